Source: an optimization exercise on an open RTL-to-GDS flow (aim: a short achievable clock period and few clock cycles). Production flows keep margins and buffers that such runs may drop.
In this exercise RTL edits were held to simulation tests only and were not proved equivalent to the original.
The runs stand in the order in which they began. Some may have run side by side, so a run need not build on the results above it, and the first need not be the original design.
The series may have gaps, and a smaller design here may also do less where the tests do not look.
No activity file was given, so power comes from the tool's default toggle rates.

<file path="design/flow/design.v">
package cpu_pkg;
    typedef logic [31:0] word_t;
    typedef logic [4:0]  reg_addr_t;
    typedef enum logic [4:0] {
        op_rtype = 5'b00000,
        op_j     = 5'b00001,
        op_bne   = 5'b00010,
        op_jal   = 5'b00011,
        op_addi  = 5'b00101,
        op_sw    = 5'b00111,
        op_lw    = 5'b01000
    } opcode_e;
    typedef enum logic [4:0] {
        alu_add = 5'd0,
        alu_sub = 5'd1,
        alu_and = 5'd2,
        alu_or  = 5'd3,
        alu_sll = 5'd4,
        alu_sra = 5'd5
    } alu_op_e;
    localparam int fld_op_hi    = 31;
    localparam int fld_op_lo    = 27;
    localparam int fld_rd_hi    = 26;
    localparam int fld_rd_lo    = 22;
    localparam int fld_rs_hi    = 21;
    localparam int fld_rs_lo    = 17;
    localparam int fld_rt_hi    = 16;
    localparam int fld_rt_lo    = 12;
    localparam int fld_shamt_hi = 11;
    localparam int fld_shamt_lo = 7;
    localparam int fld_alu_hi   = 6;
    localparam int fld_alu_lo   = 2;
    localparam int fld_imm_hi   = 15;
    localparam int fld_tgt_hi   = 26;
    localparam reg_addr_t link_reg = 5'd31;
    typedef struct packed {
        logic is_rtype;
        logic is_addi;
        logic is_lw;
        logic is_sw;
        logic is_bne;
        logic is_jal;
        logic reg_write;
    } ctrl_t;
    typedef struct packed {
        logic  valid;
        word_t pc_plus_1;
        word_t instr;
    } fd_t;
    typedef struct packed {
        logic       valid;
        ctrl_t      ctrl;
        word_t      pc_plus_1;
        reg_addr_t  rd;
        reg_addr_t  rs_num;
        reg_addr_t  reg2_num;
        word_t      rs_val;
        word_t      reg2_val;
        word_t      imm;
        alu_op_e    alu_op;
        logic [4:0] shamt;
    } dx_t;
    typedef struct packed {
        logic      valid;
        ctrl_t     ctrl;
        reg_addr_t rd;
        word_t     result;
        word_t     store_data;
    } xm_t;
    typedef struct packed {
        logic      valid;
        logic      reg_write;
        reg_addr_t dest;
        word_t     wdata;
    } mw_t;
endpackage
`timescale 1ns/100ps
module cpu_top #(
    parameter int IMEM_ADDR_W = 12,
    parameter int DMEM_ADDR_W = 12
) (
    input  logic                   clk,
    input  logic                   reset,
    output logic [IMEM_ADDR_W-1:0] imem_addr,
    input  cpu_pkg::word_t         imem_data,
    output logic                   wb_cyc,
    output logic                   wb_stb,
    output logic                   wb_we,
    output logic [DMEM_ADDR_W-1:0] wb_adr,
    output cpu_pkg::word_t         wb_dat_o,
    input  cpu_pkg::word_t         wb_dat_i,
    input  logic                   wb_ack
);
    localparam int QD = 4;    
    logic        fd_valid;
    logic [31:0] fd_instr;
    logic [31:0] fd_pc1;
    logic [31:0] fd_need;     
    logic        dx_valid;
    logic        dx_wx;       
    logic [4:0]  dx_dest;
    logic        dx_mem;
    logic        dx_st;
    logic        dx_ldwb;     
    logic        dx_bne;
    logic        dx_fa;       
    logic        dx_fb;       
    logic [31:0] dx_a;
    logic [31:0] dx_b;
    logic [31:0] dx_imm;
    logic        dx_fbop;     
    logic        dx_fbop_n;   
    logic        dx_fbop_p;   
    logic [31:0] dx_bop;      
    logic [31:0] dx_bin;      
    logic        dx_s_arith;
    logic        dx_sub;
    logic        dx_s_and;
    logic        dx_s_or;
    logic        dx_s_sll;
    logic        dx_s_sra;
    logic        dx_s_link;
    logic [4:0]  dx_shamt;
    logic [31:0] dx_pc1;
    logic        xr_we;
    logic [4:0]  xr_dest;
    logic [31:0] xr_val;
    logic [31:0] xr_n;        
    logic        ldr_valid;
    logic [4:0]  ldr_dest;
    logic [31:0] ldr_data;
    logic [31:0] regs [1:31];
    logic [31:0] pending;     
    logic                   bh_valid;
    logic                   bh_we;
    logic [DMEM_ADDR_W-1:0] bh_adr;
    logic [31:0]            bh_dat;
    logic                   bh_ldwb;
    logic [4:0]             bh_dest;
    logic                   q_we   [QD];
    logic [DMEM_ADDR_W-1:0] q_adr  [QD];
    logic [31:0]            q_dat  [QD];
    logic                   q_ldwb [QD];
    logic [4:0]             q_dest [QD];
    logic [1:0]             q_rptr;    
    logic [1:0]             q_wptr;
    logic [2:0]             q_cnt;
    logic [11:0] pc_lo;
    logic [19:0] pc_hi;
    logic [3:0]  adj_imm;
    logic        adj_c;
    logic [19:0] true_hi;
    logic [12:0] f_inc;
    logic [12:0] f_bsum;
    logic [31:0] pc1;
    logic [4:0]  f_op;
    logic        f_jmp;
    logic        f_bne;
    assign imem_addr = pc_lo;
    assign true_hi   = pc_hi + {{16{adj_imm[3]}}, adj_imm} + {19'd0, adj_c};
    assign pc1       = {true_hi, pc_lo} + 32'd1;
    assign f_op  = imem_data[31:27];
    assign f_jmp = (f_op == 5'b00001) || (f_op == 5'b00011);
    assign f_bne = (f_op == 5'b00010);
    logic [4:0]  f_rs, f_rt, f_rd;
    logic        f_rtype, f_addi, f_lw, f_sw, f_jal;
    logic [31:0] f_need;
    assign f_rd    = imem_data[26:22];
    assign f_rs    = imem_data[21:17];
    assign f_rt    = imem_data[16:12];
    assign f_rtype = (f_op == 5'b00000);
    assign f_addi  = (f_op == 5'b00101);
    assign f_lw    = (f_op == 5'b01000);
    assign f_sw    = (f_op == 5'b00111);
    assign f_jal   = (f_op == 5'b00011);
    always_comb begin
        f_need = '0;
        if (f_rtype | f_addi | f_lw | f_sw | f_bne) f_need[f_rs] = 1'b1;
        if (f_rtype) f_need[f_rt] = 1'b1;
        if (f_sw | f_bne | f_rtype | f_addi | f_lw) f_need[f_rd] = 1'b1;
        if (f_jal) f_need[31] = 1'b1;
        f_need[0] = 1'b0;
    end
    assign f_inc  = {1'b0, pc_lo} + 13'd1;
    assign f_bsum = {1'b0, pc_lo} + {1'b0, imem_data[11:0]} + 13'd1;
    logic [4:0]  d_op;
    logic        d_rtype, d_addi, d_lw, d_sw, d_bne, d_jal;
    logic [4:0]  d_rs, d_rt, d_rdf, d_r2, d_dest;
    logic        d_use_rs, d_use_r2, d_wx, d_wr;
    logic [31:0] d_rs_val, d_r2_val;
    logic        d_hazard;
    logic        d_stall;
    logic [4:0]  d_aluop;
    assign d_op    = fd_instr[31:27];
    assign d_rtype = (d_op == 5'b00000);
    assign d_addi  = (d_op == 5'b00101);
    assign d_lw    = (d_op == 5'b01000);
    assign d_sw    = (d_op == 5'b00111);
    assign d_bne   = (d_op == 5'b00010);
    assign d_jal   = (d_op == 5'b00011);
    assign d_rdf   = fd_instr[26:22];
    assign d_rs    = fd_instr[21:17];
    assign d_rt    = fd_instr[16:12];
    assign d_aluop = fd_instr[6:2];
    assign d_use_rs = d_rtype | d_addi | d_lw | d_sw | d_bne;
    assign d_use_r2 = d_rtype | d_sw | d_bne;
    assign d_r2     = d_rtype ? d_rt : d_rdf;
    assign d_dest   = d_jal ? 5'd31 : d_rdf;
    assign d_wx     = (d_rtype | d_addi | d_jal) && (d_dest != 5'd0);
    assign d_wr     = (d_rtype | d_addi | d_jal | d_lw) && (d_dest != 5'd0);
    function automatic logic [31:0] rf_read(input logic [4:0] n);
        if (n == 5'd0)
            rf_read = '0;
        else if (xr_we && xr_dest == n)
            rf_read = xr_val;
        else if (ldr_valid && ldr_dest == n)
            rf_read = ldr_data;
        else
            rf_read = regs[n];
    endfunction
    assign d_rs_val = rf_read(d_rs);
    assign d_r2_val = rf_read(d_r2);
    assign d_hazard = |(pending & fd_need);
    assign d_stall = fd_valid && d_hazard;
    logic [31:0] x_a, x_b2, x_bop, x_bin, x_sum, x_res;
    logic [31:0] d_bop;
    logic [DMEM_ADDR_W-1:0] x_adr;
    logic        x_stall;
    logic        x_fire;
    logic        redirect;
    logic        d_adv;
    assign x_a   = dx_fa ? xr_val : dx_a;
    assign x_b2  = dx_fb ? xr_val : dx_b;
    assign x_bop = dx_fbop ? xr_val : dx_bop;
    assign x_bin = dx_fbop_n ? xr_n : dx_fbop_p ? xr_val : dx_bin;
    logic [32:0] x_sum33;
    assign x_sum33 = {x_a, 1'b1} + {x_bin, dx_sub};
    assign x_sum   = x_sum33[32:1];
    assign x_res = ({32{dx_s_arith}} & x_sum)
                 | ({32{dx_s_and}}   & (x_a & x_bop))
                 | ({32{dx_s_or}}    & (x_a | x_bop))
                 | ({32{dx_s_sll}}   & (x_a << dx_shamt))
                 | ({32{dx_s_sra}}   & 32'($signed(x_a) >>> dx_shamt))
                 | ({32{dx_s_link}}  & dx_pc1);
    assign x_adr = x_a[DMEM_ADDR_W-1:0] + dx_imm[DMEM_ADDR_W-1:0];
    assign x_stall  = dx_valid && dx_mem && (q_cnt == QD);
    assign x_fire   = dx_valid && !x_stall;
    assign redirect = dx_valid && dx_bne && (x_a == x_b2);
    assign d_adv    = !redirect && !x_stall && !d_stall;
    logic ack;
    logic head_free;
    logic q_empty;
    logic enq;
    logic enq_q;
    logic pop;
    assign ack       = wb_ack && bh_valid;
    assign head_free = !bh_valid || ack;
    assign q_empty   = (q_cnt == '0);
    assign enq       = x_fire && dx_mem;
    assign pop       = head_free && !q_empty;
    assign enq_q     = enq && !(head_free && q_empty);
    assign wb_cyc   = bh_valid;
    assign wb_stb   = bh_valid;
    assign wb_we    = bh_we;
    assign wb_adr   = bh_adr;
    assign wb_dat_o = bh_dat;
    always_ff @(posedge clk) begin
        if (reset) begin
            bh_valid <= 1'b0;
            q_rptr   <= '0;
            q_wptr   <= '0;
            q_cnt    <= '0;
        end else begin
            if (head_free) begin
                if (!q_empty) begin
                    bh_valid <= 1'b1;
                    bh_we    <= q_we[q_rptr];
                    bh_adr   <= q_adr[q_rptr];
                    bh_dat   <= q_dat[q_rptr];
                    bh_ldwb  <= q_ldwb[q_rptr];
                    bh_dest  <= q_dest[q_rptr];
                end else begin
                    bh_valid <= enq;
                    bh_we    <= dx_st;
                    bh_adr   <= x_adr;
                    bh_dat   <= x_b2;
                    bh_ldwb  <= dx_ldwb;
                    bh_dest  <= dx_dest;
                end
            end
            if (pop) q_rptr <= q_rptr + 1'b1;
            if (enq_q) q_wptr <= q_wptr + 1'b1;
            q_cnt <= q_cnt + {2'b0, enq_q} - {2'b0, pop};
        end
    end
    always_ff @(posedge clk) begin
        if (enq_q) begin
            q_we[q_wptr]   <= dx_st;
            q_adr[q_wptr]  <= x_adr;
            q_dat[q_wptr]  <= x_b2;
            q_ldwb[q_wptr] <= dx_ldwb;
            q_dest[q_wptr] <= dx_dest;
        end
    end
    always_ff @(posedge clk) begin
        if (reset)
            ldr_valid <= 1'b0;
        else
            ldr_valid <= ack && bh_ldwb && !bh_we;
        ldr_dest <= bh_dest;
        ldr_data <= wb_dat_i;
    end
    always_ff @(posedge clk) begin
        if (reset) begin
            for (int i = 1; i < 32; i++) regs[i] <= '0;
        end else begin
            for (int i = 1; i < 32; i++) begin
                if (xr_we && xr_dest == 5'(i))
                    regs[i] <= xr_val;
                else if (ldr_valid && ldr_dest == 5'(i))
                    regs[i] <= ldr_data;
            end
        end
    end
    always_ff @(posedge clk) begin
        if (reset) begin
            pending <= '0;
        end else begin
            for (int i = 1; i < 32; i++) begin
                if (d_adv && fd_valid && d_lw && d_rdf == 5'(i))
                    pending[i] <= 1'b1;
                else if (ack && bh_ldwb && bh_dest == 5'(i))
                    pending[i] <= 1'b0;
            end
            pending[0] <= 1'b0;
        end
    end
    always_ff @(posedge clk) begin
        if (!x_stall && !d_stall) begin
            fd_instr <= imem_data;
            fd_pc1   <= pc1;
            fd_need  <= f_need;
        end
    end
    always_ff @(posedge clk) begin
        if (reset) begin
            pc_lo    <= '0;
            pc_hi    <= '0;
            adj_imm  <= '0;
            adj_c    <= 1'b0;
            fd_valid <= 1'b0;
        end else if (redirect) begin
            pc_lo    <= dx_pc1[11:0];
            pc_hi    <= dx_pc1[31:12];
            adj_imm  <= '0;
            adj_c    <= 1'b0;
            fd_valid <= 1'b0;
        end else if (!x_stall && !d_stall) begin
            fd_valid <= 1'b1;
            if (f_jmp) begin
                pc_lo   <= imem_data[11:0];
                pc_hi   <= {5'b0, imem_data[26:12]};
                adj_imm <= '0;
                adj_c   <= 1'b0;
            end else if (f_bne) begin
                pc_lo   <= f_bsum[11:0];
                pc_hi   <= true_hi;
                adj_imm <= imem_data[15:12];
                adj_c   <= f_bsum[12];
            end else begin
                pc_lo   <= f_inc[11:0];
                pc_hi   <= true_hi;
                adj_imm <= '0;
                adj_c   <= f_inc[12];
            end
        end
    end
    assign d_bop = d_rtype ? d_r2_val : {{16{fd_instr[15]}}, fd_instr[15:0]};
    always_ff @(posedge clk) begin
        if (reset)
            dx_valid <= 1'b0;
        else if (redirect || (!x_stall && d_stall))
            dx_valid <= 1'b0;
        else if (!x_stall)
            dx_valid <= fd_valid;
    end
    always_ff @(posedge clk) begin
        if (!x_stall) begin
            dx_wx      <= d_wx;
            dx_dest    <= d_dest;
            dx_mem     <= d_lw | d_sw;
            dx_st      <= d_sw;
            dx_ldwb    <= d_lw && (d_rdf != 5'd0);
            dx_bne     <= d_bne;
            dx_fa      <= dx_valid && dx_wx && (dx_dest == d_rs);
            dx_fb      <= dx_valid && dx_wx && (dx_dest == d_r2);
            dx_fbop    <= dx_valid && dx_wx && (dx_dest == d_r2) && d_rtype;
            dx_fbop_n  <= dx_valid && dx_wx && (dx_dest == d_r2) && d_rtype && (d_aluop == 5'd1);
            dx_fbop_p  <= dx_valid && dx_wx && (dx_dest == d_r2) && d_rtype && (d_aluop != 5'd1);
            dx_a       <= d_rs_val;
            dx_b       <= d_r2_val;
            dx_bop     <= d_bop;
            dx_bin     <= (d_rtype && (d_aluop == 5'd1)) ? ~d_bop : d_bop;
            dx_imm     <= {{16{fd_instr[15]}}, fd_instr[15:0]};
            dx_s_arith <= (d_rtype && (d_aluop == 5'd0 || d_aluop == 5'd1)) || d_addi || d_lw || d_sw;
            dx_sub     <= d_rtype && (d_aluop == 5'd1);
            dx_s_and   <= d_rtype && (d_aluop == 5'd2);
            dx_s_or    <= d_rtype && (d_aluop == 5'd3);
            dx_s_sll   <= d_rtype && (d_aluop == 5'd4);
            dx_s_sra   <= d_rtype && (d_aluop == 5'd5);
            dx_s_link  <= d_jal;
            dx_shamt   <= fd_instr[11:7];
            dx_pc1     <= fd_pc1;
        end else begin
            dx_a    <= x_a;
            dx_b    <= x_b2;
            dx_fa   <= 1'b0;
            dx_fb   <= 1'b0;
        end
    end
    always_ff @(posedge clk) begin
        if (reset) begin
            xr_we <= 1'b0;
        end else begin
            xr_we <= x_fire && dx_wx;
        end
        xr_dest <= dx_dest;
        xr_val  <= x_res;
        xr_n    <= ~x_res;
    end
endmodule
</file>
<file path="design/flow/run.sh">
#!/bin/bash
# synth_recipe.tcl (not shown) runs the flow's synth.tcl, then flattens the netlist and writes it again
# the make line also repeats each setting of config.mk as NAME=value (left out here)
make -C /OpenROAD-flow-scripts/flow DESIGN_CONFIG=/design/flow/config.mk WORK_HOME=/design/flow/orfs CLKGATE_MAP_FILE= SYNTH_SCRIPT=/design/flow/synth_recipe.tcl finish
</file>
<file path="design/flow/config.mk">
export PLATFORM = sky130hd
export DESIGN_NAME = cpu_top
export DESIGN_NICKNAME = cpu_top
export VERILOG_FILES = /design/flow/design.v
export SDC_FILE = /design/flow/constraint.sdc
export NUM_CORES = 4
export LEC_CHECK = 0
export ABC_CLOCK_PERIOD_IN_PS = 3000
export CAP_MARGIN = 20
export CORE_MARGIN = 2
export CORE_UTILIZATION = 30
export PLACE_DENSITY = 0.35
export SETUP_SLACK_MARGIN = 5
export SLEW_MARGIN = 20
</file>
<file path="design/flow/constraint.sdc">
create_clock -name core_clock -period 8.0 [get_ports {clk}]
set_input_delay 1.6000 -clock core_clock [delete_from_list [all_inputs] [get_ports {clk}]]
set_output_delay 1.6000 -clock core_clock [all_outputs]
set_load 0.01 [all_outputs]
</file>
==> results_dict.tcl, run 1 <==
set metrics [dict create \
    synth_area_um2 95700 \
    ios 126 \
    worstPathCellList "nor3_4 -> buf_12 -> buf_12 -> buf_16 -> buf_12 -> a211oi_4 -> or2_4 -> buf_6 -> a222oi_1 -> nor4b_4 -> nand4_1 -> o211ai_1 -> a21oi_2 -> nand3_1 -> o211ai_1" \
    status "complete, no violations" \
    ctsHoldBuffers 0 \
    clock-root-buffer "clkbuf_16" \
    synth_common_cells "nor2_1, dfxtp_1, clkbuf_1" \
    finish.instance_area_um2 129000 \
    skew_ns 0.0835 \
    avgSynthCellArea_um2 8.96 \
    port_buffers 125 \
    cts.path.max_buffers 4 \
    die-area_um2 324000 \
    grt_start_max_net_pins 159 \
    hold_path.class "reg -> reg" \
    ys_seq_area_share_pct 41.1 \
    numCtsBuffers 219 \
    place_hpwl_um 424000 \
    max_freq_mhz 246 \
    rsz0062_at_grt "true" \
    end_kind "register" \
    grt_pass1_wl_um 920000 \
    place_congestion 1.00 \
    die_h_um 569 \
    post_dp_cell_area_um2 103000 \
    drt-vias-per-instance 6.77 \
    crit_path_start "fd_instr[28]" \
    final.period_utilization_pct 50.8 \
    critical_path_arrival_ns 4.72 \
    drtIter0Drc 18800 \
    grt_pass1_vias 94500 \
    fin_nets 11300 \
    drive_above_1_share_pct 26.7 \
    ir_drop_v 0.000200 \
    finalPower_uw 24000 \
    slew-limit-headroom_pct 14.8 \
    synth_edf_count 478 \
    clkSinkCount 1724 \
    synth_area_leader_cell "dfxtp_1" \
    worst_skew_pair.late_latency_ns 0.98 \
    netlist_instances 10700 \
    reg2reg_slack_ns 3.94 \
    timing.hold.ws_ns 0.415 \
    antenna_found_initial 75 \
    max-cap-violations 0 \
    timing.rr.start "fd_instr[28]" \
    max_stage_delay_ns 0.46 \
    path_class "reg -> reg" \
    hold_violations 0 \
    ys_async_sr_fraction_pct 0 \
    wirelength_um 718000 \
    grt-ovfl-total 0 \
    min_from "fd_pc1[20]" \
    power.density_nw_per_um2 187 \
    initial_utilization_pct 30.1 \
    yosysWarnings 34 \
    min_period_ns 4.06 \
    areaGrowthSynthToFinish_pct 34.6 \
    finalSetupViolations 0 \
    utilization_pct 40.5 \
    start_kind "register" \
    worstPathRequired_ns 8.66 \
    avgRoutedWirePerCell_um 46.1 \
    htreeDepth 4 \
    cpMostUsedCell "buf_12" \
    yosysUniqueCellTypes 97 \
    core_area_um2 318000 \
    vias 105000 \
    report.final.slew_viol_count 0 \
    tns_ns 0 \
    synth_most_common_cell "nor2_1" \
    clk_pin_slew_worst_paths_ns 0.06 \
    tightest_slew_ns 1.28 \
    num_rows 207 \
    grtUsageTotal_pct 42.0 \
    cts_tree "done" \
    post-route-drc-count 0 \
    synth_ff_type "dfxtp_1" \
    slowest_stage "edfxtp_1" \
    synth_seq_cells 1724 \
    leakage_uw 0.0457 \
    die_width_um 569 \
    yosys.area.top_type_share_pct 26.1 \
    antenna_left 0 \
    critPathMaxFanout 5 \
    synth_area_leaders "dfxtp_1, edfxtp_1, mux2i_1" \
    syn-num-nets 10800 \
    drt_pre_antenna_iters 13 \
]
[sequential cells by signal, indices dropped and copies added, names as in the netlist, 12 cells and up, named ones only]
| register | count |
|---|---|
| regs | 992 |
| q_dat | 128 |
| q_adr | 48 |
| bh_dat | 32 |
| dx_a | 32 |
| dx_b | 32 |
| dx_bin | 32 |
| dx_bop | 32 |
| dx_pc1 | 32 |
| fd_instr | 32 |
| fd_pc1 | 32 |
| ldr_data | 32 |
| xr_n | 32 |
| xr_val | 32 |
| fd_need | 31 |
| pending | 31 |
| pc_hi | 20 |
| q_dest | 20 |
| bh_adr | 12 |
| dx_imm | 12 |
| pc_lo | 12 |
[worst max-delay path: cells and delay by family (launching register included)]
family,cells,cell delay (ns)
buf+inv,5,0.72
flops,1,0.46
simple gates,5,1.52
compound gates,5,1.06
[cell type report]
class                      instances  area (µm²)
multi-input combinational       7654       59300
clock inverter                    88        1020
fill                           31100      189000
sequential                      1724       39400
clock buffer                     315        6260
tap                             4180        5230
inverter                         136         624
antenna                           42         105
timing repair buffer            1434       16800
[logic make-up after synthesis]
kind of cell | Yosys count | share of synthesized area (%)
DFF | 1724 | 41.1
AOI/OAI and AO/OA | 3243 | 24.3
muxes | 1093 | 12.4
buffers and inverters | 1324 | 5.36
and+or+nand+nor | 3036 | 14.1
xor gates and xnor gates | 164 | 1.50
adders and majority gates | 94 | 1.28
[report_power, final]
| part | switching (µW) | internal, µW | leakage (µW) |
|---|---|---|---|
| clock network | 4410 | 6010 | 0.00354 |
| registers | 384 | 9280 | 0.0150 |
| logic | 2600 | 1350 | 0.0271 |
[timing repair]
item	CTS	global route
cloned	48	24
resized for setup	1673	590
pin swaps	350	397
setup endpoints to repair	1530	1113
setup buffers	652	233
[cells in the final DEF (no fill, tap or decap), drive strengths merged, types with 58 or more instances in the layout]
master  count
o22ai      61
nor4       71
o21ai     469
a222oi     58
nand2     716
xor2       65
mux2       81
xnor2      99
nor3       85
a22o      117
a211oi    867
a311oi    195
buf      1344
clkinv     62
a21oi     364
nor2     1339
a22oi     646
nand3     334
or3        78
clkbuf    338
a221oi    126
mux2i     947
ha         88
or2        67
edfxtp    478
inv       128
nand4     163
mux4       65
dfxtp    1246
[layer usage]
metal | global-route usage [%] | part of all wire [%]
met5 | 0.625 | 0.11
met4 | 22.4 | 6.8
met1 | 56.9 | 41
met3 | 15.5 | 13
met2 | 57.1 | 39
[metrics by stage]
stage / std cells / worst slack [ns]
6_report: 15600 / 3.94
2_1_floorplan: 10700 / 4.58
4_1_cts: 15300 / 4.05
3_5_place_dp: 14200 / 2.68
5_1_grt: 15500 / 3.95
3_3_place_gp: 14200 / 2.64
[path summary, 6_finish.rpt]
kind | endpoint | cells past startpoint
max | dx_bin[2] | 15
min | dx_pc1[20] | 0
max reg2reg | dx_bin[2] | 15
min reg2reg | dx_pc1[20] | 0
Testbench counts, summed over its fixed seeds: cycles 40,822.
==> inputs of run 2 (changes only) <==
--- a/design/flow/design.v
+++ b/design/flow/design.v
@@ -94,2 +94,7 @@
     localparam int QD = 4;    
+    logic [11:0] pc_lo;
+    logic [19:0] pc_hi;
+    logic [3:0]  adj_imm;
+    logic        adj_c;
+    logic [63:0] bp;
     logic        fd_valid;
@@ -97,5 +102,24 @@
     logic [31:0] fd_pc1;
+    logic        fd_pred;     
+    logic [5:0]  fd_bidx;     
     logic [31:0] fd_need;     
+    logic [4:0]  fd_rs;       
+    logic [4:0]  fd_r2;       
+    logic [31:0] fd_rs_oh;    
+    logic [31:0] fd_r2_oh;
+    logic [4:0]  fd_dest;     
+    logic        fd_wx;       
+    logic        fd_lw;
+    logic        fd_sw;
+    logic        fd_bne;
+    logic        fd_rtype;
+    logic        fd_sub;
+    logic        fd_arith;
+    logic        fd_and;
+    logic        fd_or;
+    logic        fd_sll;
+    logic        fd_sra;
+    logic        fd_jal;
     logic        dx_valid;
-    logic        dx_wx;       
+    logic        dx_wx;
     logic [4:0]  dx_dest;
@@ -105,12 +129,10 @@
     logic        dx_bne;
-    logic        dx_fa;       
-    logic        dx_fb;       
-    logic [31:0] dx_a;
-    logic [31:0] dx_b;
-    logic [31:0] dx_imm;
-    logic        dx_fbop;     
-    logic        dx_fbop_n;   
-    logic        dx_fbop_p;   
+    logic        dx_pred;
+    logic [5:0]  dx_bidx;
+    logic [31:0] dx_rtgt;     
+    logic [31:0] dx_a;        
+    logic [31:0] dx_b;        
     logic [31:0] dx_bop;      
     logic [31:0] dx_bin;      
+    logic [11:0] dx_imm;
     logic        dx_s_arith;
@@ -127,3 +149,2 @@
     logic [31:0] xr_val;
-    logic [31:0] xr_n;        
     logic        ldr_valid;
@@ -147,6 +168,3 @@
     logic [2:0]             q_cnt;
-    logic [11:0] pc_lo;
-    logic [19:0] pc_hi;
-    logic [3:0]  adj_imm;
-    logic        adj_c;
+    logic                   q_full;    
     logic [19:0] true_hi;
@@ -158,2 +176,3 @@
     logic        f_bne;
+    logic        f_pred;
     assign imem_addr = pc_lo;
@@ -161,8 +180,12 @@
     assign pc1       = {true_hi, pc_lo} + 32'd1;
-    assign f_op  = imem_data[31:27];
-    assign f_jmp = (f_op == 5'b00001) || (f_op == 5'b00011);
-    assign f_bne = (f_op == 5'b00010);
-    logic [4:0]  f_rs, f_rt, f_rd;
+    assign f_op   = imem_data[31:27];
+    assign f_jmp  = (f_op == 5'b00001) || (f_op == 5'b00011);
+    assign f_bne  = (f_op == 5'b00010);
+    assign f_pred = bp[pc_lo[5:0]];
+    assign f_inc  = {1'b0, pc_lo} + 13'd1;
+    assign f_bsum = {1'b0, pc_lo} + {1'b0, imem_data[11:0]} + 13'd1;
+    logic [4:0]  f_rs, f_rt, f_rd, f_rs_n, f_r2_n, f_dest;
+    logic [4:0]  f_aluop;
     logic        f_rtype, f_addi, f_lw, f_sw, f_jal;
-    logic [31:0] f_need;
+    logic [31:0] f_need, f_rs_oh, f_r2_oh;
     assign f_rd    = imem_data[26:22];
@@ -170,2 +193,3 @@
     assign f_rt    = imem_data[16:12];
+    assign f_aluop = imem_data[6:2];
     assign f_rtype = (f_op == 5'b00000);
@@ -175,53 +199,38 @@
     assign f_jal   = (f_op == 5'b00011);
+    assign f_rs_n = (f_rtype | f_addi | f_lw | f_sw | f_bne) ? f_rs : 5'd0;
+    assign f_r2_n = f_rtype ? f_rt : (f_sw | f_bne) ? f_rd : 5'd0;
+    assign f_dest = f_jal ? 5'd31 : (f_rtype | f_addi | f_lw) ? f_rd : 5'd0;
     always_comb begin
-        f_need = '0;
-        if (f_rtype | f_addi | f_lw | f_sw | f_bne) f_need[f_rs] = 1'b1;
-        if (f_rtype) f_need[f_rt] = 1'b1;
-        if (f_sw | f_bne | f_rtype | f_addi | f_lw) f_need[f_rd] = 1'b1;
-        if (f_jal) f_need[31] = 1'b1;
+        f_rs_oh = '0;
+        f_rs_oh[f_rs_n] = 1'b1;
+        f_rs_oh[0] = 1'b0;
+        f_r2_oh = '0;
+        f_r2_oh[f_r2_n] = 1'b1;
+        f_r2_oh[0] = 1'b0;
+        f_need = f_rs_oh | f_r2_oh;
+        f_need[f_dest] = 1'b1;
         f_need[0] = 1'b0;
     end
-    assign f_inc  = {1'b0, pc_lo} + 13'd1;
-    assign f_bsum = {1'b0, pc_lo} + {1'b0, imem_data[11:0]} + 13'd1;
-    logic [4:0]  d_op;
-    logic        d_rtype, d_addi, d_lw, d_sw, d_bne, d_jal;
-    logic [4:0]  d_rs, d_rt, d_rdf, d_r2, d_dest;
-    logic        d_use_rs, d_use_r2, d_wx, d_wr;
-    logic [31:0] d_rs_val, d_r2_val;
-    logic        d_hazard;
+    logic [31:0] d_rf_rs, d_rf_r2, d_rs_val, d_r2_val;
     logic        d_stall;
-    logic [4:0]  d_aluop;
-    assign d_op    = fd_instr[31:27];
-    assign d_rtype = (d_op == 5'b00000);
-    assign d_addi  = (d_op == 5'b00101);
-    assign d_lw    = (d_op == 5'b01000);
-    assign d_sw    = (d_op == 5'b00111);
-    assign d_bne   = (d_op == 5'b00010);
-    assign d_jal   = (d_op == 5'b00011);
-    assign d_rdf   = fd_instr[26:22];
-    assign d_rs    = fd_instr[21:17];
-    assign d_rt    = fd_instr[16:12];
-    assign d_aluop = fd_instr[6:2];
-    assign d_use_rs = d_rtype | d_addi | d_lw | d_sw | d_bne;
-    assign d_use_r2 = d_rtype | d_sw | d_bne;
-    assign d_r2     = d_rtype ? d_rt : d_rdf;
-    assign d_dest   = d_jal ? 5'd31 : d_rdf;
-    assign d_wx     = (d_rtype | d_addi | d_jal) && (d_dest != 5'd0);
-    assign d_wr     = (d_rtype | d_addi | d_jal | d_lw) && (d_dest != 5'd0);
-    function automatic logic [31:0] rf_read(input logic [4:0] n);
-        if (n == 5'd0)
-            rf_read = '0;
-        else if (xr_we && xr_dest == n)
-            rf_read = xr_val;
-        else if (ldr_valid && ldr_dest == n)
-            rf_read = ldr_data;
-        else
-            rf_read = regs[n];
-    endfunction
-    assign d_rs_val = rf_read(d_rs);
-    assign d_r2_val = rf_read(d_r2);
-    assign d_hazard = |(pending & fd_need);
-    assign d_stall = fd_valid && d_hazard;
-    logic [31:0] x_a, x_b2, x_bop, x_bin, x_sum, x_res;
-    logic [31:0] d_bop;
+    logic        d_fwd_a, d_fwd_b;
+    logic [31:0] d_imm;
+    always_comb begin
+        d_rf_rs = '0;
+        d_rf_r2 = '0;
+        for (int i = 1; i < 32; i++) begin
+            d_rf_rs = d_rf_rs | (regs[i] & {32{fd_rs_oh[i]}});
+            d_rf_r2 = d_rf_r2 | (regs[i] & {32{fd_r2_oh[i]}});
+        end
+    end
+    assign d_rs_val = (xr_we && xr_dest == fd_rs) ? xr_val
+                    : (ldr_valid && ldr_dest == fd_rs) ? ldr_data : d_rf_rs;
+    assign d_r2_val = (xr_we && xr_dest == fd_r2) ? xr_val
+                    : (ldr_valid && ldr_dest == fd_r2) ? ldr_data : d_rf_r2;
+    assign d_fwd_a = dx_valid && dx_wx && (dx_dest == fd_rs);
+    assign d_fwd_b = dx_valid && dx_wx && (dx_dest == fd_r2);
+    assign d_stall = fd_valid && |(pending & fd_need);
+    assign d_imm = {{16{fd_instr[15]}}, fd_instr[15:0]};
+    logic [32:0] x_sum33;
+    logic [31:0] x_sum, x_res;
     logic [DMEM_ADDR_W-1:0] x_adr;
@@ -229,21 +238,18 @@
     logic        x_fire;
+    logic        x_taken;
     logic        redirect;
     logic        d_adv;
-    assign x_a   = dx_fa ? xr_val : dx_a;
-    assign x_b2  = dx_fb ? xr_val : dx_b;
-    assign x_bop = dx_fbop ? xr_val : dx_bop;
-    assign x_bin = dx_fbop_n ? xr_n : dx_fbop_p ? xr_val : dx_bin;
-    logic [32:0] x_sum33;
-    assign x_sum33 = {x_a, 1'b1} + {x_bin, dx_sub};
+    assign x_sum33 = {dx_a, 1'b1} + {dx_bin, dx_sub};
     assign x_sum   = x_sum33[32:1];
     assign x_res = ({32{dx_s_arith}} & x_sum)
-                 | ({32{dx_s_and}}   & (x_a & x_bop))
-                 | ({32{dx_s_or}}    & (x_a | x_bop))
-                 | ({32{dx_s_sll}}   & (x_a << dx_shamt))
-                 | ({32{dx_s_sra}}   & 32'($signed(x_a) >>> dx_shamt))
+                 | ({32{dx_s_and}}   & (dx_a & dx_bop))
+                 | ({32{dx_s_or}}    & (dx_a | dx_bop))
+                 | ({32{dx_s_sll}}   & (dx_a << dx_shamt))
+                 | ({32{dx_s_sra}}   & 32'($signed(dx_a) >>> dx_shamt))
                  | ({32{dx_s_link}}  & dx_pc1);
-    assign x_adr = x_a[DMEM_ADDR_W-1:0] + dx_imm[DMEM_ADDR_W-1:0];
-    assign x_stall  = dx_valid && dx_mem && (q_cnt == QD);
+    assign x_adr = dx_a[DMEM_ADDR_W-1:0] + dx_imm[DMEM_ADDR_W-1:0];
+    assign x_stall  = dx_valid && dx_mem && q_full;
     assign x_fire   = dx_valid && !x_stall;
-    assign redirect = dx_valid && dx_bne && (x_a == x_b2);
+    assign x_taken  = (dx_a != dx_b);
+    assign redirect = dx_valid && dx_bne && (x_taken != dx_pred);
     assign d_adv    = !redirect && !x_stall && !d_stall;
@@ -272,2 +278,3 @@
             q_cnt    <= '0;
+            q_full   <= 1'b0;
         end else begin
@@ -285,3 +292,3 @@
                     bh_adr   <= x_adr;
-                    bh_dat   <= x_b2;
+                    bh_dat   <= dx_b;
                     bh_ldwb  <= dx_ldwb;
@@ -292,3 +299,4 @@
             if (enq_q) q_wptr <= q_wptr + 1'b1;
-            q_cnt <= q_cnt + {2'b0, enq_q} - {2'b0, pop};
+            q_cnt  <= q_cnt + {2'b0, enq_q} - {2'b0, pop};
+            q_full <= (q_cnt + {2'b0, enq_q} - {2'b0, pop}) == 3'(QD);
         end
@@ -299,3 +307,3 @@
             q_adr[q_wptr]  <= x_adr;
-            q_dat[q_wptr]  <= x_b2;
+            q_dat[q_wptr]  <= dx_b;
             q_ldwb[q_wptr] <= dx_ldwb;
@@ -329,3 +337,3 @@
             for (int i = 1; i < 32; i++) begin
-                if (d_adv && fd_valid && d_lw && d_rdf == 5'(i))
+                if (d_adv && fd_valid && fd_lw && fd_dest == 5'(i))
                     pending[i] <= 1'b1;
@@ -338,2 +346,8 @@
     always_ff @(posedge clk) begin
+        if (reset)
+            bp <= '1;
+        else if (dx_valid && dx_bne)
+            bp[dx_bidx] <= x_taken;
+    end
+    always_ff @(posedge clk) begin
         if (!x_stall && !d_stall) begin
@@ -341,3 +355,22 @@
             fd_pc1   <= pc1;
+            fd_pred  <= f_pred;
+            fd_bidx  <= pc_lo[5:0];
             fd_need  <= f_need;
+            fd_rs    <= f_rs_n;
+            fd_r2    <= f_r2_n;
+            fd_rs_oh <= f_rs_oh;
+            fd_r2_oh <= f_r2_oh;
+            fd_dest  <= f_dest;
+            fd_wx    <= (f_rtype | f_addi | f_jal) && (f_dest != 5'd0);
+            fd_lw    <= f_lw;
+            fd_sw    <= f_sw;
+            fd_bne   <= f_bne;
+            fd_rtype <= f_rtype;
+            fd_sub   <= f_rtype && (f_aluop == 5'd1);
+            fd_arith <= (f_rtype && (f_aluop == 5'd0 || f_aluop == 5'd1)) || f_addi || f_lw || f_sw;
+            fd_and   <= f_rtype && (f_aluop == 5'd2);
+            fd_or    <= f_rtype && (f_aluop == 5'd3);
+            fd_sll   <= f_rtype && (f_aluop == 5'd4);
+            fd_sra   <= f_rtype && (f_aluop == 5'd5);
+            fd_jal   <= f_jal;
         end
@@ -352,4 +385,4 @@
         end else if (redirect) begin
-            pc_lo    <= dx_pc1[11:0];
-            pc_hi    <= dx_pc1[31:12];
+            pc_lo    <= dx_rtgt[11:0];
+            pc_hi    <= dx_rtgt[31:12];
             adj_imm  <= '0;
@@ -364,3 +397,3 @@
                 adj_c   <= 1'b0;
-            end else if (f_bne) begin
+            end else if (f_bne && f_pred) begin
                 pc_lo   <= f_bsum[11:0];
@@ -377,3 +410,2 @@
     end
-    assign d_bop = d_rtype ? d_r2_val : {{16{fd_instr[15]}}, fd_instr[15:0]};
     always_ff @(posedge clk) begin
@@ -386,34 +418,29 @@
     end
+    logic [31:0] d_b_fwd;
+    assign d_b_fwd = d_fwd_b ? x_res : d_r2_val;
     always_ff @(posedge clk) begin
         if (!x_stall) begin
-            dx_wx      <= d_wx;
-            dx_dest    <= d_dest;
-            dx_mem     <= d_lw | d_sw;
-            dx_st      <= d_sw;
-            dx_ldwb    <= d_lw && (d_rdf != 5'd0);
-            dx_bne     <= d_bne;
-            dx_fa      <= dx_valid && dx_wx && (dx_dest == d_rs);
-            dx_fb      <= dx_valid && dx_wx && (dx_dest == d_r2);
-            dx_fbop    <= dx_valid && dx_wx && (dx_dest == d_r2) && d_rtype;
-            dx_fbop_n  <= dx_valid && dx_wx && (dx_dest == d_r2) && d_rtype && (d_aluop == 5'd1);
-            dx_fbop_p  <= dx_valid && dx_wx && (dx_dest == d_r2) && d_rtype && (d_aluop != 5'd1);
-            dx_a       <= d_rs_val;
-            dx_b       <= d_r2_val;
-            dx_bop     <= d_bop;
-            dx_bin     <= (d_rtype && (d_aluop == 5'd1)) ? ~d_bop : d_bop;
-            dx_imm     <= {{16{fd_instr[15]}}, fd_instr[15:0]};
-            dx_s_arith <= (d_rtype && (d_aluop == 5'd0 || d_aluop == 5'd1)) || d_addi || d_lw || d_sw;
-            dx_sub     <= d_rtype && (d_aluop == 5'd1);
-            dx_s_and   <= d_rtype && (d_aluop == 5'd2);
-            dx_s_or    <= d_rtype && (d_aluop == 5'd3);
-            dx_s_sll   <= d_rtype && (d_aluop == 5'd4);
-            dx_s_sra   <= d_rtype && (d_aluop == 5'd5);
-            dx_s_link  <= d_jal;
+            dx_wx      <= fd_wx;
+            dx_dest    <= fd_dest;
+            dx_mem     <= fd_lw | fd_sw;
+            dx_st      <= fd_sw;
+            dx_ldwb    <= fd_lw && (fd_dest != 5'd0);
+            dx_bne     <= fd_bne;
+            dx_pred    <= fd_pred;
+            dx_bidx    <= fd_bidx;
+            dx_rtgt    <= fd_pred ? fd_pc1 : fd_pc1 + d_imm;
+            dx_a       <= d_fwd_a ? x_res : d_rs_val;
+            dx_b       <= d_b_fwd;
+            dx_bop     <= fd_rtype ? d_b_fwd : d_imm;
+            dx_bin     <= fd_rtype ? (fd_sub ? ~d_b_fwd : d_b_fwd) : d_imm;
+            dx_imm     <= fd_instr[11:0];
+            dx_s_arith <= fd_arith;
+            dx_sub     <= fd_sub;
+            dx_s_and   <= fd_and;
+            dx_s_or    <= fd_or;
+            dx_s_sll   <= fd_sll;
+            dx_s_sra   <= fd_sra;
+            dx_s_link  <= fd_jal;
             dx_shamt   <= fd_instr[11:7];
             dx_pc1     <= fd_pc1;
-        end else begin
-            dx_a    <= x_a;
-            dx_b    <= x_b2;
-            dx_fa   <= 1'b0;
-            dx_fb   <= 1'b0;
         end
@@ -421,10 +448,8 @@
     always_ff @(posedge clk) begin
-        if (reset) begin
+        if (reset)
             xr_we <= 1'b0;
-        end else begin
+        else
             xr_we <= x_fire && dx_wx;
-        end
         xr_dest <= dx_dest;
         xr_val  <= x_res;
-        xr_n    <= ~x_res;
     end
--- a/design/flow/config.mk
+++ b/design/flow/config.mk
@@ -7,3 +7,2 @@
 export LEC_CHECK = 0
-export ABC_CLOCK_PERIOD_IN_PS = 3000
 export CAP_MARGIN = 20
==> run 2 against run 1 <==
Net effect:
- combinational power decreased by 24%
- critical path depth decreased by 5
- largest power group unchanged
- area after synthesis increased by 4.7%
- highest routed layer unchanged
- clock skew increased by 0.0066 ns
- first-iteration DRC count decreased by 20%
- still clean
==> results_dict.tcl, run 2 <==
set metrics [dict create \
    clkSinkCount 1871 \
    htreeDepth 4 \
    vias 97300 \
    areaGrowthSynthToFinish_pct 25.0 \
    antenna_found_initial 59 \
    ios 126 \
    cts.path.max_buffers 4 \
    grt_start_max_net_pins 147 \
    synthMuxAreaShare_pct 13.8 \
    drtIter0Drc 15100 \
    grt_pass1_wl_um 839000 \
    tns_ns 0 \
    initial_utilization_pct 30.1 \
    yosys.area.top_type_share_pct 24.2 \
    place_congestion 0.901 \
    post_dp_cell_area_um2 107000 \
    mostFrequentLayoutCells "nor2_1, dfxtp_1, a211oi_1, mux2i_1, edfxtp_1" \
    synth_area_leaders "dfxtp_1, edfxtp_1, mux2i_1" \
    fillCellCount 32600 \
    fin_nets 10500 \
    final.period_utilization_pct 42.5 \
    die-area_um2 339000 \
    min_period_ns 3.40 \
    numCtsBuffers 237 \
    finalPower_uw 24700 \
    top_register "regs" \
    report.final.slew_viol_count 0 \
    reg2reg_slack_ns 4.60 \
    slew-limit-headroom_pct 19.1 \
    r2r_cells 10 \
    clock-root-buffer "clkbuf_16" \
    ys_seq_area_share_pct 44.0 \
    drive_above_1_share_pct 21.7 \
    grtUsageTotal_pct 36.0 \
    synth_most_common_cell "nor2_1" \
    rsz0062_at_grt "true" \
    synthSimpleGateAreaFrac_pct 11.5 \
    synth_seq_cells 1871 \
    synth_common_cells "nor2_1, dfxtp_1, a211oi_1" \
    timing.rr.end "dx_bin[28]" \
    wirelength_um 639000 \
    synth_edf_count 658 \
    die_h_um 582 \
    synth_area_um2 100000 \
    critical_path_arrival_ns 4.08 \
    die_width_um 582 \
    skew_ns 0.0901 \
    timing.rr.start "fd_r2_oh[3]" \
    avgSynthCellArea_um2 9.80 \
    yosysWarnings 2 \
    ir_drop_v 0.000219 \
    grt_pass1_vias 90700 \
    finish.instance_area_um2 125000 \
    port_buffers 125 \
    synth_compound_area_share_pct 22.3 \
    hold_violations 0 \
    hold_path.class "reg -> reg" \
    cp-endpoint "dx_bin[28]" \
    layout_commonest_cell "nor2_1" \
    max-cap-violations 0 \
    yosysUniqueCellTypes 96 \
    end_kind "register" \
    max_freq_mhz 294 \
    drt-vias-per-instance 6.51 \
    netlist_instances 10200 \
    num_rows 212 \
    ys_async_sr_fraction_pct 0 \
    cts_tree "done" \
    core_area_um2 333000 \
    place_hpwl_um 358000 \
    synth_area_leader_cell "dfxtp_1" \
    worst_skew_pair.late_latency_ns 1.03 \
    antenna_left 0 \
    start_kind "register" \
    clk_pin_slew_worst_paths_ns 0.06 \
    largest_register_ffs 992 \
    crit_path_start "fd_r2_oh[3]" \
    tightest_slew_ns 1.21 \
    post-route-drc-count 0 \
    synth_comb_area_leader "compound AO/OA/AOI/OAI gates" \
    worstPathRequired_ns 8.68 \
    syn-num-nets 10400 \
    drt_pre_antenna_iters 10 \
    avgRoutedWirePerCell_um 42.7 \
    path_class "reg -> reg" \
    critPathMaxFanout 32 \
    synth_ff_type "dfxtp_1" \
    status "complete, no violations" \
    power.density_nw_per_um2 198 \
    synth_xor_area_share_pct 1.82 \
    ctsHoldBuffers 0 \
    finalSetupViolations 0 \
    top_regs "regs: 992 flops, q_dat: 128 flops, bp: 64 flops" \
    leakage_uw 0.0486 \
    grt-ovfl-total 0 \
    synthAdderAreaFrac_pct 1.69 \
]
==> run 2: layout make-up <==
| cell class | count | area (µm²) | share of cell area [%] |
|---|---|---|---|
| Antenna cell | 36 | 90.1 | 0.0719 |
| Clock buffer | 365 | 7010 | 5.60 |
| Clock inverter | 74 | 898 | 0.717 |
| Inverter | 105 | 452 | 0.361 |
| Multi-Input combinational cell | 7127 | 56700 | 45.3 |
| Sequential cell | 1871 | 44100 | 35.2 |
| Tap cell | 4387 | 5490 | 4.38 |
| Timing Repair Buffer | 988 | 10400 | 8.33 |
| Timing Repair inverter | 4 | 33.8 | 0.0270 |
==> run 2: worst min-delay path by stage <==
| stage | depth (start not counted) | slack, ns | startpoint | endpoint |
|---|---|---|---|---|
| global placement | 0 | 0.40 | fd_bidx[3] | dx_bidx[3] |
| finish | 0 | 0.42 | fd_sra | dx_s_sra |
| detailed placement | 0 | 0.41 | fd_sra | dx_s_sra |
| global route | 0 | 0.43 | fd_sra | dx_s_sra |
| CTS | 0 | 0.42 | fd_sra | dx_s_sra |
| floorplan | 0 | 0.40 | bh_dest[0] | ldr_dest[0] |
==> run 2: where the power goes <==
part,total (µW),internal (µW),switching [µW]
sequential,10400,10100,290
combinational,3000,1070,1920
clock,11300,6580,4770
total,24700,17800,6990
==> run 2: per-stage QoR <==
step                std cells  utilization [%]  hold WS [ns]  setup WS [ns]
floorplan               10200                -         0.398           3.02
global placement        13900             32.0         0.402           2.45
detailed placement      13900             32.0         0.405           2.43
CTS                     14800             36.7         0.417           4.66
global route            14900             37.6         0.429           4.55
finish                  15000             37.6         0.415           4.60
==> run 2: kinds of logic after synthesis <==
group / Yosys count
compound gates: 2929
xor+xnor: 208
fa+ha+maj: 131
buf+inv: 1232
flops: 1871
mux: 1205
simple gates: 2648
==> run 2: what timing repair did <==
action,in CTS,in global routing
setup buffers,367,125
pin swaps,255,226
resized for setup,1209,434
setup endpoints to repair,1434,809
cloned,33,9
==> run 2: routing by layer <==
metal	track usage, %	up-vias	wire (µm)
li1	-	39400	-
met5	0.213	-	341
met3	9.73	1699	67600
met1	49.4	49500	269000
met4	18.6	36	38600
met2	51.2	6649	263000
==> run 2: critical path: stages, from the launching register on <==
cell	delay [ns]
edfxtp_1	0.42
buf_12	0.27
a22o_1	0.30
a221oi_1	0.30
nand4_1	0.24
nor3_4	0.41
nor3_1	0.16
a211oi_4	0.61
a31oi_4	0.07
xnor2_1	0.17
a21oi_1	0.08
Testbench counts for the RTL of run 2, summed over its fixed seeds: cycles 40,489.
==> inputs of run 3 (changes only) <==
--- a/design/flow/design.v
+++ b/design/flow/design.v
@@ -101,3 +101,4 @@
     logic [31:0] fd_instr;
-    logic [31:0] fd_pc1;
+    logic [31:0] fd_pc;       
+    logic [31:0] fd_immp1;    
     logic        fd_pred;     
@@ -133,2 +134,3 @@
     logic [31:0] dx_a;        
+    logic [DMEM_ADDR_W-1:0] dx_ab;    
     logic [31:0] dx_b;        
@@ -160,2 +162,3 @@
     logic [4:0]             bh_dest;
+    logic [31:0]            bh_dest_oh;    
     logic                   q_we   [QD];
@@ -172,3 +175,2 @@
     logic [12:0] f_bsum;
-    logic [31:0] pc1;
     logic [4:0]  f_op;
@@ -179,3 +181,2 @@
     assign true_hi   = pc_hi + {{16{adj_imm[3]}}, adj_imm} + {19'd0, adj_c};
-    assign pc1       = {true_hi, pc_lo} + 32'd1;
     assign f_op   = imem_data[31:27];
@@ -225,9 +226,18 @@
     end
+    logic        ack_ld;
+    assign ack_ld = wb_ack && bh_valid && bh_ldwb;
     assign d_rs_val = (xr_we && xr_dest == fd_rs) ? xr_val
-                    : (ldr_valid && ldr_dest == fd_rs) ? ldr_data : d_rf_rs;
+                    : (ldr_valid && ldr_dest == fd_rs) ? ldr_data
+                    : (ack_ld && bh_dest == fd_rs) ? wb_dat_i : d_rf_rs;
     assign d_r2_val = (xr_we && xr_dest == fd_r2) ? xr_val
-                    : (ldr_valid && ldr_dest == fd_r2) ? ldr_data : d_rf_r2;
+                    : (ldr_valid && ldr_dest == fd_r2) ? ldr_data
+                    : (ack_ld && bh_dest == fd_r2) ? wb_dat_i : d_rf_r2;
     assign d_fwd_a = dx_valid && dx_wx && (dx_dest == fd_rs);
     assign d_fwd_b = dx_valid && dx_wx && (dx_dest == fd_r2);
-    assign d_stall = fd_valid && |(pending & fd_need);
+    logic [31:0] d_blk;
+    logic        d_blk_any, d_blk_other;
+    assign d_blk       = pending & fd_need;
+    assign d_blk_any   = |d_blk;
+    assign d_blk_other = |(d_blk & ~bh_dest_oh);
+    assign d_stall     = fd_valid && (ack_ld ? d_blk_other : d_blk_any);
     assign d_imm = {{16{fd_instr[15]}}, fd_instr[15:0]};
@@ -249,3 +259,3 @@
                  | ({32{dx_s_link}}  & dx_pc1);
-    assign x_adr = dx_a[DMEM_ADDR_W-1:0] + dx_imm[DMEM_ADDR_W-1:0];
+    assign x_adr = dx_ab + dx_imm[DMEM_ADDR_W-1:0];
     assign x_stall  = dx_valid && dx_mem && q_full;
@@ -280,17 +290,12 @@
         end else begin
+            bh_valid <= (bh_valid && !ack) || !q_empty || enq;
             if (head_free) begin
                 if (!q_empty) begin
-                    bh_valid <= 1'b1;
-                    bh_we    <= q_we[q_rptr];
-                    bh_adr   <= q_adr[q_rptr];
-                    bh_dat   <= q_dat[q_rptr];
                     bh_ldwb  <= q_ldwb[q_rptr];
                     bh_dest  <= q_dest[q_rptr];
+                    bh_dest_oh <= 32'd1 << q_dest[q_rptr];
                 end else begin
-                    bh_valid <= enq;
-                    bh_we    <= dx_st;
-                    bh_adr   <= x_adr;
-                    bh_dat   <= dx_b;
                     bh_ldwb  <= dx_ldwb;
                     bh_dest  <= dx_dest;
+                    bh_dest_oh <= 32'd1 << dx_dest;
                 end
@@ -303,2 +308,13 @@
     end
+    logic bh_keep, bh_from_q, bh_from_x;
+    assign bh_keep   = bh_valid && !ack;
+    assign bh_from_q = !bh_keep && !q_empty;
+    assign bh_from_x = !bh_keep && q_empty;
+    always_ff @(posedge clk) begin
+        bh_we  <= (bh_keep & bh_we) | (bh_from_q & q_we[q_rptr]) | (bh_from_x & dx_st);
+        bh_adr <= ({DMEM_ADDR_W{bh_keep}} & bh_adr) | ({DMEM_ADDR_W{bh_from_q}} & q_adr[q_rptr])
+                | ({DMEM_ADDR_W{bh_from_x}} & x_adr);
+        bh_dat <= ({32{bh_keep}} & bh_dat) | ({32{bh_from_q}} & q_dat[q_rptr])
+                | ({32{bh_from_x}} & dx_b);
+    end
     always_ff @(posedge clk) begin
@@ -354,3 +370,4 @@
             fd_instr <= imem_data;
-            fd_pc1   <= pc1;
+            fd_pc    <= {true_hi, pc_lo};
+            fd_immp1 <= {{16{imem_data[15]}}, imem_data[15:0]} + 32'd1;
             fd_pred  <= f_pred;
@@ -430,19 +447,22 @@
             dx_bidx    <= fd_bidx;
-            dx_rtgt    <= fd_pred ? fd_pc1 : fd_pc1 + d_imm;
-            dx_a       <= d_fwd_a ? x_res : d_rs_val;
+            dx_rtgt    <= fd_pred ? fd_pc + 32'd1 : fd_pc + fd_immp1;
+            dx_ab      <= d_fwd_a ? x_res[DMEM_ADDR_W-1:0] : d_rs_val[DMEM_ADDR_W-1:0];
             dx_b       <= d_b_fwd;
-            dx_bop     <= fd_rtype ? d_b_fwd : d_imm;
-            dx_bin     <= fd_rtype ? (fd_sub ? ~d_b_fwd : d_b_fwd) : d_imm;
             dx_imm     <= fd_instr[11:0];
-            dx_s_arith <= fd_arith;
-            dx_sub     <= fd_sub;
-            dx_s_and   <= fd_and;
-            dx_s_or    <= fd_or;
-            dx_s_sll   <= fd_sll;
-            dx_s_sra   <= fd_sra;
-            dx_s_link  <= fd_jal;
-            dx_shamt   <= fd_instr[11:7];
-            dx_pc1     <= fd_pc1;
         end
     end
+    always_ff @(posedge clk) begin
+        dx_a       <= d_fwd_a ? x_res : d_rs_val;
+        dx_bop     <= fd_rtype ? d_b_fwd : d_imm;
+        dx_bin     <= fd_rtype ? (fd_sub ? ~d_b_fwd : d_b_fwd) : d_imm;
+        dx_s_arith <= fd_arith;
+        dx_sub     <= fd_sub;
+        dx_s_and   <= fd_and;
+        dx_s_or    <= fd_or;
+        dx_s_sll   <= fd_sll;
+        dx_s_sra   <= fd_sra;
+        dx_s_link  <= fd_jal;
+        dx_shamt   <= fd_instr[11:7];
+        dx_pc1     <= fd_pc + 32'd1;
+    end
     always_ff @(posedge clk) begin
==> run 3 against run 2 <==
Net effect:
- sequential power up 9.6%
- die area up 1.8%
- combinational power increased by 120%
- still clean
- setup slack got worse by 0.064 ns
- flip-flop and latch count increased by 59
- register-to-register slack got worse by 0.06 ns
- critical endpoint is now dx_bin[28]
- worst hold slack worse by 0.089 ns
- synthesized cell count rose by 4.4%
- count of clock-buffer cells in the layout is 7 lower
==> results_dict.tcl, run 3 <==
set metrics [dict create \
    netlist_instances 10700 \
    final.period_utilization_pct 43.3 \
    r2r_cells 9 \
    antenna_found_initial 57 \
    place_congestion 0.915 \
    path_class "reg -> reg" \
    yosys.area.top_type_share_pct 27.4 \
    mostFrequentLayoutCells "nor2_1, dfxtp_1, a211oi_1, mux2i_1, buf_4" \
    skew_ns 0.0644 \
    fin_cells 15600 \
    critical_path_arrival_ns 4.30 \
    die_h_um 587 \
    min_from "fd_and" \
    grt_pass1_wl_um 870000 \
    report.final.slew_viol_count 0 \
    htreeDepth 4 \
    cts.path.max_buffers 4 \
    synth_most_common_cell "nor2_1" \
    reg2reg_slack_ns 4.54 \
    fin_nets 11000 \
    drt-vias-per-instance 6.46 \
    hold_violations 0 \
    start_kind "register" \
    synth_seq_cells 1930 \
    syn-num-nets 10900 \
    clock-root-buffer "clkbuf_16" \
    numCtsBuffers 240 \
    synth_common_cells "nor2_1, dfxtp_1, a211oi_1" \
    vias 101000 \
    initial_utilization_pct 30.1 \
    ys_async_sr_fraction_pct 0 \
    die_width_um 587 \
    status "complete, no violations" \
    wirelength_um 664000 \
    largest_register_ffs 992 \
    ios 126 \
    synth_area_leader_cell "dfxtp_1" \
    finish.instance_area_um2 129000 \
    worst_skew_pair.late_latency_ns 1.01 \
    port_buffers 125 \
    drt_pre_antenna_iters 9 \
    max_freq_mhz 289 \
    place_hpwl_um 380000 \
    clkSinkCount 1930 \
    layout_commonest_cell "nor2_1" \
    hold_path.class "reg -> reg" \
    top_register "regs" \
    timing.rr.start "fd_r2_oh[20]" \
    min_delay_worst_endpoint "dx_s_and" \
    grt-ovfl-total 0 \
    grtUsageTotal_pct 36.6 \
    end_kind "register" \
    synth_ff_type "dfxtp_1" \
    power.density_nw_per_um2 228 \
    top_regs "regs: 992 flops, q_dat: 128 flops, bp: 64 flops" \
    rsz0062_at_grt "true" \
    worstHoldPathCells 0 \
    grt_start_max_net_pins 187 \
    ys_seq_area_share_pct 43.1 \
    avgSynthCellArea_um2 9.56 \
    yosysWarnings 2 \
    drtIter0Drc 15500 \
    min_period_ns 3.46 \
    areaGrowthSynthToFinish_pct 26.0 \
    grt_pass1_vias 92400 \
    synth_area_leaders "dfxtp_1, edfxtp_1, mux2i_1" \
    fillCellCount 33200 \
    drive_above_1_share_pct 22.0 \
    tightest_slew_ns 1.29 \
    ir_drop_v 0.000180 \
    post-route-drc-count 0 \
    cts_tree "done" \
    leakage_uw 0.0501 \
    tns_ns 0 \
    finalSetupViolations 0 \
    critPathMaxFanout 16 \
    clk_pin_slew_worst_paths_ns 0.06 \
    max-cap-violations 0 \
    yosysUniqueCellTypes 91 \
    post_dp_cell_area_um2 108000 \
    core_area_um2 339000 \
    die-area_um2 345000 \
    worstPathRequired_ns 8.84 \
    slew-limit-headroom_pct 13.9 \
    synth_area_um2 102000 \
    layout_setup_ws_ns 4.54 \
    antenna_left 0 \
    num_rows 214 \
    place_ws_ns 2.54 \
    post-place-cells 14500 \
    avgRoutedWirePerCell_um 42.6 \
    synth_edf_count 532 \
    timing.rr.end "dx_bin[28]" \
    finalPower_uw 29300 \
    ctsHoldBuffers 0 \
]
run 3: cell types whose count changed after synthesis, moves of 19 or more:
cell / before / now
dfxtp_1: 1213 / 1398
nor2_1: 1369 / 1537
edfxtp_1: 658 / 532
clkbuf_1: 911 / 948
a31oi_1: 23 / 58
or3_1: 62 / 95
nand2_1: 574 / 549
nor3_1: 125 / 150
nand3_1: 104 / 128
mux2i_1: 1030 / 1053
a211oi_1: 1047 / 1069
buf_1: 138 / 159
inv_1: 100 / 119
run 3: where the power goes:
part	leakage, µW	total [µW]	switching (µW)	internal (µW)
logic	0.0291	6520	4320	2210
registers	0.0171	11400	773	10700
clock network	0.00389	11300	4890	6450
total	0.0501	29300	9980	19300
run 3: worst max path at each step:
stage,from,end,slack [ns],depth (start not counted)
3_5_place_dp,imem_data[29],fd_need[23],2.54,11
5_1_grt,fd_r2_oh[25],dx_bin[28],4.55,9
4_1_cts,dx_a[1],dx_bin[25],4.64,15
2_1_floorplan,imem_data[27],fd_need[18],3.94,13
3_3_place_gp,imem_data[29],fd_need[22],2.59,11
6_report,fd_r2_oh[20],dx_bin[28],4.54,9
run 3: logic make-up after synthesis:
logic type      Yosys count  share of synthesized area (%)
fa+ha+maj               133                           1.68
buf+inv                1266                           4.75
simple gates           2888                           12.4
compound gates         3007                           22.4
flops                  1930                           43.1
mux                    1235                           13.9
xor+xnor                216                           1.85
run 3: metal layers:
metal / track usage, % / share of wire, % / up-vias
li1: - / - / 41000
met1: 50.8 / 43 / 51100
met2: 51.5 / 40 / 6812
met3: 9.92 / 11 / 1695
met4: 18.9 / 6.3 / 38
met5: 0.471 / 0.086 / -
run 3: worst max-delay path, cell delays in order, from the launching register on:
cell      delay (ns)
edfxtp_1        0.44
buf_12          0.21
a22o_1          0.27
a221oi_2        0.22
nand4_1         0.68
nor3_2          0.45
or3_4           0.19
a311oi_4        0.12
or3_1           0.42
a31o_1          0.23
run 3: per-stage QoR:
stage,util [%],hold WS (ns)
2_1_floorplan,-,0.323
6_report,37.9,0.327
4_1_cts,36.8,0.344
3_3_place_gp,31.9,0.330
3_5_place_dp,31.9,0.330
5_1_grt,37.9,0.348
run 3: layout make-up:
type / count / area [µm²] / area share [%]
inverters: 122 / 499 / 0.388
diodes: 33 / 82.6 / 0.0642
repair buffers: 1028 / 11600 / 9.04
well taps: 4536 / 5680 / 4.41
clock inverters: 88 / 806 / 0.627
flip-flops and latches: 1930 / 44200 / 34.4
clock buffers: 358 / 7060 / 5.50
multi-input cells: 7485 / 58600 / 45.6
repair inverters: 2 / 12.5 / 0.00973
run 3: repair_timing:
item | 4_1_cts | 5_1_grt
setup buffers | 374 | 156
cloned | 41 | 9
gates resized for setup | 1322 | 495
endpoints found under the setup margin | 1486 | 923
pin swaps | 255 | 294
Testbench counts for the RTL of run 3, summed over its fixed seeds: cycles 39,814.
==> inputs of run 4 (changes only) <==
--- a/design/flow/design.v
+++ b/design/flow/design.v
@@ -102,3 +102,2 @@
     logic [31:0] fd_pc;       
-    logic [31:0] fd_immp1;    
     logic        fd_pred;     
@@ -132,3 +131,6 @@
     logic [5:0]  dx_bidx;
-    logic [31:0] dx_rtgt;     
+    logic [11:0] dx_rlo;
+    logic [19:0] dx_rhi;
+    logic [3:0]  dx_radj;
+    logic        dx_rc;
     logic [31:0] dx_a;        
@@ -211,4 +213,2 @@
         f_need = f_rs_oh | f_r2_oh;
-        f_need[f_dest] = 1'b1;
-        f_need[0] = 1'b0;
     end
@@ -265,2 +265,7 @@
     assign d_adv    = !redirect && !x_stall && !d_stall;
+    logic d_kill;
+    assign d_kill = d_adv && fd_valid && (fd_wx || fd_lw) && pending[fd_dest];
+    function automatic logic killed(input logic [4:0] n);
+        killed = d_kill && (n == fd_dest);
+    endfunction
     logic ack;
@@ -293,3 +298,3 @@
                 if (!q_empty) begin
-                    bh_ldwb  <= q_ldwb[q_rptr];
+                    bh_ldwb  <= q_ldwb[q_rptr] && !killed(q_dest[q_rptr]);
                     bh_dest  <= q_dest[q_rptr];
@@ -297,3 +302,3 @@
                 end else begin
-                    bh_ldwb  <= dx_ldwb;
+                    bh_ldwb  <= dx_ldwb && !killed(dx_dest);
                     bh_dest  <= dx_dest;
@@ -301,2 +306,4 @@
                 end
+            end else if (killed(bh_dest)) begin
+                bh_ldwb  <= 1'b0;
             end
@@ -324,5 +331,10 @@
             q_dat[q_wptr]  <= dx_b;
-            q_ldwb[q_wptr] <= dx_ldwb;
             q_dest[q_wptr] <= dx_dest;
         end
+        for (int i = 0; i < QD; i++) begin
+            if (enq_q && q_wptr == 2'(i))
+                q_ldwb[i] <= dx_ldwb && !killed(dx_dest);
+            else if (killed(q_dest[i]))
+                q_ldwb[i] <= 1'b0;
+        end
     end
@@ -355,2 +367,4 @@
                     pending[i] <= 1'b1;
+                else if (d_adv && fd_valid && fd_wx && fd_dest == 5'(i))
+                    pending[i] <= 1'b0;
                 else if (ack && bh_ldwb && bh_dest == 5'(i))
@@ -371,3 +385,2 @@
             fd_pc    <= {true_hi, pc_lo};
-            fd_immp1 <= {{16{imem_data[15]}}, imem_data[15:0]} + 32'd1;
             fd_pred  <= f_pred;
@@ -402,6 +415,6 @@
         end else if (redirect) begin
-            pc_lo    <= dx_rtgt[11:0];
-            pc_hi    <= dx_rtgt[31:12];
-            adj_imm  <= '0;
-            adj_c    <= 1'b0;
+            pc_lo    <= dx_rlo;
+            pc_hi    <= dx_rhi;
+            adj_imm  <= dx_radj;
+            adj_c    <= dx_rc;
             fd_valid <= 1'b0;
@@ -435,2 +448,4 @@
     end
+    logic [12:0] d_rsum;
+    assign d_rsum = {1'b0, fd_pc[11:0]} + (fd_pred ? 13'd0 : {1'b0, fd_instr[11:0]}) + 13'd1;
     logic [31:0] d_b_fwd;
@@ -447,3 +462,5 @@
             dx_bidx    <= fd_bidx;
-            dx_rtgt    <= fd_pred ? fd_pc + 32'd1 : fd_pc + fd_immp1;
+            {dx_rc, dx_rlo} <= d_rsum;
+            dx_rhi     <= fd_pc[31:12];
+            dx_radj    <= fd_pred ? 4'd0 : fd_instr[15:12];
             dx_ab      <= d_fwd_a ? x_res[DMEM_ADDR_W-1:0] : d_rs_val[DMEM_ADDR_W-1:0];
==> run 4 against run 3 <==
Net effect:
- still clean on timing, DRC and antenna
- critical path depth rose by 3
- first-iteration DRC count grew 0.48%
- wire length fell by 0.74%
- power down 3.2%
- critical path type unchanged
- critical endpoint is now dx_bin[7]
==> results_dict.tcl, run 4 <==
set metrics [dict create \
    numCtsBuffers 241 \
    synth_common_cells "nor2_1, dfxtp_1, mux2i_1" \
    report.final.slew_viol_count 0 \
    synth_ff_type "dfxtp_1" \
    synth_seq_cells 1918 \
    wirelength_um 660000 \
    cts_tree "done" \
    drtIter0Drc 15600 \
    synth_most_common_cell "nor2_1" \
    synth_area_leaders "dfxtp_1, edfxtp_1, mux2i_1" \
    place_hpwl_um 382000 \
    final.period_utilization_pct 46.2 \
    rsz0062_at_grt "true" \
    top_regs "regs: 992 flops, q_dat: 128 flops, bp: 64 flops" \
    synth_area_leader_cell "dfxtp_1" \
    p_comb_share_pct 20.9 \
    die-area_um2 341000 \
    core_area_um2 336000 \
    top_register "regs" \
    start_kind "register" \
    max_freq_mhz 271 \
    die_h_um 584 \
    grtUsageTotal_pct 36.7 \
    antenna_left 0 \
    hold_violations 0 \
    ys_async_sr_fraction_pct 0 \
    grt-ovfl-total 0 \
    clock-root-buffer "clkbuf_16" \
    areaGrowthSynthToFinish_pct 25.7 \
    drt-vias-per-instance 6.49 \
    drive_above_1_share_pct 21.5 \
    fillCellCount 32900 \
    avgRoutedWirePerCell_um 43.1 \
    max-cap-violations 0 \
    min_period_ns 3.69 \
    cts.path.max_buffers 4 \
    worst_skew_pair.late_latency_ns 0.99 \
    multi_input_area_um2 57100 \
    grt_start_max_net_pins 187 \
    initial_utilization_pct 30.1 \
    hold_path.class "reg -> reg" \
    antenna_found_initial 68 \
    p_int_uw 19000 \
    grt_pass1_wl_um 857000 \
    ctsHoldBuffers 0 \
    synth_edf_count 520 \
    die_width_um 584 \
    yosysWarnings 3 \
    utilization_pct 37.8 \
    finalSetupViolations 0 \
    netlist_instances 10500 \
    critPathMaxFanout 4 \
    clk_pin_slew_worst_paths_ns 0.06 \
    htreeDepth 4 \
    ys_seq_area_share_pct 43.2 \
    layout_commonest_cell "nor2_1" \
    place_congestion 0.943 \
    synth_area_um2 101000 \
    critical_path_arrival_ns 4.55 \
    port_buffers 125 \
    tns_ns 0 \
    num_rows 213 \
    tightest_slew_ns 1.20 \
    power.density_nw_per_um2 223 \
    vias 99400 \
    p_sw_share_pct 33.0 \
    ir_drop_v 0.000214 \
    ios 126 \
    worstPathRequired_ns 8.85 \
    grt_pass1_vias 91200 \
    yosys.area.top_type_share_pct 27.7 \
    post-route-drc-count 0 \
    avgSynthCellArea_um2 9.60 \
    path_class "reg -> reg" \
    ff_latch_area_um2 43800 \
    largest_register_ffs 992 \
    drt_pre_antenna_iters 10 \
    mostFrequentLayoutCells "nor2_1, dfxtp_1, mux2i_1, a211oi_1, buf_4" \
    syn-num-nets 10700 \
    yosysUniqueCellTypes 92 \
    fin_nets 10800 \
    p_clk_share_pct 39.5 \
    slew-limit-headroom_pct 20.1 \
    seq_power_share_pct 39.6 \
    status "complete, no violations" \
    switchingPower_uw 9370 \
    skew_ns 0.0500 \
    leakage_uw 0.0497 \
    end_kind "register" \
    clkSinkCount 1918 \
]
==> run 4: worst max-delay path, stage by stage, from the launching register on <==
cell,delay [ns]
edfxtp_1,0.47
buf_12,0.18
buf_16,0.14
buf_4,0.13
buf_8,0.13
a222oi_1,0.28
nand4_1,0.69
or3_1,0.59
o211ai_1,0.17
a31oi_4,0.16
mux2i_2,0.24
xnor2_1,0.09
mux2_2,0.28
==> run 4: area by class of cell <==
type | instances | area share (%)
Tap cell | 4407 | 4.35
Clock inverter | 88 | 0.577
Clock buffer | 356 | 5.56
Multi-Input combinational cell | 7351 | 45.0
Sequential cell | 1918 | 34.5
Inverter | 90 | 0.323
Antenna cell | 49 | 0.0966
Timing Repair Buffer | 1051 | 9.60
==> run 4: through the flow <==
step                      area, µm²  hold WS (ns)  worst slack [ns]  total power [µW]  cells
after detailed placement     107000         0.329              2.57             16000  14200
final                        127000         0.341              4.31             28400  15300
after global routing         127000         0.355              4.40             29000  15300
after CTS                    123000         0.343              4.55             27900  15100
after global placement       107000         0.326              2.64             16000  14200
after floorplan              101000         0.323              4.20             13500  10500
==> run 4: cells by family after synthesis <==
| family | Yosys count | synth area share, % |
|---|---|---|
| fa+ha+maj | 113 | 1.45 |
| mux | 1276 | 14.6 |
| buf+inv | 1247 | 4.77 |
| flops | 1918 | 43.2 |
| simple gates | 2753 | 11.8 |
| compound gates | 2966 | 22.1 |
| xor+xnor | 237 | 2.06 |
==> run 4: final timing paths <==
path,start,to,slack (ns),cells past startpoint
min,fd_and,dx_s_and,0.34,0
min reg2reg,fd_and,dx_s_and,0.34,0
max reg2reg,fd_r2_oh[30],dx_bin[7],4.31,12
max,fd_r2_oh[30],dx_bin[7],4.31,12
==> run 4: power by group through the flow <==
stage,logic [µW],registers [µW],clock network [µW]
3_5_place_dp,4530,11400,0
6_report,5920,11200,11200
5_1_grt,6070,11300,11700
4_1_cts,5350,11200,11300
2_1_floorplan,2500,11000,0
3_3_place_gp,4510,11400,0
==> run 4: routing by layer <==
layer,global-route usage (%),vias to the layer above,part of all wire [%]
met3,10.4,1752,11
met2,51.2,6953,40
met4,19.7,27,6.3
met5,0.168,-,0.056
met1,50.8,50300,42
li1,-,40400,-
==> run 4: repair_timing <==
action                      CTS  global route
pin swaps                   181           225
cloned                       28            18
gates resized for setup    1270           537
setup endpoints to repair  1616          1011
setup buffers               356           170
Testbench counts for the RTL of run 4, summed over its fixed seeds: cycles 39,438.
==> inputs of run 5 (changes only) <==
--- a/design/flow/design.v
+++ b/design/flow/design.v
@@ -186,3 +186,4 @@
     assign f_bne  = (f_op == 5'b00010);
-    assign f_pred = bp[pc_lo[5:0]];
+    assign f_pred = (imem_data[21:17] != imem_data[26:22])
+                 && (imem_data[15] || bp[pc_lo[5:0]]);
     assign f_inc  = {1'b0, pc_lo} + 13'd1;
==> run 5 against run 4 <==
Net effect:
- critical path depth decreased by 2
- count of clock-buffer cells in the layout decreased by 11
- still clean on timing, DRC and antenna
- worst hold slack improved by 0.0020 ns
==> results_dict.tcl, run 5 <==
set metrics [dict create \
    status "complete, no violations" \
    worstPathCellList "buf_12 -> a22o_1 -> a221oi_2 -> nand4_1 -> or3_1 -> o211ai_1 -> a31oi_2 -> mux2_4 -> xor2_1 -> mux2_4" \
    ys_async_sr_fraction_pct 0 \
    port_buffers 125 \
    timing.rr.start "fd_r2_oh[24]" \
    synthAdderAreaFrac_pct 1.45 \
    rsz0062_at_grt "true" \
    report.final.slew_viol_count 0 \
    initial_utilization_pct 30.2 \
    avgSynthCellArea_um2 9.62 \
    max_stage_delay_ns 0.56 \
    cts_tree "done" \
    ios 126 \
    max_freq_mhz 282 \
    yosys.area.top_type_share_pct 27.7 \
    drive_above_1_share_pct 22.3 \
    post-route-drc-count 0 \
    tns_ns 0 \
    drtIter0Drc 16100 \
    top_regs "regs: 992 flops, q_dat: 128 flops, bp: 64 flops" \
    place_ws_ns 2.58 \
    netlist_instances 10500 \
    multi_input_area_um2 57400 \
    timing.hold.ws_ns 0.343 \
    slew-limit-headroom_pct 16.4 \
    avgRoutedWirePerCell_um 43.9 \
    layout_commonest_cell "nor2_1" \
    synth_edf_count 520 \
    ctsHoldBuffers 0 \
    fin_nets 10800 \
    synth_ff_type "dfxtp_1" \
    skew_ns 0.0488 \
    min_period_ns 3.54 \
    slowest_stage "nand4_1" \
    mostFrequentLayoutCells "nor2_1, dfxtp_1, mux2i_1, a211oi_1, buf_4" \
    die-area_um2 341000 \
    largest_register_ffs 992 \
    synthSimpleGateAreaFrac_pct 11.8 \
    synth_common_cells "nor2_1, dfxtp_1, mux2i_1" \
    synth_area_um2 101000 \
    leakage_uw 0.0498 \
    critical_path_arrival_ns 4.40 \
    synth_comb_area_leader "compound AO/OA/AOI/OAI gates" \
    power.density_nw_per_um2 225 \
    yosysWarnings 3 \
    min_delay_worst_endpoint "dx_s_and" \
    ff_latch_area_um2 43800 \
    areaGrowthSynthToFinish_pct 26.3 \
    clk_pin_slew_worst_paths_ns 0.06 \
    drt_pre_antenna_iters 10 \
    antenna_found_initial 49 \
    path_class "reg -> reg" \
    clkSinkCount 1918 \
    fillCellCount 32700 \
    cts.path.max_buffers 4 \
    ys_seq_area_share_pct 43.2 \
    timing.rr.end "dx_bin[9]" \
    numCtsBuffers 238 \
    die_h_um 584 \
    core_area_um2 334000 \
    critPathMaxFanout 21 \
    synth_compound_area_share_pct 22.2 \
    grt_start_max_net_pins 196 \
    worstHoldPathCells 0 \
    clock-root-buffer "clkbuf_16" \
    synth_area_leader_cell "dfxtp_1" \
    yosysUniqueCellTypes 84 \
    final.period_utilization_pct 44.3 \
    htreeDepth 4 \
    tightest_slew_ns 1.25 \
    synth_area_leaders "dfxtp_1, edfxtp_1, mux2i_1" \
    synth_xor_area_share_pct 2.02 \
    synth_seq_cells 1918 \
    antenna_left 0 \
    synth_most_common_cell "nor2_1" \
    layout_setup_ws_ns 4.46 \
    vias 100000 \
    place_congestion 0.931 \
    reg2reg_slack_ns 4.46 \
    hold_violations 0 \
    end_kind "register" \
    die_width_um 584 \
    num_rows 212 \
    drt-vias-per-instance 6.55 \
    worstPathRequired_ns 8.85 \
    worst_skew_pair.late_latency_ns 0.98 \
    r2r_cells 10 \
    ir_drop_v 0.000194 \
    min_from "fd_and" \
    grt_pass1_vias 91600 \
    grt_pass1_wl_um 871000 \
    max-cap-violations 0 \
    hold_path.class "reg -> reg" \
    cpMostUsedCell "mux2_4" \
    start_kind "register" \
    finalSetupViolations 0 \
    synthMuxAreaShare_pct 14.6 \
    wirelength_um 671000 \
    grt-ovfl-total 0 \
    grtUsageTotal_pct 37.5 \
    syn-num-nets 10700 \
    place_hpwl_um 385000 \
    top_register "regs" \
]
==> run 5: cell count changes after synthesis, moves of 18 or more <==
| cell | before | now |
|---|---|---|
| clkbuf_1 | 947 | 928 |
| a31oi_1 | 92 | 28 |
| o21ai_0 | 220 | 256 |
| mux2i_1 | 1059 | 1086 |
| nor3_1 | 145 | 191 |
| nand2_1 | 539 | 501 |
| inv_1 | 83 | 101 |
| nor2_1 | 1468 | 1416 |
==> run 5: worst max-delay path: cells and delay by family, from the launching register on <==
family	cells	cell delay (ns)
xor gates and xnor gates	1	0.14
and+or+nand+nor	2	1.11
buffers and inverters	1	0.24
DFF	1	0.41
AOI/OAI and AO/OA	4	0.86
muxes	2	0.61
==> run 5: per-layer routing <==
layer  share of wire [%]  up-vias  track usage (%)
li1                    -    40400                -
met1                  43    51000             51.7
met2                  40     6985             51.7
met3                  11     1723             11.0
met4                 6.6       30             20.8
met5               0.071        -                0
==> run 5: worst max path at each step <==
| stage | startpoint | end | slack, ns |
|---|---|---|---|
| 2_1_floorplan | wb_ack | bh_ldwb | 4.11 |
| 3_3_place_gp | wb_ack | dx_ab[9] | 2.64 |
| 3_5_place_dp | wb_ack | dx_ab[9] | 2.58 |
| 4_1_cts | fd_r2_oh[9] | dx_bin[7] | 4.50 |
| 5_1_grt | fd_r2_oh[9] | dx_bin[9] | 4.47 |
| 6_report | fd_r2_oh[24] | dx_bin[9] | 4.46 |
==> run 5: timing repair <==
item	4_1_cts	5_1_grt
endpoints found under the setup margin	1522	958
gates resized for setup	1313	547
cloned	40	22
pin swaps	262	312
setup buffers	416	136
==> run 5: kinds of logic (layout without fill, tap and decap cells) <==
logic type / after synthesis / in the layout
mux: 1284 / 1284
fa+ha+maj: 113 / 113
flops: 1918 / 1918
buf+inv: 1253 / 1605
other cells: 0 / 40
xor+xnor: 233 / 233
simple gates: 2715 / 2733
compound gates: 2968 / 2968
==> run 5: cell type report <==
class,instances,area share [%]
Clock inverter,93,0.728
Tap cell,4387,4.31
Clock buffer,345,5.41
Antenna cell,40,0.0786
Inverter,107,0.344
Multi-Input combinational cell,7331,45.1
Sequential cell,1918,34.4
Timing Repair Buffer,1060,9.68
==> run 5: power breakdown <==
group	switching (µW)	internal, µW
registers	682	10600
logic	3980	2110
clock network	4840	6450
total	9510	19100
==> run 5: per-stage QoR <==
stage | util (%) | total power, µW | std cells | instance area (µm²)
2_1_floorplan | - | 13500 | 10500 | 102000
3_3_place_gp | 32.0 | 16000 | 14200 | 107000
3_5_place_dp | 32.0 | 16000 | 14200 | 107000
4_1_cts | 37.0 | 28200 | 15100 | 124000
5_1_grt | 38.1 | 29300 | 15200 | 127000
6_report | 38.1 | 28600 | 15300 | 127000
Testbench counts for the RTL of run 5, summed over its fixed seeds: cycles 39,273.
==> inputs of run 6 (changes only) <==
--- a/design/flow/design.v
+++ b/design/flow/design.v
@@ -98,3 +98,3 @@
     logic        adj_c;
-    logic [63:0] bp;
+    logic [15:0] bp;
     logic        fd_valid;
@@ -107,4 +107,5 @@
     logic [4:0]  fd_r2;       
-    logic [31:0] fd_rs_oh;    
-    logic [31:0] fd_r2_oh;
+    logic [31:0] fd_rs_val;   
+    logic [31:0] fd_rt_val;
+    logic [31:0] fd_rd_val;
     logic [4:0]  fd_dest;     
@@ -136,5 +137,6 @@
     logic [31:0] dx_a;        
-    logic [DMEM_ADDR_W-1:0] dx_ab;    
     logic [31:0] dx_b;        
-    logic [31:0] dx_bop;      
+    logic                   x_held;
+    logic [DMEM_ADDR_W-1:0] dx_ab;
+    logic [31:0]            dx_sd;
     logic [31:0] dx_bin;      
@@ -153,2 +155,5 @@
     logic [31:0] xr_val;
+    logic        xr2_we;      
+    logic [4:0]  xr2_dest;
+    logic [31:0] xr2_val;
     logic        ldr_valid;
@@ -156,2 +161,5 @@
     logic [31:0] ldr_data;
+    logic        ldr2_valid;  
+    logic [4:0]  ldr2_dest;
+    logic [31:0] ldr2_data;
     logic [31:0] regs [1:31];
@@ -187,3 +195,3 @@
     assign f_pred = (imem_data[21:17] != imem_data[26:22])
-                 && (imem_data[15] || bp[pc_lo[5:0]]);
+                 && (imem_data[15] || bp[pc_lo[3:0]]);
     assign f_inc  = {1'b0, pc_lo} + 13'd1;
@@ -215,22 +223,39 @@
     end
-    logic [31:0] d_rf_rs, d_rf_r2, d_rs_val, d_r2_val;
-    logic        d_stall;
-    logic        d_fwd_a, d_fwd_b;
-    logic [31:0] d_imm;
+    logic [31:0] f_rs_sel, f_rt_sel, f_rd_sel;
+    logic [31:0] f_rs_val, f_rt_val, f_rd_val;
+    always_comb begin
+        for (int i = 0; i < 32; i++) begin
+            f_rs_sel[i] = (f_rs == 5'(i)) && (i != 0);
+            f_rt_sel[i] = (f_rt == 5'(i)) && (i != 0);
+            f_rd_sel[i] = (f_rd == 5'(i)) && (i != 0);
+        end
+    end
     always_comb begin
-        d_rf_rs = '0;
-        d_rf_r2 = '0;
+        f_rs_val = '0;
+        f_rt_val = '0;
+        f_rd_val = '0;
         for (int i = 1; i < 32; i++) begin
-            d_rf_rs = d_rf_rs | (regs[i] & {32{fd_rs_oh[i]}});
-            d_rf_r2 = d_rf_r2 | (regs[i] & {32{fd_r2_oh[i]}});
+            f_rs_val = f_rs_val | (regs[i] & {32{f_rs_sel[i]}});
+            f_rt_val = f_rt_val | (regs[i] & {32{f_rt_sel[i]}});
+            f_rd_val = f_rd_val | (regs[i] & {32{f_rd_sel[i]}});
         end
     end
+    logic [31:0] d_rs_val, d_r2_val;
+    logic        d_stall;
+    logic        d_fwd_a, d_fwd_b;
+    logic [31:0] d_imm;
     logic        ack_ld;
     assign ack_ld = wb_ack && bh_valid && bh_ldwb;
+    logic [31:0] fd_r2_val;
+    assign fd_r2_val = fd_rtype ? fd_rt_val : fd_rd_val;
     assign d_rs_val = (xr_we && xr_dest == fd_rs) ? xr_val
                     : (ldr_valid && ldr_dest == fd_rs) ? ldr_data
-                    : (ack_ld && bh_dest == fd_rs) ? wb_dat_i : d_rf_rs;
+                    : (ack_ld && bh_dest == fd_rs) ? wb_dat_i
+                    : (xr2_we && xr2_dest == fd_rs) ? xr2_val
+                    : (ldr2_valid && ldr2_dest == fd_rs) ? ldr2_data : fd_rs_val;
     assign d_r2_val = (xr_we && xr_dest == fd_r2) ? xr_val
                     : (ldr_valid && ldr_dest == fd_r2) ? ldr_data
-                    : (ack_ld && bh_dest == fd_r2) ? wb_dat_i : d_rf_r2;
+                    : (ack_ld && bh_dest == fd_r2) ? wb_dat_i
+                    : (xr2_we && xr2_dest == fd_r2) ? xr2_val
+                    : (ldr2_valid && ldr2_dest == fd_r2) ? ldr2_data : fd_r2_val;
     assign d_fwd_a = dx_valid && dx_wx && (dx_dest == fd_rs);
@@ -255,4 +280,4 @@
     assign x_res = ({32{dx_s_arith}} & x_sum)
-                 | ({32{dx_s_and}}   & (dx_a & dx_bop))
-                 | ({32{dx_s_or}}    & (dx_a | dx_bop))
+                 | ({32{dx_s_and}}   & (dx_a & dx_b))
+                 | ({32{dx_s_or}}    & (dx_a | dx_b))
                  | ({32{dx_s_sll}}   & (dx_a << dx_shamt))
@@ -260,3 +285,7 @@
                  | ({32{dx_s_link}}  & dx_pc1);
-    assign x_adr = dx_ab + dx_imm[DMEM_ADDR_W-1:0];
+    logic [DMEM_ADDR_W-1:0] x_base;
+    logic [31:0]            x_sd;
+    assign x_base = x_held ? dx_ab : dx_a[DMEM_ADDR_W-1:0];
+    assign x_sd   = x_held ? dx_sd : dx_b;
+    assign x_adr  = x_base + dx_imm[DMEM_ADDR_W-1:0];
     assign x_stall  = dx_valid && dx_mem && q_full;
@@ -325,3 +354,3 @@
         bh_dat <= ({32{bh_keep}} & bh_dat) | ({32{bh_from_q}} & q_dat[q_rptr])
-                | ({32{bh_from_x}} & dx_b);
+                | ({32{bh_from_x}} & x_sd);
     end
@@ -331,3 +360,3 @@
             q_adr[q_wptr]  <= x_adr;
-            q_dat[q_wptr]  <= dx_b;
+            q_dat[q_wptr]  <= x_sd;
             q_dest[q_wptr] <= dx_dest;
@@ -380,3 +409,14 @@
         else if (dx_valid && dx_bne)
-            bp[dx_bidx] <= x_taken;
+            bp[dx_bidx[3:0]] <= x_taken;
+    end
+    always_ff @(posedge clk) begin
+        if (!x_stall && !d_stall) begin
+            fd_rs_val <= f_rs_val;
+            fd_rt_val <= f_rt_val;
+            fd_rd_val <= f_rd_val;
+        end else begin
+            fd_rs_val <= d_rs_val;
+            fd_rt_val <= d_r2_val;
+            fd_rd_val <= d_r2_val;
+        end
     end
@@ -387,3 +427,3 @@
             fd_pred  <= f_pred;
-            fd_bidx  <= pc_lo[5:0];
+            fd_bidx  <= 6'(pc_lo[3:0]);
             fd_need  <= f_need;
@@ -391,4 +431,2 @@
             fd_r2    <= f_r2_n;
-            fd_rs_oh <= f_rs_oh;
-            fd_r2_oh <= f_r2_oh;
             fd_dest  <= f_dest;
@@ -466,4 +504,2 @@
             dx_radj    <= fd_pred ? 4'd0 : fd_instr[15:12];
-            dx_ab      <= d_fwd_a ? x_res[DMEM_ADDR_W-1:0] : d_rs_val[DMEM_ADDR_W-1:0];
-            dx_b       <= d_b_fwd;
             dx_imm     <= fd_instr[11:0];
@@ -472,4 +508,14 @@
     always_ff @(posedge clk) begin
+        if (reset)
+            x_held <= 1'b0;
+        else
+            x_held <= x_stall;
+        if (!x_held) begin
+            dx_ab <= dx_a[DMEM_ADDR_W-1:0];
+            dx_sd <= dx_b;
+        end
+    end
+    always_ff @(posedge clk) begin
         dx_a       <= d_fwd_a ? x_res : d_rs_val;
-        dx_bop     <= fd_rtype ? d_b_fwd : d_imm;
+        dx_b       <= d_b_fwd;
         dx_bin     <= fd_rtype ? (fd_sub ? ~d_b_fwd : d_b_fwd) : d_imm;
@@ -485,2 +531,15 @@
     end
+    always_ff @(posedge clk) begin
+        if (reset) begin
+            xr2_we     <= 1'b0;
+            ldr2_valid <= 1'b0;
+        end else begin
+            xr2_we     <= xr_we;
+            ldr2_valid <= ldr_valid;
+        end
+        xr2_dest  <= xr_dest;
+        xr2_val   <= xr_val;
+        ldr2_dest <= ldr_dest;
+        ldr2_data <= ldr_data;
+    end
     always_ff @(posedge clk) begin
==> run 6 against run 5 <==
Net effect:
- power is 3.6% higher
- die area is 7.4% higher
- area after synthesis is 7.4% higher
- clock power is 4% higher
==> results_dict.tcl, run 6 <==
set metrics [dict create \
    multi_input_area_um2 66200 \
    fin_nets 12300 \
    hold_violations 0 \
    worst_skew_pair.late_latency_ns 1.04 \
    die_h_um 605 \
    synth_area_um2 108000 \
    finalSetupViolations 0 \
    drive_above_1_share_pct 24.7 \
    ys_seq_area_share_pct 40.4 \
    antenna_left 0 \
    r2r_cells 11 \
    synth_area_leader_cell "dfxtp_1" \
    drtIter0Drc 18400 \
    max-cap-violations 0 \
    min_from "fd_jal" \
    worstHoldPathCells 0 \
    grt_pass1_vias 105000 \
    grtUsageTotal_pct 42.9 \
    fillCellCount 35300 \
    tightest_slew_ns 1.28 \
    synth_area_leaders "dfxtp_1, edfxtp_1, mux2i_1" \
    die_width_um 605 \
    rsz0062_at_grt "true" \
    initial_utilization_pct 30.2 \
    end_kind "register" \
    grt-ovfl-total 0 \
    synth_edf_count 412 \
    num_rows 220 \
    core_area_um2 359000 \
    grt_pass1_wl_um 1060000 \
    layout_commonest_cell "dfxtp_1" \
    avgRoutedWirePerCell_um 48.5 \
    ir_drop_v 0.000226 \
    top_register "regs" \
    slew-limit-headroom_pct 14.6 \
    mostFrequentLayoutCells "dfxtp_1, nor2_1, mux2i_1, a211oi_1, buf_4" \
    port_buffers 125 \
    ff_latch_area_um2 44000 \
    clock-root-buffer "clkbuf_16" \
    grt_start_max_net_pins 168 \
    place_congestion 0.996 \
    numCtsBuffers 241 \
    largest_register_ffs 992 \
    antenna_found_initial 89 \
    critPathMaxFanout 5 \
    ys_async_sr_fraction_pct 0 \
    max_freq_mhz 289 \
    cts.path.max_buffers 4 \
    drt_pre_antenna_iters 13 \
    ios 126 \
    vias 117000 \
    path_class "reg -> reg" \
    drt-vias-per-instance 6.86 \
    slowest_stage "nand4_1" \
    synth_common_cells "dfxtp_1, nor2_1, mux2i_1" \
    leakage_uw 0.0544 \
    ctsHoldBuffers 0 \
    place_hpwl_um 488000 \
    htreeDepth 4 \
    yosys.area.top_type_share_pct 28.9 \
    wirelength_um 829000 \
    cts_tree "done" \
    layout_setup_ws_ns 4.55 \
    synth_most_common_cell "dfxtp_1" \
    final.period_utilization_pct 43.2 \
    crit_path_start "dx_b[28]" \
    tns_ns 0 \
    timing.rr.start "dx_b[28]" \
    syn-num-nets 11900 \
    report.final.slew_viol_count 0 \
    status "complete, no violations" \
    start_kind "register" \
    place_ws_ns 2.02 \
    synth_seq_cells 1979 \
    synth_ff_type "dfxtp_1" \
    max_stage_delay_ns 0.49 \
    yosysUniqueCellTypes 91 \
    cpMostUsedCell "nand4_1" \
    critical_path_arrival_ns 4.18 \
    min_period_ns 3.45 \
    netlist_instances 11700 \
    worstPathRequired_ns 8.72 \
    die-area_um2 366000 \
    power.density_nw_per_um2 212 \
    clkSinkCount 1979 \
    top_regs "regs: 992 flops, q_dat: 128 flops, q_adr: 48 flops" \
    worstPathCellList "inv_2 -> ha_4 -> nor4_4 -> nand4_1 -> or2_4 -> xor2_4 -> nand3_4 -> nand2_4 -> nor3_4 -> nand4_1 -> and3_1" \
    clk_pin_slew_worst_paths_ns 0.06 \
    hold_path.class "reg -> reg" \
    skew_ns 0.0845 \
    post-route-drc-count 0 \
    yosysWarnings 3 \
    avgSynthCellArea_um2 9.28 \
    areaGrowthSynthToFinish_pct 29.3 \
]
## run 6: cell count changes after synthesis, sizes merged, moves of 57 or more
cell | before | now
mux2i | 1086 | 1156
dfxtp | 1398 | 1567
nor3 | 191 | 131
edfxtp | 520 | 412
o21ai | 262 | 319
nand3 | 134 | 248
nor2 | 1416 | 1494
ha | 106 | 171
a22oi | 256 | 693
a21oi | 232 | 330
clkbuf | 947 | 1049
## run 6: what timing repair did
action	4_1_cts	5_1_grt
setup buffers	450	269
gates cloned	34	22
pin swaps	247	352
resized for setup	1424	699
setup endpoints to repair	1597	664
## run 6: cells by family after synthesis
| kind of cell | share of synthesized area (%) |
|---|---|
| AO/OA/AOI/OAI | 25.0 |
| AND/OR/NAND/NOR | 11.9 |
| flip-flops | 40.4 |
| buffers and inverters | 5.05 |
| multiplexers | 13.6 |
| XOR/XNOR | 1.96 |
| adder cells (fa/ha/maj) | 2.10 |
## run 6: per-stage QoR
step / utilization [%] / instance area, µm² / total power, µW / hold WS [ns] / instances
3_3_place_gp: 32.5 / 117000 / 16700 / 0.332 / 15800
3_5_place_dp: 32.6 / 117000 / 16700 / 0.328 / 15800
2_1_floorplan: - / 110000 / 14200 / 0.323 / 11700
6_report: 39.0 / 140000 / 29700 / 0.340 / 17100
5_1_grt: 39.0 / 140000 / 30400 / 0.352 / 17000
4_1_cts: 37.3 / 134000 / 29200 / 0.343 / 16700
## run 6: final cells by class
type | instances | share of cell area [%]
Multi-Input combinational cell | 8306 | 47.3
Sequential cell | 1979 | 31.4
Timing Repair Buffer | 1357 | 10.7
Clock buffer | 355 | 5.07
Tap cell | 4773 | 4.26
Clock inverter | 84 | 0.690
Inverter | 151 | 0.457
Antenna cell | 92 | 0.164
## run 6: worst paths after layout
| path | to | slack (ns) |
|---|---|---|
| setup reg to reg | q_ldwb[2] | 4.55 |
| hold reg to reg | dx_s_link | 0.34 |
| hold / removal | dx_s_link | 0.34 |
| setup / recovery | q_ldwb[2] | 4.55 |
## run 6: worst max-delay path: cells and delay by family, from the launching register on
kind	cells	cell delay, ns
and+or+nand+nor	8	2.32
DFF	1	0.38
xor gates and xnor gates	1	0.18
adders and majority gates	1	0.22
buffers and inverters	1	0.08
## run 6: per-layer routing
metal  global-route usage (%)  wire, µm
met1                     49.9    302000
met2                     63.4    346000
met3                     16.6     95200
met4                     32.4     85500
met5                    0.784       583
## run 6: power breakdown
group / internal (µW) / total, µW / switching [µW] / leakage [µW]
registers: 10900 / 11600 / 708 / 0.0170
logic: 2300 / 6400 / 4100 / 0.0334
clock network: 6740 / 11700 / 4930 / 0.00398
total: 19900 / 29700 / 9740 / 0.0544
Testbench counts for the RTL of run 6, summed over its fixed seeds: cycles 39,477.

-- what the ideal ports hide --
How much do the figures lean on ideal ports? The routed layouts below were timed once more, with nothing changed but the port constraints. Step 1 assumes that a clkbuf_16 drives the clock port and a buf_2 every other input. Step 2 adds t to the input delays and takes it off the output delays; t is the mean of the earliest and latest rising clock arrival at the registers after step 1. Input paths then give back, and output paths get back, about the clock's delay inside the block. a / b / c = ideal / step 1 / step 2; a / b = the first two.
run	shift t [ns]	setup slack, ns	worst hold slack (ns)	worst setup path after step 2	clock arrival spread, ns
run 1	1.059	3.939 / 3.939 / 3.804	0.415 / 0.415 / 0.415	input to register	0.102 / 0.102
run 2	1.082	4.601 / 4.576 / 3.623	0.415 / 0.415 / 0.415	input to register	0.096 / 0.095
run 3	1.086	4.537 / 4.537 / 3.697	0.327 / 0.327 / 0.327	input to register	0.067 / 0.067
run 4	1.075	4.308 / 4.308 / 3.858	0.341 / 0.341 / 0.341	input to register	0.067 / 0.068
run 5	1.062	4.456 / 4.456 / 3.732	0.343 / 0.343 / 0.343	input to register	0.072 / 0.072
run 6	1.104	4.545 / 4.545 / 3.444	0.340 / 0.340 / 0.340	input to register	0.107 / 0.107
After both steps setup and hold are still met in every run listed. The setup slack of run 6, which loses most, moves by 0.000 ns with the drivers and by -1.101 ns with both steps.
